Source: an optimization exercise on an open RTL-to-GDS flow (aim: small area). Production flows keep margins and buffers that such runs may drop. RTL that was checked went through simulation tests only; none was proved equivalent to the original. Order is by start time. A run may have started before the one above it ended, and the first run may already hold edits. Not every run is shown, and edits may drop behaviour that the tests do not exercise. The RTL of run 1 was laid out without a check of its function. Power is estimated from default activity; no workload was simulated.

File: flow/config.mk
export PLATFORM = sky130hd
export DESIGN_NAME = maze_memory
export DESIGN_NICKNAME = maze_memory
export VERILOG_FILES = /design/flow/design.v
export SDC_FILE = /design/flow/constraint.sdc
export NUM_CORES = 4
export LEC_CHECK = 0
export CAP_MARGIN = 20
export CORE_MARGIN = 2
export CORE_UTILIZATION = 60
export CTS_BUF_LIST = sky130_fd_sc_hd__clkbuf_4
export SLEW_MARGIN = 20
File: flow/constraint.sdc
create_clock -name core_clock -period 10.0 [get_ports {clk}]
set_input_delay 2.0000 -clock core_clock [delete_from_list [all_inputs] [get_ports {clk}]]
set_output_delay 2.0000 -clock core_clock [all_outputs]
set_load 0.01 [all_outputs]
File: flow/design.v
module maze_memory #(
   parameter int maze_width = 5,
   parameter int CNT_W      = 11
) (
   input  logic                  clk,
   input  logic                  rst_n,
   input  logic                  load_we,
   input  logic [maze_width-1:0] load_row,
   input  logic [maze_width-1:0] load_col,
   input  logic                  load_wall,
   input  logic                  start,
   input  logic                  clear,
   input  logic [maze_width-1:0] row,
   input  logic [maze_width-1:0] col,
   input  logic                  maze_oe,
   input  logic                  maze_we,
   input  logic                  done,
   output logic                  maze_in,
   output logic                  running,
   output logic                  exit_valid,
   output logic [maze_width-1:0] exit_row,
   output logic [maze_width-1:0] exit_col,
   output logic [CNT_W-1:0]      mark_count,
   output logic                  protocol_err
);
   localparam int N = 1 << maze_width;
   logic run_q, fin_q;
   logic in_load;
   logic clr, rd_en, mk_en, ld_en, new_mark, err_set;
   assign in_load = !run_q && !fin_q;
   assign clr     = in_load && start;
   assign rd_en   = run_q && maze_oe;
   assign mk_en   = run_q && maze_we;
   assign ld_en   = in_load && load_we;
   assign err_set = (in_load && (maze_oe || maze_we)) ||
                    (run_q && (load_we || (maze_oe && maze_we)));
   always_ff @(posedge clk or negedge rst_n) begin
      if (!rst_n) begin
         run_q <= 1'b0;
         fin_q <= 1'b0;
      end else begin
         if (clr)                 run_q <= 1'b1;
         else if (run_q && done)  run_q <= 1'b0;
         if (run_q && done)       fin_q <= 1'b1;
         else if (fin_q && clear) fin_q <= 1'b0;
      end
   end
   logic [maze_width-1:0] w_row, w_col;
   logic [N-1:0]          w_rsel, rsel, csel;
   assign w_row = in_load ? load_row : row;
   assign w_col = in_load ? load_col : col;
   always_comb begin
      for (int i = 0; i < N; i++) begin
         w_rsel[i] = (w_row == i);
         rsel[i]   = (row == i);
         csel[i]   = (col == i);
      end
   end
   logic [N-1:0] wall_q [N];
   logic [N-1:0] wall_row, wall_new;
   always_comb begin
      wall_row = '0;
      for (int r = 0; r < N; r++)
         wall_row = wall_row | ({N{w_rsel[r]}} & wall_q[r]);
      for (int c = 0; c < N; c++)
         wall_new[c] = (w_col == c) ? load_wall : wall_row[c];
   end
   always_ff @(posedge clk) begin
      for (int r = 0; r < N; r++)
         if (ld_en && w_rsel[r]) wall_q[r] <= wall_new;
   end
   logic [N-1:0] vis_q [N];
   logic [N-1:0] vis_row;
   always_ff @(posedge clk) begin
      for (int r = 0; r < N; r++)
         for (int c = 0; c < N; c++)
            vis_q[r][c] <= (vis_q[r][c] && !clr) || (mk_en && rsel[r] && csel[c]);
   end
   always_comb begin
      vis_row = '0;
      for (int r = 0; r < N; r++)
         vis_row = vis_row | ({N{rsel[r]}} & vis_q[r]);
   end
   assign new_mark = mk_en && !vis_row[col];
   logic                  maze_in_q;
   logic [maze_width-1:0] exit_row_q, exit_col_q;
   logic [CNT_W-1:0]      mark_count_q;
   logic                  protocol_err_q;
   always_ff @(posedge clk or negedge rst_n) begin
      if (!rst_n) begin
         maze_in_q      <= 1'b0;
         exit_row_q     <= '0;
         exit_col_q     <= '0;
         mark_count_q   <= '0;
         protocol_err_q <= 1'b0;
      end else begin
         if (rd_en) maze_in_q <= wall_row[col];
         if (run_q && done) begin
            exit_row_q <= row;
            exit_col_q <= col;
         end
         if (clr)           mark_count_q <= '0;
         else if (new_mark) mark_count_q <= mark_count_q + CNT_W'(1);
         if (err_set) protocol_err_q <= 1'b1;
      end
   end
   assign maze_in      = maze_in_q;
   assign running      = run_q;
   assign exit_valid   = fin_q;
   assign exit_row     = exit_row_q;
   assign exit_col     = exit_col_q;
   assign mark_count   = mark_count_q;
   assign protocol_err = protocol_err_q;
endmodule
File: flow/run.sh
#!/bin/bash
# synth_recipe.tcl (not shown) runs the flow's synth.tcl, then flattens the netlist and writes it again
# the make line also repeats each setting of config.mk as NAME=value (left out here)
make -C /OpenROAD-flow-scripts/flow DESIGN_CONFIG=/design/flow/config.mk WORK_HOME=/design/flow/orfs CLKGATE_MAP_FILE= SYNTH_SCRIPT=/design/flow/synth_recipe.tcl finish
==> results.sh, run 1 <==
export IMPL_post_cts_buffers=0
export IMPL_dieHeight_um=365
export IMPL_ir_drop_uv=158
export IMPL_synth_top_area_frac=0.393
export IMPL_wl_per_cell_um=35.3
export IMPL_insertion_delay_ns=1.38
export IMPL_initial_core_util=0.605
export IMPL_ys_flop_type="edfxtp_1"
export IMPL_yosys_warnings=3
export IMPL_fin_cells=9100
export IMPL_final_antenna_net_count=0
export IMPL_rows=132
export IMPL_cts_sinks=2073
export IMPL_holdWs_ns=0.443
export IMPL_worst_pin_slew_ns=1.29
export IMPL_avgSynthCellArea_um2=11.7
export IMPL_cp_max_fo=39
export IMPL_tns_ns=0
export IMPL_synth_edf_count=1024
export IMPL_leakage_uw=0.0302
export IMPL_grt_pass1_vias=60400
export IMPL_status="timing/DRC/antenna clean"
export IMPL_drtPass1Iterations=9
export IMPL_hp_start="vis_q[3][28]"
export IMPL_pwr_density_cell_mw_per_mm2=230
export IMPL_post_dp_cell_area_mm2=0.0818
export IMPL_fin_area_mm2=0.0885
export IMPL_gr_total_overflow=0
export IMPL_area_growth_pct=13.0
export IMPL_portBuffers=53
export IMPL_place_congestion=0.976
export IMPL_worstPathArrival_ns=7.07
export IMPL_final_nets=7057
export IMPL_r2r_slack_ns=4.54
export IMPL_max_freq_mhz=170
export IMPL_worstReg2RegStart="fin_q"
export IMPL_cts_resized=0
export IMPL_synth_top_area_cell="edfxtp_1"
export IMPL_cp_start_kind="input pin"
export IMPL_endpoint_kind="flip-flop"
export IMPL_criticalPathCategory="in -> reg"
export IMPL_maxSlewViolCount=0
export IMPL_synth_area_leaders="edfxtp_1 39%, dfxtp_1 26%, a22oi_1 5.7%"
export IMPL_core_area_mm2=0.129
export IMPL_slew_headroom=0.138
export IMPL_rsz0062_at_grt="no"
export IMPL_fin_worst_skew_ns=0.0757
export IMPL_hold_class="reg -> reg"
export IMPL_vias_per_cell=7.17
export IMPL_reg2reg_to="maze_in_q"
export IMPL_cts_buffers_inserted=550
export IMPL_num_vias=65200
export IMPL_cts_buffer_depth=4
export IMPL_netlist_area_mm2=0.0783
export IMPL_grt_max_degree=246
export IMPL_die_width_um=365
export IMPL_grt_pass1_wl_um=444000
export IMPL_cts_reportedPaths_clkPinSlew_ns=0.07
export IMPL_die_area_mm2=0.133
export IMPL_antenna_found_initial=12
export IMPL_finalSetupViolCount=0
export IMPL_reg2regPathDepth=12
export IMPL_drt_iter0_drc=11700
export IMPL_ys_ff_latch=2073
export IMPL_hold_violations=0
export IMPL_nFillCells=9955
export IMPL_worstPathRequired_ns=11.20
export IMPL_syn_nets=6740
export IMPL_synthDistinctLibCells=103
export IMPL_drc=0
export IMPL_period_minus_slack_ns=5.87
export IMPL_h_tree_depth=6
export IMPL_ios=54
export IMPL_cts_tree="built"
export IMPL_hpwlAfterDp_um=184000
export IMPL_hold_end="vis_q[3][28]"
export IMPL_max_cap_violations=0
export IMPL_min_path_cells=2
export IMPL_dp_cells=8214
export IMPL_synthTopCellsByCount="1024 x dfxtp_1, 1024 x edfxtp_1, 987 x nand2_1"
export IMPL_drive_gt1_frac=0.182
export IMPL_track_usage=0.474
export IMPL_async_flop_share=0.0121
export IMPL_ys_seq_area_frac=0.662
export IMPL_wirelength_um=321000
export IMPL_hold_buffers=0
export IMPL_syn_inst=6710
export IMPL_clockRootBuffer="clkbuf_4"
export IMPL_min_period_over_period=0.587
==> registers in the layout (all words and copies together), names as in the netlist <==
signal	cells
exit_col_q	5
exit_row_q	5
fin_q	1
mark_count_q	11
maze_in_q	1
protocol_err_q	1
run_q	1
vis_q	1024
wall_q	1024
==> cell usage in the layout (no fill, tap or decap), types with 11 or more instances in the layout <==
cell             netlist  routed
dfxtp_1             1024    1024
edfxtp_1            1024    1024
nand2_1              987     984
o21ai_0              839     837
clkbuf_4               0     801
a22oi_1              598     598
a22o_1               309     309
buf_4                 18     261
nand3_1              200     198
nand4_1              177     177
and3_1                92      92
nor2_1               148      83
a21oi_1               86      69
nor2_4                 0      58
a221oi_1              51      51
clkinv_1               1      47
clkdlybuf4s50_1        0      47
nor3_2                10      41
mux2i_1               35      35
nor3_1                76      34
a222oi_1              28      28
a2111oi_0             30      28
o22ai_1               27      27
nor4_1                27      26
or4_1                 25      25
dfrtp_1               25      25
mux2_2                23      23
o2bb2ai_1             20      20
a32oi_1               16      16
diode_2                0      15
a21oi_4                1      15
nor2_2                 7      14
and4_1                14      14
nand2b_1              12      11
nor3_4                 0      11
==> final cells by class <==
class                           count  area, um2  share of cell area
Antenna cell                       15       37.5            0.000424
Clock buffer                      801       6010              0.0679
Clock inverter                     67        445             0.00503
Inverter                           10       37.5            0.000424
Multi-Input combinational cell   4066      25200               0.285
Sequential cell                  2073      51900               0.586
Tap cell                         1742       2180              0.0246
Timing Repair Buffer              326       2680              0.0303
==> how the worst max path moves through the flow <==
stage | cells past startpoint | slack [ns] | to | start
after floorplan | 8 | 3.85 | wall_q[19][0] | row[2]
after global placement | 13 | 2.98 | maze_in_q | load_row[4]
after detailed placement | 14 | 3.00 | mark_count_q[4] | row[0]
after CTS | 11 | 4.37 | wall_q[3][2] | load_row[4]
after global routing | 13 | 4.07 | maze_in_q | load_row[4]
final | 13 | 4.13 | maze_in_q | load_row[4]
==> per-stage QoR <==
stage | util | total power [uW] | setup WS (ns)
after floorplan | - | 11700 | 3.85
after global placement | 0.631 | 13100 | 2.98
after detailed placement | 0.632 | 13100 | 3.00
after CTS | 0.682 | 20100 | 4.37
after global routing | 0.683 | 20800 | 4.07
final | 0.684 | 20300 | 4.13
==> per-layer routing <==
layer / vias up / share of wire / track usage
li1: 26500 / - / -
met1: 31300 / 0.34 / 0.580
met2: 5832 / 0.43 / 0.702
met3: 1578 / 0.14 / 0.147
met4: 10 / 0.091 / 0.366
met5: - / 0.00020 / 0
==> critical path: stages <==
cell and delay, ns:
clkdlybuf4s50_1 0.55, or3b_1 0.54, nand2_4 0.59, buf_4 0.54, nor3_2 0.19, buf_4 0.34
a222oi_1 0.30, nor4b_1 0.61, nand4_1 0.38, o311ai_0 0.21, o311ai_1 0.27, o211ai_1 0.31
a41oi_1 0.17
==> cells by family (layout without fill, tap and decap cells) <==
kind of cell,Yosys count,in the layout,share of synthesized area
buffers and inverters,571,1204,0.0313
multiplexers,61,61,0.00853
AO/OA/AOI/OAI,2165,2165,0.189
other,0,15,0
flip-flops,2073,2073,0.662
adder cells (fa/ha/maj),1,1,0.000160
AND/OR/NAND/NOR,1839,1839,0.109
==> power by group <==
group          switching [uW]  internal (uW)
sequential               78.3           9860
combinational            2600            633
clock                    3380           3800
==> run 2, diff against run 1 <==
--- a/flow/design.v
+++ b/flow/design.v
@@ -1,3 +1,15 @@
+module maze_memory_ao22 (
+   input  logic a1, a2, b1, b2,
+   output logic y
+);
+   assign y = (a1 & a2) | (b1 & b2);
+endmodule
+module maze_memory_aoi222 (
+   input  logic a1, a2, b1, b2, c1, c2,
+   output logic y
+);
+   assign y = ~((a1 & a2) | (b1 & b2) | (c1 & c2));
+endmodule
 module maze_memory #(
    parameter int maze_width = 5,
    parameter int CNT_W      = 11
@@ -23,7 +35,8 @@
    output logic [CNT_W-1:0]      mark_count,
    output logic                  protocol_err
 );
-   localparam int N = 1 << maze_width;
+   localparam int N  = 1 << maze_width;
+   localparam int NG = (N + 2) / 3;         
    logic run_q, fin_q;
    logic in_load;
    logic clr, rd_en, mk_en, ld_en, new_mark, err_set;
@@ -45,43 +58,74 @@
          else if (fin_q && clear) fin_q <= 1'b0;
       end
    end
-   logic [maze_width-1:0] w_row, w_col;
-   logic [N-1:0]          w_rsel, rsel, csel;
-   assign w_row = in_load ? load_row : row;
-   assign w_col = in_load ? load_col : col;
+   logic [maze_width-1:0] a_row, a_col;
+   logic [N-1:0]          rsel, csel;
+   logic [N-1:0]          w_en, w_hold, m_en;
+   logic                  keep;
+   assign a_row = in_load ? load_row : row;
+   assign a_col = in_load ? load_col : col;
+   assign keep  = !clr;
    always_comb begin
       for (int i = 0; i < N; i++) begin
-         w_rsel[i] = (w_row == i);
-         rsel[i]   = (row == i);
-         csel[i]   = (col == i);
+         rsel[i]   = (a_row == i);
+         csel[i]   = (a_col == i);
+         w_en[i]   = ld_en && rsel[i];
+         w_hold[i] = !w_en[i];
+         m_en[i]   = mk_en && rsel[i];
       end
    end
    logic [N-1:0] wall_q [N];
-   logic [N-1:0] wall_row, wall_new;
+   logic [N-1:0] wall_d [N];
+   logic [N-1:0] vis_q  [N];
+   logic [N-1:0] vis_d  [N];
+   logic [N-1:0] wall_new;
+   for (genvar r = 0; r < N; r++) begin : g_row
+      for (genvar c = 0; c < N; c++) begin : g_col
+         maze_memory_ao22 u_wall (
+            .a1(wall_q[r][c]), .a2(w_hold[r]), .b1(w_en[r]), .b2(wall_new[c]),
+            .y(wall_d[r][c]));
+         maze_memory_ao22 u_vis (
+            .a1(vis_q[r][c]), .a2(keep), .b1(m_en[r]), .b2(csel[c]),
+            .y(vis_d[r][c]));
+      end
+   end
+   always_ff @(posedge clk) begin
+      for (int r = 0; r < N; r++) begin
+         wall_q[r] <= wall_d[r];
+         vis_q[r]  <= vis_d[r];
+      end
+   end
+   logic [N-1:0] wall_grp_n [NG];
+   logic [N-1:0] vis_grp_n  [NG];
+   logic [N-1:0] wall_row, vis_row;
+   for (genvar g = 0; g < NG; g++) begin : g_grp
+      localparam int R0 = 3 * g;
+      localparam int R1 = (3 * g + 1 < N) ? 3 * g + 1 : R0;
+      localparam int R2 = (3 * g + 2 < N) ? 3 * g + 2 : R0;
+      for (genvar c = 0; c < N; c++) begin : g_col
+         maze_memory_aoi222 u_wall (
+            .a1(rsel[R0]), .a2(wall_q[R0][c]),
+            .b1(rsel[R1]), .b2(wall_q[R1][c]),
+            .c1(rsel[R2]), .c2(wall_q[R2][c]),
+            .y(wall_grp_n[g][c]));
+         maze_memory_aoi222 u_vis (
+            .a1(rsel[R0]), .a2(vis_q[R0][c]),
+            .b1(rsel[R1]), .b2(vis_q[R1][c]),
+            .c1(rsel[R2]), .c2(vis_q[R2][c]),
+            .y(vis_grp_n[g][c]));
+      end
+   end
    always_comb begin
       wall_row = '0;
-      for (int r = 0; r < N; r++)
-         wall_row = wall_row | ({N{w_rsel[r]}} & wall_q[r]);
+      vis_row  = '0;
+      for (int g = 0; g < NG; g++) begin
+         wall_row = wall_row | ~wall_grp_n[g];
+         vis_row  = vis_row  | ~vis_grp_n[g];
+      end
       for (int c = 0; c < N; c++)
-         wall_new[c] = (w_col == c) ? load_wall : wall_row[c];
+         wall_new[c] = csel[c] ? load_wall : wall_row[c];
    end
-   always_ff @(posedge clk) begin
-      for (int r = 0; r < N; r++)
-         if (ld_en && w_rsel[r]) wall_q[r] <= wall_new;
-   end
-   logic [N-1:0] vis_q [N];
-   logic [N-1:0] vis_row;
-   always_ff @(posedge clk) begin
-      for (int r = 0; r < N; r++)
-         for (int c = 0; c < N; c++)
-            vis_q[r][c] <= (vis_q[r][c] && !clr) || (mk_en && rsel[r] && csel[c]);
-   end
-   always_comb begin
-      vis_row = '0;
-      for (int r = 0; r < N; r++)
-         vis_row = vis_row | ({N{rsel[r]}} & vis_q[r]);
-   end
-   assign new_mark = mk_en && !vis_row[col];
+   assign new_mark = mk_en && !vis_row[a_col];
    logic                  maze_in_q;
    logic [maze_width-1:0] exit_row_q, exit_col_q;
    logic [CNT_W-1:0]      mark_count_q;
@@ -94,7 +138,7 @@
          mark_count_q   <= '0;
          protocol_err_q <= 1'b0;
       end else begin
-         if (rd_en) maze_in_q <= wall_row[col];
+         if (rd_en) maze_in_q <= wall_row[a_col];
          if (run_q && done) begin
             exit_row_q <= row;
             exit_col_q <= col;
--- a/flow/config.mk
+++ b/flow/config.mk
@@ -7,6 +7,9 @@
 export LEC_CHECK = 0
 export CAP_MARGIN = 20
 export CORE_MARGIN = 2
-export CORE_UTILIZATION = 60
-export CTS_BUF_LIST = sky130_fd_sc_hd__clkbuf_4
+export CORE_UTILIZATION = 65
+export CTS_BUF_LIST = sky130_fd_sc_hd__clkbuf_16
+export CTS_CLUSTER_DIAMETER = 100
+export CTS_CLUSTER_SIZE = 24
 export SLEW_MARGIN = 20
+export SYNTH_HIERARCHICAL = 1
==> results.sh, run 2 <==
export IMPL_status="timing/DRC/antenna clean"
export IMPL_core_area_mm2=0.107
export IMPL_synthTopCellsByCount="2048 x a22o_1, 2048 x dfxtp_1, 704 x a222oi_1"
export IMPL_cts_buffers_inserted=96
export IMPL_yosys_warnings=15
export IMPL_hold_class="reg -> reg"
export IMPL_wirelength_um=244000
export IMPL_slew_headroom=0.168
export IMPL_pwr_density_cell_mw_per_mm2=186
export IMPL_ys_ff_latch=2073
export IMPL_grt_pass1_wl_um=358000
export IMPL_dieHeight_um=333
export IMPL_fin_worst_skew_ns=0.0315
export IMPL_max_freq_mhz=143
export IMPL_cts_reportedPaths_clkPinSlew_ns=0.09
export IMPL_post_cts_buffers=0
export IMPL_fin_area_mm2=0.0782
export IMPL_syn_inst=5538
export IMPL_drt_iter0_drc=11600
export IMPL_avgSynthCellArea_um2=12.7
export IMPL_wl_per_cell_um=33.5
export IMPL_grt_pass1_vias=55100
export IMPL_min_path_cells=1
export IMPL_cp_max_fo=34
export IMPL_setup_ws_ns=2.99
export IMPL_worst_pin_slew_ns=1.24
export IMPL_cts_sinks=2073
export IMPL_drtPass1Iterations=8
export IMPL_syn_nets=5568
export IMPL_cts_resized=0
export IMPL_criticalPathCategory="in -> reg"
export IMPL_drc=0
export IMPL_max_cap_violations=0
export IMPL_period_minus_slack_ns=7.01
export IMPL_clockRootBuffer="clkbuf_16"
export IMPL_final_antenna_net_count=0
export IMPL_final_nets=5887
export IMPL_initial_core_util=0.657
export IMPL_finalSetupViolCount=0
export IMPL_ys_seq_area_frac=0.590
export IMPL_ios=54
export IMPL_netlist_area_mm2=0.0705
export IMPL_die_area_mm2=0.111
export IMPL_cp_start_kind="input pin"
export IMPL_worstPathArrival_ns=7.67
export IMPL_async_flop_share=0.0121
export IMPL_endpoint_kind="flip-flop"
export IMPL_drive_gt1_frac=0.0767
export IMPL_synth_area_leaders="dfxtp_1 58%, a22o_1 25%, a222oi_1 10%"
export IMPL_gr_total_overflow=0
export IMPL_hold_buffers=0
export IMPL_portBuffers=53
export IMPL_reg_top3="vis_q (1024), wall_q (1024), mark_count_q (11)"
export IMPL_nFillCells=7515
export IMPL_insertion_delay_ns=0.75
export IMPL_synth_top_area_cell="dfxtp_1"
export IMPL_area_growth_pct=10.9
export IMPL_h_tree_depth=3
export IMPL_ir_drop_uv=177
export IMPL_synth_edf_count=0
export IMPL_hold_violations=0
export IMPL_die_width_um=333
export IMPL_reg2regPathDepth=16
export IMPL_grt_max_degree=271
export IMPL_layout_common_cells="2048 x a22o_1, 2048 x dfxtp_1, 704 x a222oi_1"
export IMPL_min_period_over_period=0.701
export IMPL_ys_flop_type="dfxtp_1"
export IMPL_place_congestion=0.950
export IMPL_cts_buffer_depth=3
export IMPL_maxSlewViolCount=0
export IMPL_vias_per_cell=8.11
export IMPL_rows=120
export IMPL_dp_slack_ns=2.65
export IMPL_rsz0062_at_grt="no"
export IMPL_num_vias=59000
export IMPL_hpwlAfterDp_um=139000
export IMPL_post_dp_cell_area_mm2=0.0749
export IMPL_synthDistinctLibCells=53
export IMPL_cts_tree="built"
export IMPL_leakage_uw=0.0289
export IMPL_antenna_found_initial=10
export IMPL_worstPathRequired_ns=10.66
export IMPL_synth_top_area_frac=0.581
export IMPL_track_usage=0.418
## run 2: path summary, 6_finish.rpt
check	from	end	slack, ns
worst max-delay path	row[3]	mark_count_q[10]	2.99
worst min-delay path	vis_q[13][19]	vis_q[13][19]	0.49
worst max register to register	run_q	mark_count_q[1]	3.24
worst min register to register	vis_q[13][19]	vis_q[13][19]	0.49
max in group asynchronous	rst_n	run_q	7.93
min in group asynchronous	rst_n	mark_count_q[6]	1.70
## run 2: cell type report
type                       instances  area [um2]  area share
timing repair buffer             244        2680      0.0343
clock buffer                      99        2480      0.0317
antenna                            2        5.00   0.0000640
clock inverter                    11        68.8    0.000880
inverter                          78         309     0.00395
tap                             1403        1760      0.0224
sequential                      2073       41600       0.532
multi-input combinational       3364       29300       0.375
## run 2: report_power, final
part,switching [uW],internal (uW),total (uW)
clock,2580,1780,4360
sequential,122,8420,8540
combinational,1270,412,1680
## run 2: kinds of logic after synthesis
group	share of synthesized area
and+or+nand+nor	0.0346
xor gates and xnor gates	0.000248
adders and majority gates	0.000177
DFF	0.590
muxes	0.00653
buffers and inverters	0.00600
AOI/OAI and AO/OA	0.362
## run 2: worst max-delay path: stages
cell and delay [ns]:
clkdlybuf4s50_1 0.61, mux2i_1 0.55, nor2_1 0.20, nand2_1 0.29
inv_2 0.40, buf_4 0.45, a222oi_1 0.40, nand4_1 0.41
nor3_1 0.39, nor3_1 0.08, nor4_1 0.42, nand4_1 0.37
o21a_1 0.39, or4_1 0.52, a21oi_1 0.16
## run 2: modules after synthesis (local to each module, per instance)
module              cells inside  flip-flops and latches  cell area [um2]  copies in the design
maze_memory_ao22               1                       0             8.76                  2048
maze_memory_aoi222             1                       0             10.0                   704
maze_memory                 2786                    2073            45600                     1
## run 2: per-layer routing
layer	vias to the layer above	routed length [um]	track usage
met5	-	41	0
met4	6	9630	0.165
met3	589	37700	0.154
met2	4239	101000	0.583
met1	29300	95800	0.586
li1	24900	-	-
## run 2: per-stage QoR
step / hold slack, ns / utilization / setup TNS, ns / std cells / total power [uW]
2_1_floorplan: 0.455 / - / -2656.85 / 5538 / 9520
3_3_place_gp: 0.464 / 0.696 / 0 / 7122 / 10200
3_5_place_dp: 0.469 / 0.698 / 0 / 7129 / 10300
4_1_cts: 0.492 / 0.721 / 0 / 7239 / 14400
5_1_grt: 0.500 / 0.729 / 0 / 7272 / 14900
6_report: 0.490 / 0.729 / 0 / 7274 / 14600
==> run 3, diff against run 2 <==
--- a/flow/config.mk
+++ b/flow/config.mk
@@ -7,7 +7,7 @@
 export LEC_CHECK = 0
 export CAP_MARGIN = 20
 export CORE_MARGIN = 2
-export CORE_UTILIZATION = 65
+export CORE_UTILIZATION = 78
 export CTS_BUF_LIST = sky130_fd_sc_hd__clkbuf_16
 export CTS_CLUSTER_DIAMETER = 100
 export CTS_CLUSTER_SIZE = 24
==> results.sh, run 3 <==
export IMPL_wirelength_um=249000
export IMPL_grt_pass1_vias=59500
export IMPL_clockRootBuffer="clkbuf_16"
export IMPL_status="timing/DRC/antenna clean"
export IMPL_cts_sinks=2073
export IMPL_hp_start="vis_q[22][15]"
export IMPL_hpwlAfterDp_um=138000
export IMPL_dp_slack_ns=2.64
export IMPL_worstReg2RegStart="fin_q"
export IMPL_syn_inst=5538
export IMPL_finalSetupViolCount=0
export IMPL_vias_per_cell=8.75
export IMPL_ys_seq_area_frac=0.590
export IMPL_hold_class="reg -> reg"
export IMPL_cts_tree="built"
export IMPL_track_usage=0.505
export IMPL_hold_end="vis_q[22][15]"
export IMPL_final_nets=5877
export IMPL_wl_per_cell_um=35.4
export IMPL_post_cts_buffers=0
export IMPL_period_minus_slack_ns=6.99
export IMPL_criticalPathCategory="in -> reg"
export IMPL_cts_buffers_inserted=96
export IMPL_pwr_density_cell_mw_per_mm2=188
export IMPL_area_growth_pct=10.1
export IMPL_hold_buffers=0
export IMPL_async_flop_share=0.0121
export IMPL_grt_pass1_wl_um=363000
export IMPL_reg_top3="vis_q (1024), wall_q (1024), mark_count_q (11)"
export IMPL_cpPeakStageDelay_ns=0.52
export IMPL_path_cells="clkdlybuf4s50_1 > mux2i_1 > nor2_1 > nand2_1 > inv_2 > buf_4 > a222oi_1 > nand4_1 > nor3_1 > o32ai_1 > nor4_1 > nand4_1 > o21a_1 > or4_1 > a21oi_1"
export IMPL_setup_ws_ns=3.01
export IMPL_portBuffers=53
export IMPL_gr_total_overflow=0
export IMPL_rows=110
export IMPL_cp_max_fo=35
export IMPL_max_cap_violations=0
export IMPL_reg2regPathDepth=17
export IMPL_cts_reportedPaths_clkPinSlew_ns=0.09
export IMPL_insertion_delay_ns=0.72
export IMPL_synthTopCellsByCount="2048 x a22o_1, 2048 x dfxtp_1, 704 x a222oi_1"
export IMPL_drt_iter0_drc=14000
export IMPL_synthDistinctLibCells=53
export IMPL_core_area_mm2=0.0899
export IMPL_crit_path_frequent_cell="nand4_1"
export IMPL_die_width_um=305
export IMPL_layout_common_cells="2048 x a22o_1, 2048 x dfxtp_1, 704 x a222oi_1"
export IMPL_drtPass1Iterations=14
export IMPL_cp_start_kind="input pin"
export IMPL_drc=0
export IMPL_min_path_cells=1
export IMPL_dp_cells=6897
export IMPL_dieHeight_um=305
export IMPL_cts_buffer_depth=3
export IMPL_r2r_slack_ns=3.31
export IMPL_worstPathRequired_ns=10.62
export IMPL_netlist_area_mm2=0.0705
export IMPL_synth_edf_count=0
export IMPL_initial_core_util=0.785
export IMPL_worst_pin_slew_ns=1.28
export IMPL_post_dp_cell_area_mm2=0.0744
export IMPL_min_period_over_period=0.699
export IMPL_fin_worst_skew_ns=0.0250
export IMPL_crit_path_top_delay_cell="nor3_1"
export IMPL_synth_top_area_cell="dfxtp_1"
export IMPL_fin_cells=7039
export IMPL_cts_resized=0
export IMPL_fin_area_mm2=0.0777
export IMPL_num_vias=61600
export IMPL_grt_max_degree=274
export IMPL_syn_nets=5568
export IMPL_max_freq_mhz=143
export IMPL_worstPathArrival_ns=7.61
export IMPL_maxSlewViolCount=0
export IMPL_avgSynthCellArea_um2=12.7
export IMPL_synth_top_area_frac=0.581
export IMPL_yosys_warnings=15
export IMPL_ys_ff_latch=2073
export IMPL_ys_flop_type="dfxtp_1"
export IMPL_endpoint_kind="flip-flop"
export IMPL_ios=54
export IMPL_h_tree_depth=3
export IMPL_ir_drop_uv=196
export IMPL_place_congestion=0.944
export IMPL_antenna_found_initial=4
export IMPL_final_antenna_net_count=0
export IMPL_hold_violations=0
export IMPL_drive_gt1_frac=0.0752
export IMPL_slew_headroom=0.144
export IMPL_reg2reg_to="mark_count_q[5]"
export IMPL_rsz0062_at_grt="no"
export IMPL_leakage_uw=0.0289
export IMPL_die_area_mm2=0.0929
export IMPL_synth_area_leaders="dfxtp_1 58%, a22o_1 25%, a222oi_1 10%"
-- run 3: critical path: cells and delay by family --
family	cells	cell delay, ns
AND/OR/NAND/NOR	7	2.65
buffers and inverters	3	1.23
AO/OA/AOI/OAI	4	1.22
multiplexers	1	0.50
-- run 3: power by group --
part           internal, uW  total (uW)  leakage (uW)  switching, uW
Combinational           394        1670        0.0108           1280
Clock                  1810        4360       0.00130           2550
Sequential             8420        8540        0.0168            119
-- run 3: modules after synthesis, one instance, submodules excluded --
module	area, um2	cells inside	times used
maze_memory	45600	2786	1
maze_memory_ao22	8.76	1	2048
maze_memory_aoi222	10.0	1	704
-- run 3: logic make-up after synthesis --
group	share of synthesized area
multiplexers	0.00653
flip-flops	0.590
buffers and inverters	0.00600
XOR/XNOR	0.000248
adder cells (fa/ha/maj)	0.000177
AO/OA/AOI/OAI	0.362
AND/OR/NAND/NOR	0.0346
-- run 3: worst max path at each step --
stage	slack (ns)	to	from	cells after the start
final	3.01	mark_count_q[5]	row[3]	15
after global routing	2.95	mark_count_q[10]	load_row[2]	16
after CTS	3.38	mark_count_q[10]	row[2]	16
after detailed placement	2.64	mark_count_q[10]	row[2]	16
after global placement	2.78	mark_count_q[10]	load_row[2]	16
after floorplan	-2.59	vis_q[0][0]	start	3
-- run 3: stage by stage --
step	TNS, ns	hold WS, ns	util	power, uW
after detailed placement	0	0.469	0.828	10200
after global placement	0	0.465	0.827	10200
after global routing	0	0.501	0.865	14800
final	0	0.491	0.865	14600
after CTS	0	0.492	0.857	14300
after floorplan	-2656.85	0.455	-	9520
-- run 3: layout make-up --
cell class / count / area (um2)
clock inverters: 11 / 62.6
fillers: 4639 / 12200
clock buffers: 101 / 2530
flip-flops and latches: 2073 / 41600
diodes: 2 / 5.00
inverters: 78 / 299
multi-input cells: 3364 / 29300
repair buffers: 234 / 2440
well taps: 1176 / 1470
-- run 3: routing by layer --
metal / GRT usage / wire length (um) / vias up
met1: 0.656 / 85200 / 29600
met5: 0 / 94 / -
met2: 0.713 / 102000 / 5846
met4: 0.284 / 14900 / 10
li1: - / - / 24900
met3: 0.208 / 47000 / 1223
==> run 4, diff against run 3 <==
--- a/flow/config.mk
+++ b/flow/config.mk
@@ -7,9 +7,9 @@
 export LEC_CHECK = 0
 export CAP_MARGIN = 20
 export CORE_MARGIN = 2
-export CORE_UTILIZATION = 78
-export CTS_BUF_LIST = sky130_fd_sc_hd__clkbuf_16
+export CORE_UTILIZATION = 65
+export CTS_BUF_LIST = sky130_fd_sc_hd__clkbuf_8
 export CTS_CLUSTER_DIAMETER = 100
-export CTS_CLUSTER_SIZE = 24
+export CTS_CLUSTER_SIZE = 16
 export SLEW_MARGIN = 20
 export SYNTH_HIERARCHICAL = 1
==> results.sh, run 4 <==
export IMPL_track_usage=0.419
export IMPL_cts_tree="built"
export IMPL_cts_buffer_depth=3
export IMPL_maxSlewViolCount=0
export IMPL_synthDistinctLibCells=53
export IMPL_min_period_over_period=0.685
export IMPL_ys_ff_latch=2073
export IMPL_seq_area_mm2=0.0416
export IMPL_hold_buffers=0
export IMPL_hold_class="reg -> reg"
export IMPL_die_width_um=333
export IMPL_p_total_uw=14200
export IMPL_worst_pin_slew_ns=1.23
export IMPL_nFillCells=7573
export IMPL_fin_worst_skew_ns=0.0464
export IMPL_ys_flop_type="dfxtp_1"
export IMPL_cp_start_kind="input pin"
export IMPL_fin_area_mm2=0.0779
export IMPL_cp_max_fo=34
export IMPL_gr_total_overflow=0
export IMPL_drc=0
export IMPL_path_cells="clkdlybuf4s50_1 > mux2i_1 > nand2_1 > nor2_1 > nand2_1 > inv_2 > buf_4 > a222oi_1 > nand4_1 > nor3_1 > o22ai_1 > o21ai_1 > nand4_1 > o21a_1 > mux2i_1 > nor2_1"
export IMPL_multiInputGateArea_mm2=0.0293
export IMPL_hold_violations=0
export IMPL_max_cap_violations=0
export IMPL_synth_edf_count=0
export IMPL_area_growth_pct=10.5
export IMPL_num_vias=59200
export IMPL_worstPathArrival_ns=7.66
export IMPL_dieHeight_um=333
export IMPL_drt_iter0_drc=11800
export IMPL_die_area_mm2=0.111
export IMPL_status="timing/DRC/antenna clean"
export IMPL_hpwlAfterDp_um=139000
export IMPL_ys_seq_area_frac=0.590
export IMPL_drtPass1Iterations=11
export IMPL_clockRootBuffer="clkbuf_8"
export IMPL_worstPathRequired_ns=10.81
export IMPL_drive_gt1_frac=0.0857
export IMPL_wl_per_cell_um=33.2
export IMPL_crit_path_top_delay_cell="mux2i_1"
export IMPL_final_nets=5939
export IMPL_grt_max_degree=271
export IMPL_ios=54
export IMPL_synth_top_area_frac=0.581
export IMPL_synth_area_leaders="dfxtp_1 58%, a22o_1 25%, a222oi_1 10%"
export IMPL_syn_nets=5568
export IMPL_cts_reportedPaths_clkPinSlew_ns=0.11
export IMPL_layout_common_cells="2048 x a22o_1, 2048 x dfxtp_1, 704 x a222oi_1"
export IMPL_grt_pass1_wl_um=358000
export IMPL_tns_ns=0
export IMPL_max_freq_mhz=146
export IMPL_vias_per_cell=8.06
export IMPL_grt_pass1_vias=55300
export IMPL_synthTopCellsByCount="2048 x a22o_1, 2048 x dfxtp_1, 704 x a222oi_1"
export IMPL_place_congestion=0.950
export IMPL_core_area_mm2=0.107
export IMPL_rows=120
export IMPL_final_antenna_net_count=0
export IMPL_final_util=0.726
export IMPL_cpPeakStageDelay_ns=0.83
export IMPL_cts_sinks=2073
export IMPL_reg_top3="vis_q (1024), wall_q (1024), mark_count_q (11)"
export IMPL_finalSetupViolCount=0
export IMPL_avgSynthCellArea_um2=12.7
export IMPL_insertion_delay_ns=0.94
export IMPL_holdWs_ns=0.491
export IMPL_antenna_found_initial=3
export IMPL_pwr_density_cell_mw_per_mm2=183
export IMPL_endpoint_kind="flip-flop"
export IMPL_rsz0062_at_grt="no"
export IMPL_ir_drop_uv=171
export IMPL_initial_core_util=0.657
export IMPL_leakage_uw=0.0288
export IMPL_criticalPathCategory="in -> reg"
export IMPL_syn_inst=5538
export IMPL_yosys_warnings=15
export IMPL_h_tree_depth=4
export IMPL_period_minus_slack_ns=6.85
export IMPL_netlist_area_mm2=0.0705
export IMPL_post_dp_cell_area_mm2=0.0749
export IMPL_cts_buffers_inserted=147
export IMPL_post_cts_buffers=0
export IMPL_synth_top_area_cell="dfxtp_1"
export IMPL_cts_resized=0
export IMPL_wirelength_um=244000
export IMPL_async_flop_share=0.0121
export IMPL_slew_headroom=0.174
export IMPL_portBuffers=53
run 4: changes by cell type in the layout (fill, tap and decap cells not counted), sizes merged:
cell / change
buf: +11
inv: -10
diode: +3
clkbuf: +56
clkinvlp: +1
clkinv: +9
run 4: cell families after synthesis:
group | synth area share
AND/OR/NAND/NOR | 0.0346
adder cells (fa/ha/maj) | 0.000177
flip-flops | 0.590
multiplexers | 0.00653
buffers and inverters | 0.00600
XOR/XNOR | 0.000248
AO/OA/AOI/OAI | 0.362
run 4: final cells by class:
type | instances | share of cell area
inverter | 78 | 0.00397
multi-input combinational | 3364 | 0.376
timing repair buffer | 245 | 0.0345
clock inverter | 11 | 0.000690
sequential | 2073 | 0.534
antenna | 5 | 0.000161
clock buffer | 157 | 0.0277
tap | 1403 | 0.0225
run 4: Yosys stat by module (local to each module, per instance):
module,area (um2),times used,cells,flip-flops and latches
maze_memory,45600,1,2786,2073
maze_memory_ao22,8.76,2048,1,0
maze_memory_aoi222,10.0,704,1,0
run 4: final timing paths:
path / startpoint / end / slack (ns) / cells past startpoint
worst max-delay path: load_row[4] / mark_count_q[1] / 3.15 / 16
worst min register to register: wall_q[25][15] / wall_q[25][15] / 0.49 / 1
worst max register to register: run_q / mark_count_q[1] / 3.17 / 17
max in group asynchronous: rst_n / protocol_err_q / 8.11 / 2
worst min-delay path: wall_q[25][15] / wall_q[25][15] / 0.49 / 1
min in group asynchronous: rst_n / maze_in_q / 1.51 / 2
run 4: critical path, delay by kind of cell:
family                 cells  cell delay, ns
and+or+nand+nor            7            1.40
muxes                      2            1.08
AOI/OAI and AO/OA          4            1.33
buffers and inverters      3            1.80
run 4: metal layers:
layer / track usage / share of wire
met2: 0.583 / 0.41
met4: 0.168 / 0.040
met1: 0.591 / 0.39
met5: 0 / 0.00023
met3: 0.148 / 0.15
run 4: metrics by stage:
stage | setup slack (ns) | std cells
6_report | 3.15 | 7336
5_1_grt | 3.24 | 7332
4_1_cts | 3.58 | 7297
3_5_place_dp | 2.65 | 7129
3_3_place_gp | 2.63 | 7122
2_1_floorplan | -2.59 | 5538
run 4: power breakdown:
part	internal (uW)	switching [uW]	total, uW
clock	1410	2600	4010
sequential	8420	123	8550
combinational	412	1270	1680
total	10200	3990	14200
==> run 5, diff against run 4 <==
==> flow/flow/run.sh (new file) <==
#!/bin/bash
# Layout flow: the standard ORFS flow (standard.sh, standard synthesis
# unchanged) with two changes to how the layout is built:
#  - ports are buffered with sky130_fd_sc_hd__buf_1 instead of the default
#    delay buffer;
#  - clock tree synthesis clusters up to 24 sinks within 100 um per leaf
#    buffer (clkbuf_16) and inserts no dummy loads.
# The make output goes to flow_make.log; each ORFS step keeps its own log
# under orfs/logs/.
set -euo pipefail
export BUFFER_PORTS_ARGS="-buffer_cell sky130_fd_sc_hd__buf_1"
export CTS_ARGS="-sink_clustering_enable -repair_clock_nets -buf_list sky130_fd_sc_hd__clkbuf_16 -sink_clustering_size 24 -sink_clustering_max_diameter 100 -dont_use_dummy_load"
bash standard.sh > flow_make.log 2>&1
==> flow/standard.sh (new file) <==
#!/bin/bash
# synth_recipe.tcl (not shown) runs the flow's synth.tcl, then flattens the netlist and writes it again
# the make line also repeats each setting of config.mk as NAME=value (left out here)
make -C /OpenROAD-flow-scripts/flow DESIGN_CONFIG=/design/flow/config.mk WORK_HOME=/design/flow/orfs CLKGATE_MAP_FILE= SYNTH_SCRIPT=/design/flow/synth_recipe.tcl "${@:-finish}"
--- a/flow/config.mk
+++ b/flow/config.mk
@@ -8,8 +8,5 @@
 export CAP_MARGIN = 20
 export CORE_MARGIN = 2
 export CORE_UTILIZATION = 65
-export CTS_BUF_LIST = sky130_fd_sc_hd__clkbuf_8
-export CTS_CLUSTER_DIAMETER = 100
-export CTS_CLUSTER_SIZE = 16
 export SLEW_MARGIN = 20
 export SYNTH_HIERARCHICAL = 1
removed: flow/run.sh
==> results.sh, run 5 <==
export IMPL_status="timing/DRC/antenna clean"
export IMPL_final_util=0.724
export IMPL_period_minus_slack_ns=6.83
export IMPL_p_clk_frac=0.295
export IMPL_leakage_uw=0.0287
export IMPL_p_sw_frac=0.272
export IMPL_async_flop_share=0.0121
export IMPL_finalSetupViolCount=0
export IMPL_slew_headroom=0.179
export IMPL_hold_buffers=0
export IMPL_h_tree_depth=3
export IMPL_p_comb_frac=0.114
export IMPL_endpoint_kind="flip-flop"
export IMPL_wl_per_cell_um=33.5
export IMPL_reg2reg_to="mark_count_q[10]"
export IMPL_maxSlewViolCount=0
export IMPL_final_nets=5888
export IMPL_syn_inst=5538
export IMPL_max_freq_mhz=146
export IMPL_initial_core_util=0.657
export IMPL_cts_sinks=2073
export IMPL_synth_top_area_cell="dfxtp_1"
export IMPL_hold_end="wall_q[25][11]"
export IMPL_drive_gt1_frac=0.0760
export IMPL_power_switching_uw=3930
export IMPL_antenna_found_initial=7
export IMPL_avgSynthCellArea_um2=12.7
export IMPL_cts_resized=0
export IMPL_drt_iter0_drc=11000
export IMPL_reg2regPathDepth=17
export IMPL_layout_common_cells="2048 x a22o_1, 2048 x dfxtp_1, 704 x a222oi_1"
export IMPL_synth_top_area_frac=0.581
export IMPL_drc=0
export IMPL_dp_cells=7133
export IMPL_die_area_mm2=0.111
export IMPL_post_cts_buffers=0
export IMPL_core_area_mm2=0.107
export IMPL_ys_flop_type="dfxtp_1"
export IMPL_rows=120
export IMPL_reg_top3="vis_q (1024), wall_q (1024), mark_count_q (11)"
export IMPL_place_congestion=0.947
export IMPL_ir_drop_uv=165
export IMPL_drtPass1Iterations=13
export IMPL_gr_total_overflow=0
export IMPL_vias_per_cell=8.09
export IMPL_wirelength_um=243000
export IMPL_hold_violations=0
export IMPL_r2r_slack_ns=3.36
export IMPL_cts_reportedPaths_clkPinSlew_ns=0.10
export IMPL_pwr_density_cell_mw_per_mm2=186
export IMPL_cts_buffers_inserted=96
export IMPL_synthDistinctLibCells=53
export IMPL_insertion_delay_ns=0.74
export IMPL_power_frac_seq=0.590
export IMPL_track_usage=0.417
export IMPL_fin_worst_skew_ns=0.0473
export IMPL_max_cap_violations=0
export IMPL_worstPathArrival_ns=7.48
export IMPL_fin_area_mm2=0.0777
export IMPL_cp_start_kind="input pin"
export IMPL_worstPathRequired_ns=10.65
export IMPL_synth_area_leaders="dfxtp_1 58%, a22o_1 25%, a222oi_1 10%"
export IMPL_min_period_over_period=0.683
export IMPL_min_path_cells=1
export IMPL_grt_max_degree=273
export IMPL_cts_tree="built"
export IMPL_post_dp_cell_area_mm2=0.0746
export IMPL_worstReg2RegStart="run_q"
export IMPL_ys_ff_latch=2073
export IMPL_yosys_warnings=15
export IMPL_hp_start="wall_q[25][11]"
export IMPL_netlist_area_mm2=0.0705
export IMPL_syn_nets=5568
export IMPL_p_total_uw=14400
export IMPL_grt_pass1_wl_um=357000
export IMPL_internal_power_uw=10500
export IMPL_area_growth_pct=10.1
export IMPL_criticalPathCategory="in -> reg"
export IMPL_cp_max_fo=43
export IMPL_fin_cells=7261
export IMPL_hpwlAfterDp_um=139000
export IMPL_holdWs_ns=0.489
export IMPL_final_antenna_net_count=0
export IMPL_worst_pin_slew_ns=1.23
export IMPL_grt_pass1_vias=55000
export IMPL_dieHeight_um=333
export IMPL_ios=54
export IMPL_synth_edf_count=0
export IMPL_cts_buffer_depth=3
export IMPL_num_vias=58700
export IMPL_portBuffers=53
export IMPL_synthTopCellsByCount="2048 x a22o_1, 2048 x dfxtp_1, 704 x a222oi_1"
export IMPL_hold_class="reg -> reg"
export IMPL_rsz0062_at_grt="no"
export IMPL_clockRootBuffer="clkbuf_16"
export IMPL_die_width_um=333
export IMPL_ys_seq_area_frac=0.590
[run 5: kinds of logic (layout without fill, tap and decap cells)]
logic type	Yosys count	after routing	synth area share
adder cells (fa/ha/maj)	1	1	0.000177
XOR/XNOR	2	2	0.000248
buffers and inverters	101	419	0.00600
multiplexers	45	45	0.00653
AND/OR/NAND/NOR	480	480	0.0346
AO/OA/AOI/OAI	2836	2836	0.362
flip-flops	2073	2073	0.590
other	0	2	0
[run 5: worst max-delay path, stage by stage]
cell      delay (ns)
buf_1           0.19
mux2i_1         0.49
nor2_1          0.28
nand2_1         0.23
clkinv_2        0.78
buf_4           0.59
a222oi_1        0.35
nand4_1         0.12
nor3_1          0.22
o32ai_1         0.10
nor4_1          0.49
nand4_1         0.48
o21a_1          0.42
or4_1           0.53
a21oi_1         0.16
[run 5: through the flow]
| step | setup WS [ns] | TNS [ns] |
|---|---|---|
| after floorplan | -2.59 | -2656.85 |
| after global placement | 3.03 | 0 |
| after detailed placement | 2.96 | 0 |
| after CTS | 3.70 | 0 |
| after global routing | 3.07 | 0 |
| final | 3.17 | 0 |
[run 5: Yosys stat by module (local to each module, per instance)]
module,times used,flip-flops and latches,area [um2]
maze_memory,1,2073,45600
maze_memory_aoi222,704,0,10.0
maze_memory_ao22,2048,0,8.76
[run 5: final cells by class]
type / count / area (um2)
sequential: 2073 / 41600
inverter: 78 / 300
fill: 7602 / 29700
clock buffer: 96 / 2400
antenna: 2 / 5.00
timing repair buffer: 245 / 2290
multi-input combinational: 3364 / 29300
tap: 1403 / 1760
[run 5: per-layer routing]
layer / share of wire / up-vias / track usage / wire, um
met4: 0.036 / 10 / 0.156 / 8780
met3: 0.15 / 570 / 0.141 / 36800
met5: 0.00065 / - / 0.00738 / 157
li1: - / 24900 / - / -
met2: 0.42 / 4079 / 0.591 / 101000
met1: 0.39 / 29200 / 0.587 / 95800
[run 5: how the worst max path moves through the flow]
stage / startpoint / end
after global routing: row[3] / mark_count_q[10]
after detailed placement: row[3] / mark_count_q[10]
final: row[3] / mark_count_q[10]
after floorplan: start / vis_q[0][0]
after global placement: row[3] / mark_count_q[10]
after CTS: row[3] / mark_count_q[10]
[run 5: power groups by stage]
stage | Sequential, uW | Combinational [uW] | Clock (uW)
6_report | 8520 | 1650 | 4260
5_1_grt | 8540 | 1680 | 4530
4_1_cts | 8520 | 1520 | 4260
3_5_place_dp | 8710 | 1520 | 0
3_3_place_gp | 8700 | 1490 | 0
2_1_floorplan | 8700 | 823 | 0
==> run 6, diff against run 5 <==
==> flow/flow/run.sh (replaced) <==
#!/bin/bash
# Layout flow: the standard ORFS flow (standard.sh, standard synthesis
# unchanged) with two changes to how the layout is built:
#  - ports are buffered with sky130_fd_sc_hd__buf_1 instead of the default
#    delay buffer;
#  - clock tree synthesis clusters up to 28 sinks within 100 um per leaf
#    buffer (clkbuf_16) and inserts no dummy loads.
# The make output goes to flow_make.log; each ORFS step keeps its own log
# under orfs/logs/.
set -euo pipefail
export BUFFER_PORTS_ARGS="-buffer_cell sky130_fd_sc_hd__buf_1"
export CTS_ARGS="-sink_clustering_enable -repair_clock_nets -buf_list sky130_fd_sc_hd__clkbuf_16 -sink_clustering_size 28 -sink_clustering_max_diameter 100 -dont_use_dummy_load"
bash standard.sh > flow_make.log 2>&1
--- a/flow/config.mk
+++ b/flow/config.mk
@@ -7,6 +7,6 @@
 export LEC_CHECK = 0
 export CAP_MARGIN = 20
 export CORE_MARGIN = 2
-export CORE_UTILIZATION = 65
+export CORE_UTILIZATION = 70
 export SLEW_MARGIN = 20
 export SYNTH_HIERARCHICAL = 1
==> results.sh, run 6 <==
export IMPL_drive_gt1_frac=0.0717
export IMPL_p_sw_frac=0.270
export IMPL_rows=116
export IMPL_initial_core_util=0.705
export IMPL_hpwlAfterDp_um=140000
export IMPL_insertion_delay_ns=0.73
export IMPL_p_comb_frac=0.113
export IMPL_layout_common_cells="2048 x a22o_1, 2048 x dfxtp_1, 704 x a222oi_1"
export IMPL_gr_total_overflow=0
export IMPL_cts_buffer_depth=3
export IMPL_h_tree_depth=3
export IMPL_dieHeight_um=321
export IMPL_cts_sinks=2073
export IMPL_drc=0
export IMPL_worstPathRequired_ns=10.64
export IMPL_period_minus_slack_ns=6.46
export IMPL_p_clk_frac=0.282
export IMPL_num_vias=59200
export IMPL_synth_compound_area_frac=0.362
export IMPL_max_freq_mhz=155
export IMPL_grt_pass1_wl_um=349000
export IMPL_netlist_area_mm2=0.0705
export IMPL_synthXorXnorAreaFrac=0.000248
export IMPL_power_frac_seq=0.605
export IMPL_synth_top_area_cell="dfxtp_1"
export IMPL_cts_reportedPaths_clkPinSlew_ns=0.10
export IMPL_tns_ns=0
export IMPL_die_width_um=321
export IMPL_synth_area_leaders="dfxtp_1 58%, a22o_1 25%, a222oi_1 10%"
export IMPL_setup_ws_ns=3.54
export IMPL_syn_inst=5538
export IMPL_grt_pass1_vias=55600
export IMPL_internal_power_uw=10300
export IMPL_worst_pin_slew_ns=1.20
export IMPL_fin_worst_skew_ns=0.0847
export IMPL_wl_per_cell_um=33.1
export IMPL_power_switching_uw=3810
export IMPL_track_usage=0.437
export IMPL_ys_seq_area_frac=0.590
export IMPL_async_flop_share=0.0121
export IMPL_slew_headroom=0.195
export IMPL_hold_violations=0
export IMPL_wirelength_um=236000
export IMPL_avgSynthCellArea_um2=12.7
export IMPL_leakage_uw=0.0284
export IMPL_synth_comb_area_leader="compound AO/OA/AOI/OAI gates"
export IMPL_cp_start_kind="input pin"
export IMPL_worstPathArrival_ns=7.11
export IMPL_vias_per_cell=8.30
export IMPL_reg2reg_to="mark_count_q[10]"
export IMPL_finalSetupViolCount=0
export IMPL_ys_flop_type="dfxtp_1"
export IMPL_post_cts_buffers=0
export IMPL_r2r_slack_ns=3.61
export IMPL_hold_end="vis_q[25][14]"
export IMPL_endpoint_kind="flip-flop"
export IMPL_post_dp_cell_area_mm2=0.0744
export IMPL_drtPass1Iterations=10
export IMPL_place_congestion=1.04
export IMPL_syn_nets=5568
export IMPL_hold_class="reg -> reg"
export IMPL_core_area_mm2=0.100
export IMPL_cp_max_fo=48
export IMPL_synthTopCellsByCount="2048 x a22o_1, 2048 x dfxtp_1, 704 x a222oi_1"
export IMPL_grt_max_degree=230
export IMPL_max_cap_violations=0
export IMPL_die_area_mm2=0.103
export IMPL_synthDistinctLibCells=53
export IMPL_reg2regPathDepth=17
export IMPL_final_antenna_net_count=0
export IMPL_hp_start="vis_q[25][14]"
export IMPL_worstReg2RegStart="fin_q"
export IMPL_reg_top3="vis_q (1024), wall_q (1024), mark_count_q (11)"
export IMPL_ys_ff_latch=2073
export IMPL_cts_buffers_inserted=84
export IMPL_yosys_area_share_simple=0.0346
export IMPL_final_nets=5861
export IMPL_clockRootBuffer="clkbuf_16"
export IMPL_yosys_area_share_adder=0.000177
export IMPL_fin_area_mm2=0.0769
export IMPL_cts_resized=0
export IMPL_min_period_over_period=0.646
export IMPL_hold_buffers=0
export IMPL_holdWs_ns=0.494
export IMPL_dp_slack_ns=3.20
export IMPL_synth_top_area_frac=0.581
export IMPL_ios=54
export IMPL_portBuffers=53
export IMPL_yosys_warnings=15
export IMPL_area_growth_pct=9.05
export IMPL_drt_iter0_drc=11700
export IMPL_ir_drop_uv=198
export IMPL_synthMuxAreaShare=0.00653
export IMPL_rsz0062_at_grt="no"
export IMPL_maxSlewViolCount=0
export IMPL_min_path_cells=1
export IMPL_pwr_density_cell_mw_per_mm2=183
export IMPL_status="timing/DRC/antenna clean"
export IMPL_synth_edf_count=0
export IMPL_antenna_found_initial=8
export IMPL_cts_tree="built"
export IMPL_criticalPathCategory="in -> reg"
[run 6: cell types whose count changed in the layout (fill, tap and decap cells not counted), moves of 3 or more]
cell / delta
buf_4: -3
clkinv_1: -3
buf_12: -3
buf_8: -5
nor2_4: -8
buf_16: -5
clkbuf_16: -12
nor2_2: +8
inv_1: +3
[run 6: through the flow]
step | util | total power, uW | instances
after floorplan | - | 9520 | 5538
after detailed placement | 0.744 | 10200 | 7026
after CTS | 0.765 | 14000 | 7110
after global routing | 0.769 | 14400 | 7127
final | 0.769 | 14100 | 7129
after global placement | 0.742 | 10100 | 7018
[run 6: power by group through the flow]
| stage | registers, uW | logic, uW | clock network (uW) |
|---|---|---|---|
| detailed placement | 8720 | 1470 | 0 |
| CTS | 8530 | 1470 | 3980 |
| global placement | 8710 | 1430 | 0 |
| global route | 8550 | 1620 | 4260 |
| floorplan | 8700 | 823 | 0 |
| finish | 8540 | 1590 | 3980 |
[run 6: worst max path at each step]
stage	start	to	slack, ns	cells past startpoint
after global routing	load_row[3]	mark_count_q[10]	3.49	15
after CTS	load_row[2]	mark_count_q[10]	3.95	16
after global placement	load_row[2]	mark_count_q[10]	3.24	16
after floorplan	start	vis_q[0][0]	-2.59	3
after detailed placement	load_row[2]	mark_count_q[10]	3.20	16
final	load_row[3]	mark_count_q[10]	3.54	15
[run 6: cells by family after synthesis]
| family | Yosys count |
|---|---|
| adders and majority gates | 1 |
| AOI/OAI and AO/OA | 2836 |
| DFF | 2073 |
| and+or+nand+nor | 480 |
| muxes | 45 |
| xor gates and xnor gates | 2 |
| buffers and inverters | 101 |
[run 6: worst max-delay path, stage by stage]
cell and delay [ns]:
buf_1 0.17, mux2i_1 0.89, nor3_1 0.26, nand2_1 0.25, inv_2 0.23, buf_4 0.41, a222oi_1 0.44, nand3_1 0.40
nor3_1 0.33, o22ai_1 0.14, o21ai_1 0.17, nand4_1 0.29, o21a_1 0.38, or4_1 0.52, a21oi_1 0.15
[run 6: area by class of cell]
| cell class | instances | area [um2] |
|---|---|---|
| flip-flops and latches | 2073 | 41600 |
| inverters | 78 | 299 |
| clock buffers | 84 | 2100 |
| well taps | 1298 | 1620 |
| multi-input cells | 3364 | 29300 |
| diodes | 2 | 5.00 |
| repair buffers | 230 | 2010 |
| fillers | 6630 | 23100 |
[run 6: routing by layer]
layer,vias to the layer above,routed length (um),track usage
met3,706,35700,0.145
met5,-,55,0
met1,29200,90200,0.599
li1,24800,-,-
met4,8,9750,0.185
met2,4473,100000,0.632
[run 6: per-module statistics from Yosys, one instance, submodules excluded]
| module | area, um2 | cells inside |
|---|---|---|
| maze_memory | 45600 | 2786 |
| maze_memory_ao22 | 8.76 | 1 |
| maze_memory_aoi222 | 10.0 | 1 |
==> run 7, diff against run 6 <==
--- a/flow/config.mk
+++ b/flow/config.mk
@@ -7,6 +7,6 @@
 export LEC_CHECK = 0
 export CAP_MARGIN = 20
 export CORE_MARGIN = 2
-export CORE_UTILIZATION = 70
+export CORE_UTILIZATION = 76
 export SLEW_MARGIN = 20
 export SYNTH_HIERARCHICAL = 1
==> results.sh, run 7 <==
export IMPL_status="timing/DRC/antenna clean"
export IMPL_max_cap_violations=0
export IMPL_core_area_mm2=0.0918
export IMPL_worstPathRequired_ns=10.62
export IMPL_criticalPathCategory="reg -> reg"
export IMPL_grt_pass1_wl_um=349000
export IMPL_endpoint_kind="flip-flop"
export IMPL_gr_total_overflow=0
export IMPL_ir_drop_uv=265
export IMPL_post_cts_buffers=0
export IMPL_layout_common_cells="2048 x a22o_1, 2048 x dfxtp_1, 704 x a222oi_1"
export IMPL_hpwlAfterDp_um=137000
export IMPL_hold_buffers=0
export IMPL_tns_ns=0
export IMPL_cts_sinks=2073
export IMPL_fin_cells=7073
export IMPL_dp_slack_ns=2.97
export IMPL_drc=0
export IMPL_hold_violations=0
export IMPL_rows=111
export IMPL_clockRootBuffer="clkbuf_16"
export IMPL_worst_pin_slew_ns=1.28
export IMPL_cts_reportedPaths_clkPinSlew_ns=0.11
export IMPL_fin_worst_skew_ns=0.0622
export IMPL_setup_ws_ns=3.22
export IMPL_synthDistinctLibCells=53
export IMPL_final_util=0.839
export IMPL_async_flop_share=0.0121
export IMPL_antenna_found_initial=11
export IMPL_drive_gt1_frac=0.0717
export IMPL_syn_nets=5568
export IMPL_ys_seq_area_frac=0.590
export IMPL_ys_flop_type="dfxtp_1"
export IMPL_die_area_mm2=0.0953
export IMPL_synthTopCellsByCount="2048 x a22o_1, 2048 x dfxtp_1, 704 x a222oi_1"
export IMPL_cp_start_kind="flip-flop"
export IMPL_drt_iter0_drc=14100
export IMPL_cts_tree="built"
export IMPL_ios=54
export IMPL_ys_ff_latch=2073
export IMPL_leakage_uw=0.0285
export IMPL_synth_area_leaders="dfxtp_1 58%, a22o_1 25%, a222oi_1 10%"
export IMPL_fin_area_mm2=0.0770
export IMPL_cp_max_fo=40
export IMPL_finalSetupViolCount=0
export IMPL_insertion_delay_ns=0.72
export IMPL_wl_per_cell_um=33.7
export IMPL_track_usage=0.476
export IMPL_syn_inst=5538
export IMPL_drtPass1Iterations=14
export IMPL_yosys_warnings=15
export IMPL_h_tree_depth=3
export IMPL_synth_top_area_cell="dfxtp_1"
export IMPL_vias_per_cell=8.52
export IMPL_maxSlewViolCount=0
export IMPL_synth_top_area_frac=0.581
export IMPL_place_congestion=0.951
export IMPL_pwr_density_cell_mw_per_mm2=183
export IMPL_dp_cells=6954
export IMPL_avgSynthCellArea_um2=12.7
export IMPL_wirelength_um=238000
export IMPL_initial_core_util=0.768
export IMPL_die_width_um=309
export IMPL_cts_resized=0
export IMPL_slew_headroom=0.145
export IMPL_worstPathArrival_ns=7.40
export IMPL_portBuffers=53
export IMPL_period_minus_slack_ns=6.78
export IMPL_post_dp_cell_area_mm2=0.0741
export IMPL_cts_buffers_inserted=84
export IMPL_grt_max_degree=273
export IMPL_area_growth_pct=9.21
export IMPL_num_vias=60200
export IMPL_min_period_over_period=0.678
export IMPL_rsz0062_at_grt="no"
export IMPL_grt_pass1_vias=57100
export IMPL_final_nets=5858
export IMPL_synth_edf_count=0
export IMPL_reg_top3="vis_q (1024), wall_q (1024), mark_count_q (11)"
export IMPL_dieHeight_um=309
export IMPL_netlist_area_mm2=0.0705
export IMPL_max_freq_mhz=147
export IMPL_final_antenna_net_count=0
export IMPL_cts_buffer_depth=3
export IMPL_hold_class="reg -> reg"
run 7: final timing paths:
path | start | end | slack (ns) | depth (start not counted)
hold reg to reg | vis_q[1][3] | vis_q[1][3] | 0.49 | 1
hold / removal | vis_q[1][3] | vis_q[1][3] | 0.49 | 1
min in group asynchronous | rst_n | exit_row_q[0] | 1.41 | 1
max in group asynchronous | rst_n | mark_count_q[7] | 7.99 | 1
setup / recovery | fin_q | mark_count_q[10] | 3.22 | 17
setup reg to reg | fin_q | mark_count_q[10] | 3.22 | 17
run 7: per-layer routing:
metal / vias to the layer above / part of all wire / GRT usage
met3: 865 / 0.17 / 0.177
met2: 5198 / 0.42 / 0.682
met1: 29300 / 0.36 / 0.640
met4: 12 / 0.049 / 0.223
met5: - / 0.00034 / 0
li1: 24800 / - / -
run 7: report_power, final:
part	switching [uW]	total, uW	internal (uW)
Clock	2450	3970	1520
Sequential	120	8550	8430
Combinational	1260	1620	364
Total	3830	14100	10300
run 7: critical path, stage by stage, from the launching register on:
cell and delay [ns]:
dfrtp_1 0.70, nor2_2 0.23, buf_4 0.38, mux2i_1 0.86, nor2_1 0.07, and2_1 0.25, nand2_1 0.16, inv_2 0.38
buf_4 0.43, a222oi_1 0.35, nand4_1 0.37, nor3_1 0.42, nor3_1 0.09, nor4_1 0.49, nand4_1 0.36, o21a_1 0.36
or4_1 0.53, a21oi_1 0.18
run 7: layout make-up:
class                           count  area (um2)
Sequential cell                  2073       41600
Multi-Input combinational cell   3364       29300
Fill cell                        5107       14800
Timing Repair Buffer              227        2160
Clock buffer                       84        2100
Tap cell                         1243        1560
Inverter                           78         299
Antenna cell                        4        10.0
run 7: logic make-up after synthesis:
kind of cell | count (synthesis) | synth area share
AO/OA/AOI/OAI | 2836 | 0.362
buffers and inverters | 101 | 0.00600
adder cells (fa/ha/maj) | 1 | 0.000177
flip-flops | 2073 | 0.590
multiplexers | 45 | 0.00653
XOR/XNOR | 2 | 0.000248
AND/OR/NAND/NOR | 480 | 0.0346
run 7: Yosys stat by module (local to each module, per instance):
module | area, um2 | flops+latches | copies in the design | cells inside
maze_memory_ao22 | 8.76 | 0 | 2048 | 1
maze_memory | 45600 | 2073 | 1 | 2786
maze_memory_aoi222 | 10.0 | 0 | 704 | 1
run 7: per-stage QoR:
stage / total power, uW / hold WS (ns)
floorplan: 9520 / 0.455
global placement: 10100 / 0.460
detailed placement: 10200 / 0.469
CTS: 13900 / 0.495
global route: 14400 / 0.503
finish: 14100 / 0.493
==> run 8, diff against run 7 <==
--- a/flow/design.v
+++ b/flow/design.v
@@ -9,6 +9,12 @@
    output logic y
 );
    assign y = ~((a1 & a2) | (b1 & b2) | (c1 & c2));
+endmodule
+module maze_memory_muxi (
+   input  logic s, a0, a1,
+   output logic y
+);
+   assign y = ~(s ? a1 : a0);
 endmodule
 module maze_memory #(
    parameter int maze_width = 5,
@@ -74,16 +80,16 @@
          m_en[i]   = mk_en && rsel[i];
       end
    end
-   logic [N-1:0] wall_q [N];
-   logic [N-1:0] wall_d [N];
+   logic [N-1:0] wall_n_q [N];    
+   logic [N-1:0] wall_n_d [N];
    logic [N-1:0] vis_q  [N];
    logic [N-1:0] vis_d  [N];
-   logic [N-1:0] wall_new;
+   logic [N-1:0] wall_new_n [2];   
    for (genvar r = 0; r < N; r++) begin : g_row
       for (genvar c = 0; c < N; c++) begin : g_col
          maze_memory_ao22 u_wall (
-            .a1(wall_q[r][c]), .a2(w_hold[r]), .b1(w_en[r]), .b2(wall_new[c]),
-            .y(wall_d[r][c]));
+            .a1(wall_n_q[r][c]), .a2(w_hold[r]), .b1(w_en[r]),
+            .b2(wall_new_n[r/(N/2)][c]), .y(wall_n_d[r][c]));
          maze_memory_ao22 u_vis (
             .a1(vis_q[r][c]), .a2(keep), .b1(m_en[r]), .b2(csel[c]),
             .y(vis_d[r][c]));
@@ -91,22 +97,22 @@
    end
    always_ff @(posedge clk) begin
       for (int r = 0; r < N; r++) begin
-         wall_q[r] <= wall_d[r];
+         wall_n_q[r] <= wall_n_d[r];
          vis_q[r]  <= vis_d[r];
       end
    end
    logic [N-1:0] wall_grp_n [NG];
    logic [N-1:0] vis_grp_n  [NG];
-   logic [N-1:0] wall_row, vis_row;
+   logic [N-1:0] wall_n_row, wall_row, vis_row;
    for (genvar g = 0; g < NG; g++) begin : g_grp
       localparam int R0 = 3 * g;
       localparam int R1 = (3 * g + 1 < N) ? 3 * g + 1 : R0;
       localparam int R2 = (3 * g + 2 < N) ? 3 * g + 2 : R0;
       for (genvar c = 0; c < N; c++) begin : g_col
          maze_memory_aoi222 u_wall (
-            .a1(rsel[R0]), .a2(wall_q[R0][c]),
-            .b1(rsel[R1]), .b2(wall_q[R1][c]),
-            .c1(rsel[R2]), .c2(wall_q[R2][c]),
+            .a1(rsel[R0]), .a2(wall_n_q[R0][c]),
+            .b1(rsel[R1]), .b2(wall_n_q[R1][c]),
+            .c1(rsel[R2]), .c2(wall_n_q[R2][c]),
             .y(wall_grp_n[g][c]));
          maze_memory_aoi222 u_vis (
             .a1(rsel[R0]), .a2(vis_q[R0][c]),
@@ -116,14 +122,19 @@
       end
    end
    always_comb begin
-      wall_row = '0;
+      wall_n_row = '0;
       vis_row  = '0;
       for (int g = 0; g < NG; g++) begin
-         wall_row = wall_row | ~wall_grp_n[g];
+         wall_n_row = wall_n_row | ~wall_grp_n[g];
          vis_row  = vis_row  | ~vis_grp_n[g];
       end
-      for (int c = 0; c < N; c++)
-         wall_new[c] = csel[c] ? load_wall : wall_row[c];
+      wall_row = ~wall_n_row;
+   end
+   for (genvar c = 0; c < N; c++) begin : g_new
+      for (genvar h = 0; h < 2; h++) begin : g_half
+         maze_memory_muxi u_new (
+            .s(csel[c]), .a0(wall_row[c]), .a1(load_wall), .y(wall_new_n[h][c]));
+      end
    end
    assign new_mark = mk_en && !vis_row[a_col];
    logic                  maze_in_q;
--- a/flow/config.mk
+++ b/flow/config.mk
@@ -7,6 +7,6 @@
 export LEC_CHECK = 0
 export CAP_MARGIN = 20
 export CORE_MARGIN = 2
-export CORE_UTILIZATION = 76
+export CORE_UTILIZATION = 70
 export SLEW_MARGIN = 20
 export SYNTH_HIERARCHICAL = 1
==> results.sh, run 8 <==
export IMPL_status="timing/DRC/antenna clean"
export IMPL_ios=54
export IMPL_grtUsageMet1=0.611
export IMPL_hold_class="reg -> reg"
export IMPL_grt_pass1_wl_um=349000
export IMPL_initial_core_util=0.708
export IMPL_maxSlewViolCount=0
export IMPL_holdWs_ns=0.484
export IMPL_ys_seq_area_frac=0.586
export IMPL_cts_resized=0
export IMPL_hpwlAfterDp_um=139000
export IMPL_vias_per_cell=8.20
export IMPL_max_freq_mhz=135
export IMPL_reg2regPathDepth=15
export IMPL_hold_violations=0
export IMPL_fin_worst_skew_ns=0.0660
export IMPL_cts_buffers_inserted=84
export IMPL_ys_ff_latch=2073
export IMPL_cp_start_kind="flip-flop"
export IMPL_cts_sinks=2073
export IMPL_yosys_warnings=16
export IMPL_finalSetupViolCount=0
export IMPL_r2r_slack_ns=2.58
export IMPL_tns_ns=0
export IMPL_synth_area_leaders="dfxtp_1 58%, a22o_1 25%, a222oi_1 9.9%"
export IMPL_drc=0
export IMPL_period_minus_slack_ns=7.42
export IMPL_syn_inst=5598
export IMPL_drt_iter0_drc=12300
export IMPL_pwr_density_cell_mw_per_mm2=182
export IMPL_ir_drop_uv=156
export IMPL_worstPathRequired_ns=10.59
export IMPL_async_flop_share=0.0121
export IMPL_h_tree_depth=3
export IMPL_antenna_found_initial=13
export IMPL_avgSynthCellArea_um2=12.7
export IMPL_grt_use_met3=0.144
export IMPL_post_cts_buffers=0
export IMPL_synth_edf_count=0
export IMPL_num_vias=59600
export IMPL_reg_top3="vis_q (1024), wall_n_q (1024), mark_count_q (11)"
export IMPL_netlist_area_mm2=0.0711
export IMPL_place_congestion=0.973
export IMPL_gr_total_overflow=0
export IMPL_die_area_mm2=0.104
export IMPL_area_growth_pct=8.58
export IMPL_worstPathArrival_ns=8.01
export IMPL_wl_per_cell_um=32.5
export IMPL_synthTopCellsByCount="2048 x a22o_1, 2048 x dfxtp_1, 705 x a222oi_1"
export IMPL_final_util=0.768
export IMPL_drtPass1Iterations=10
export IMPL_p_total_uw=14000
export IMPL_synth_top_area_cell="dfxtp_1"
export IMPL_wirelength_um=237000
export IMPL_hold_buffers=0
export IMPL_insertion_delay_ns=0.71
export IMPL_synthDistinctLibCells=59
export IMPL_startpoint="run_q"
export IMPL_max_cap_violations=0
export IMPL_worstReg2RegStart="run_q"
export IMPL_endpoint_kind="flip-flop"
export IMPL_cp_max_fo=77
export IMPL_slew_headroom=0.163
export IMPL_met2_usage=0.623
export IMPL_worst_pin_slew_ns=1.25
export IMPL_die_width_um=323
export IMPL_final_antenna_net_count=0
export IMPL_rsz0062_at_grt="no"
export IMPL_grt_pass1_vias=55600
export IMPL_cts_buffer_depth=3
export IMPL_clockRootBuffer="clkbuf_16"
export IMPL_top_usage_layer="met2"
export IMPL_rows=116
export IMPL_reg2reg_to="mark_count_q[7]"
export IMPL_critPathCapture="mark_count_q[7]"
export IMPL_track_usage=0.434
export IMPL_cts_reportedPaths_clkPinSlew_ns=0.10
export IMPL_cts_tree="built"
export IMPL_drive_gt1_frac=0.0705
export IMPL_layout_common_cells="2048 x a22o_1, 2048 x dfxtp_1, 705 x a222oi_1"
export IMPL_synth_top_area_frac=0.577
export IMPL_min_period_over_period=0.742
export IMPL_final_nets=5946
export IMPL_portBuffers=53
export IMPL_ys_flop_type="dfxtp_1"
export IMPL_grt_max_degree=246
export IMPL_criticalPathCategory="reg -> reg"
export IMPL_core_area_mm2=0.100
export IMPL_leakage_uw=0.0287
export IMPL_dieHeight_um=323
export IMPL_syn_nets=5628
==> run 8: worst max-delay path, cell delays in order (launching register included) <==
cell	delay, ns
dfrtp_1	0.77
nor2_4	0.93
mux2i_1	0.89
nor2_1	0.34
nand2_1	0.28
inv_4	0.25
buf_4	0.42
a222oi_1	0.45
nand4_1	0.18
nor2_1	0.35
nand4_1	0.24
a222oi_1	0.63
nand4_1	0.58
o22ai_2	0.51
a21oi_1	0.13
a31o_2	0.23
==> run 8: worst min path at each step <==
stage | from | end | slack [ns] | depth (start not counted)
3_3_place_gp | protocol_err_q | protocol_err_q | 0.46 | 2
6_report | vis_q[22][1] | vis_q[22][1] | 0.48 | 1
3_5_place_dp | wall_n_q[6][6] | wall_n_q[6][6] | 0.47 | 1
4_1_cts | vis_q[22][1] | vis_q[22][1] | 0.49 | 1
2_1_floorplan | vis_q[0][0] | vis_q[0][0] | 0.45 | 1
5_1_grt | wall_n_q[7][27] | wall_n_q[7][27] | 0.50 | 1
==> run 8: layout make-up <==
| cell class | count | area [um2] |
|---|---|---|
| timing repair buffer | 257 | 1960 |
| antenna | 1 | 2.50 |
| tap | 1357 | 1700 |
| clock buffer | 84 | 2100 |
| inverter | 74 | 288 |
| sequential | 2073 | 41600 |
| fill | 6723 | 23300 |
| multi-input combinational | 3426 | 29500 |
==> run 8: per-stage QoR <==
step,std cells,worst slack [ns],instance area [um2]
5_1_grt,7272,2.62,77200
2_1_floorplan,5598,1.55,71100
6_report,7272,2.58,77200
3_3_place_gp,7175,2.95,74800
3_5_place_dp,7176,2.92,74800
4_1_cts,7260,3.31,76900
==> run 8: kinds of logic (layout without fill, tap and decap cells) <==
kind of cell,after synthesis,count (layout),synth area share
compound gates,2843,2843,0.361
simple gates,499,499,0.0358
fa+ha+maj,1,1,0.000176
flops,2073,2073,0.586
other cells,0,1,0
buf+inv,99,415,0.00558
mux,83,83,0.0120
==> run 8: where the power goes <==
group	switching (uW)	internal, uW	total, uW
Clock	2460	1520	3970
Sequential	110	8410	8520
Combinational	1200	336	1540
==> run 8: modules after synthesis, one instance, submodules excluded <==
module,flops+latches,area [um2],times used,cells
maze_memory_muxi,0,10.0,64,1
maze_memory_aoi222,0,10.0,704,1
maze_memory,2073,45500,1,2782
maze_memory_ao22,0,8.76,2048,1
==> run 8: layer usage <==
metal	up-vias	wire (um)
met5	-	130
met4	20	9110
met3	623	36700
met2	4521	98700
met1	29400	92000
li1	25100	-

[afterwards: timing with drivers on the ports]
The results above use ideal ports. As a check the final layouts listed here were re-extracted and re-timed, cells and wires unchanged.
Step 1 (the two cells are an assumption about what drives the block):
set clk [get_ports {clk}]
set_driving_cell -lib_cell sky130_fd_sc_hd__clkbuf_16 $clk
set_driving_cell -lib_cell sky130_fd_sc_hd__buf_2 [delete_from_list [all_inputs] $clk]
Step 2 also shifts input and output timing later by t, the mid clock arrival at the registers, as if the neighbouring blocks saw the same clock.
Slacks: ideal / step 1 / step 2; pairs: ideal / step 1.
| run | t (ns) | slack for setup (ns) | hold slack, ns | pins driven straight from the clock port |
|---|---|---|---|---|
| run 1 | 1.412 | 4.129 / 4.187 / 2.775 | 0.443 / 0.443 / 0.443 | 1 |
| run 2 | 0.809 | 2.988 / 3.044 / 2.235 | 0.490 / 0.490 / 0.490 | 1 |
| run 3 | 0.784 | 3.013 / 3.068 / 2.284 | 0.491 / 0.491 / 0.491 | 1 |
| run 4 | 0.994 | 3.147 / 3.168 / 2.203 | 0.491 / 0.491 / 0.491 | 1 |
| run 5 | 0.789 | 3.173 / 3.223 / 2.434 | 0.489 / 0.489 / 0.489 | 1 |
| run 6 | 0.765 | 3.538 / 3.585 / 2.820 | 0.494 / 0.494 / 0.494 | 1 |
| run 7 | 0.766 | 3.218 / 3.218 / 2.588 | 0.493 / 0.493 / 0.493 | 1 |
| run 8 | 0.770 | 2.576 / 2.576 / 2.310 | 0.484 / 0.484 / 0.484 | 1 |
After both steps every run listed still meets setup and hold. For run 1, which loses most, drivers alone change the setup slack by +0.058 ns; drivers and shift together by -1.354 ns.
